From an optimization exercise on the open Yosys and OpenROAD flow, aimed at small area; shortcuts taken in it are not production practice. The RTL was checked by simulation tests, not by an equivalence proof against the original design. Runs are listed by start time; runs that overlapped did not see each other's results, and the first one shown may already differ from the original design. The series may have gaps, and a smaller design here may also do less where the tests do not look. Power is estimated from default activity; no workload was simulated.

[design/flow/run.sh]
#!/bin/bash
# synth_recipe.tcl (not shown) runs the flow's synth.tcl, then flattens the netlist and writes it again
# the make line also repeats each setting of config.mk as NAME=value (left out here)
make -C /OpenROAD-flow-scripts/flow DESIGN_CONFIG=/design/flow/config.mk WORK_HOME=/design/flow/orfs CLKGATE_MAP_FILE= SYNTH_SCRIPT=/design/flow/synth_recipe.tcl finish
[design/flow/config.mk]
export PLATFORM = sky130hd
export DESIGN_NAME = core_debug_unit
export DESIGN_NICKNAME = core_debug_unit
export VERILOG_FILES = /design/flow/design.v
export SDC_FILE = /design/flow/constraint.sdc
export NUM_CORES = 4
export LEC_CHECK = 0
export CAP_MARGIN = 20
export CORE_MARGIN = 2
export CORE_UTILIZATION = 30
export PLACE_DENSITY = 0.45
export SETUP_SLACK_MARGIN = 1.0
export SLEW_MARGIN = 20
[design/flow/constraint.sdc]
create_clock -name core_clock -period 8.0 [get_ports {clk}]
set_input_delay 1.6000 -clock core_clock [delete_from_list [all_inputs] [get_ports {clk}]]
set_output_delay 1.6000 -clock core_clock [all_outputs]
set_load 0.01 [all_outputs]
[design/flow/design.v]
`timescale 1ns/10ps
module gpr_file #(
    parameter int NUM_REGS = 32
)(
    input  logic        clk,
    input  logic        reset_n,
    input  logic        wb_en_i,
    input  logic [4:0]  wb_addr_i,
    input  logic [31:0] wb_data_i,
    input  logic [4:0]  core_raddr_i,
    output logic [31:0] core_rdata_o,
    input  logic        dbg_we_i,
    input  logic [4:0]  dbg_addr_i,
    input  logic [31:0] dbg_wdata_i,
    output logic [31:0] dbg_rdata_o,
    input  logic        halted_i
);
    logic [31:0] regs [NUM_REGS];
    function automatic logic writable(input logic [4:0] addr);
        writable = (addr != 5'd0) && ({27'd0, addr} < NUM_REGS);
    endfunction
    function automatic logic readable(input logic [4:0] addr);
        readable = (addr != 5'd0) && ({27'd0, addr} < NUM_REGS);
    endfunction
    always_ff @(posedge clk or negedge reset_n) begin
        if (!reset_n) begin
            for (int i = 0; i < NUM_REGS; i++) begin
                regs[i] <= '0;
            end
        end else if (dbg_we_i) begin    
            if (writable(dbg_addr_i)) begin
                regs[dbg_addr_i] <= dbg_wdata_i;
            end
        end else if (wb_en_i && !halted_i && writable(wb_addr_i)) begin
            regs[wb_addr_i] <= wb_data_i;    
        end
    end
    assign core_rdata_o = readable(core_raddr_i) ? regs[core_raddr_i] : '0;
    assign dbg_rdata_o  = readable(dbg_addr_i) ? regs[dbg_addr_i] : '0;
endmodule
`timescale 1ns/10ps
module dbg_halt_fsm (
    input  logic        clk,
    input  logic        reset_n,
    input  logic        haltreq_i,
    input  logic        resumereq_i,
    input  logic        ebreak_i,
    input  logic        retire_valid_i,
    input  logic        retire_jump_i,
    input  logic        pipe_empty_i,
    input  logic [31:0] retire_pc_i,
    input  logic [31:0] retire_target_i,
    input  logic        dpc_we_i,
    input  logic [31:0] dpc_wdata_i,
    output logic        running_o,
    output logic        halted_o,
    output logic        resumeack_o,
    output logic [31:0] dpc_o,
    output logic [31:0] dcsr_o,
    output logic [31:0] resume_pc_o
);
    localparam logic [1:0] PRV_M          = 2'b11;
    localparam logic [2:0] CAUSE_EBREAK   = 3'd1;
    localparam logic [2:0] CAUSE_HALTREQ  = 3'd3;
    localparam logic [3:0] DCSR_XDEBUGVER = 4'd4;    
    localparam logic [1:0] ST_RUNNING  = 2'd0;
    localparam logic [1:0] ST_HALTING  = 2'd1;    
    localparam logic [1:0] ST_HALTED   = 2'd2;
    localparam logic [1:0] ST_RESUMING = 2'd3;    
    logic [1:0]  state_q;
    logic [31:0] next_pc_q;    
    logic [31:0] next_pc_d;
    logic [31:0] dpc_q;
    logic [2:0]  cause_q;
    always_comb begin
        next_pc_d = next_pc_q;
        if (retire_valid_i && !ebreak_i) begin
            next_pc_d = retire_jump_i ? retire_target_i : retire_pc_i + 32'd4;
        end
    end
    always_ff @(posedge clk or negedge reset_n) begin
        if (!reset_n) begin
            state_q   <= ST_RUNNING;
            next_pc_q <= '0;
            dpc_q     <= '0;
            cause_q   <= '0;
        end else begin
            case (state_q)
                ST_RUNNING: begin
                    if (retire_valid_i && ebreak_i) begin
                        state_q <= ST_HALTING;
                        dpc_q   <= retire_pc_i;    
                        cause_q <= CAUSE_EBREAK;
                    end else begin
                        next_pc_q <= next_pc_d;
                        if (haltreq_i) begin
                            state_q <= ST_HALTING;
                            dpc_q   <= next_pc_d;
                            cause_q <= CAUSE_HALTREQ;
                        end
                    end
                end
                ST_HALTING: begin
                    next_pc_q <= next_pc_d;    
                    if (cause_q == CAUSE_HALTREQ) begin
                        dpc_q <= next_pc_d;
                    end
                    if (pipe_empty_i) begin
                        state_q <= ST_HALTED;
                    end
                end
                ST_HALTED: begin
                    if (dpc_we_i) begin
                        dpc_q <= dpc_wdata_i;
                    end
                    if (resumereq_i) begin
                        state_q <= ST_RESUMING;
                    end
                end
                ST_RESUMING: begin
                    next_pc_q <= dpc_q;    
                    state_q   <= ST_RUNNING;
                end
                default: state_q <= ST_RUNNING;
            endcase
        end
    end
    assign running_o   = (state_q == ST_RUNNING);
    assign halted_o    = (state_q == ST_HALTED);
    assign resumeack_o = (state_q == ST_RESUMING);
    assign dcsr_o      = {DCSR_XDEBUGVER, 19'b0, cause_q, 4'b0, PRV_M};
    assign dpc_o       = dpc_q;
    assign resume_pc_o = dpc_q;
endmodule
`timescale 1ns/10ps
module abstract_reg_access #(
    parameter int NUM_REGS = 32
)(
    input  logic        ar_en_i,
    input  logic        ar_wr_i,
    input  logic [15:0] ar_addr_i,
    input  logic [31:0] ar_wdata_i,
    output logic [31:0] ar_rdata_o,
    output logic        ar_done_o,
    input  logic        halted_i,
    input  logic [31:0] dpc_i,
    input  logic [31:0] dcsr_i,
    input  logic [31:0] gpr_rdata_i,
    output logic        dpc_we_o,
    output logic        gpr_we_o,
    output logic [4:0]  gpr_addr_o,
    output logic [31:0] wdata_o
);
    localparam logic [15:0] CSR_MSTATUS = 16'h0300;
    localparam logic [15:0] CSR_MISA    = 16'h0301;
    localparam logic [15:0] CSR_DCSR    = 16'h07b0;
    localparam logic [15:0] CSR_DPC     = 16'h07b1;
    localparam logic [15:0] AR_GPR_BASE = 16'h1000;    
    localparam logic [31:0] MSTATUS_VALUE = 32'h0000_1800;    
    localparam logic [31:0] MISA_VALUE    = 32'h4000_0100;    
    logic [15:0] gpr_offset;    
    logic        is_gpr;
    logic        wr_ok;
    assign gpr_offset = ar_addr_i - AR_GPR_BASE;
    assign is_gpr     = (ar_addr_i >= AR_GPR_BASE) && ({16'd0, gpr_offset} < NUM_REGS);
    assign gpr_addr_o = gpr_offset[4:0];
    always_comb begin
        if (is_gpr) begin
            ar_rdata_o = gpr_rdata_i;
        end else begin
            case (ar_addr_i)
                CSR_DCSR:    ar_rdata_o = dcsr_i;
                CSR_DPC:     ar_rdata_o = dpc_i;
                CSR_MSTATUS: ar_rdata_o = MSTATUS_VALUE;
                CSR_MISA:    ar_rdata_o = MISA_VALUE;
                default:     ar_rdata_o = '0;    
            endcase
        end
    end
    assign wr_ok    = ar_en_i && ar_wr_i && halted_i;
    assign dpc_we_o = wr_ok && (ar_addr_i == CSR_DPC);
    assign gpr_we_o = wr_ok && is_gpr;    
    assign wdata_o  = ar_wdata_i;
    assign ar_done_o = ar_en_i;
endmodule
`timescale 1ns/10ps
module core_debug_unit #(
    parameter int NUM_REGS = 32
)(
    input  logic        clk,
    input  logic        reset_n,
    input  logic        retire_valid_i,
    input  logic [31:0] retire_pc_i,
    input  logic        retire_jump_i,
    input  logic [31:0] retire_target_i,
    input  logic        ebreak_i,
    input  logic        pipe_empty_i,
    input  logic        wb_en_i,
    input  logic [4:0]  wb_addr_i,
    input  logic [31:0] wb_data_i,
    input  logic [4:0]  core_raddr_i,
    output logic [31:0] core_rdata_o,
    input  logic        haltreq_i,
    input  logic        resumereq_i,
    output logic        running_o,
    output logic        halted_o,
    output logic        resumeack_o,
    output logic [31:0] resume_pc_o,
    input  logic        ar_en_i,
    input  logic        ar_wr_i,
    input  logic [15:0] ar_addr_i,
    input  logic [31:0] ar_wdata_i,
    output logic [31:0] ar_rdata_o,
    output logic        ar_done_o
);
    logic [31:0] dpc;
    logic [31:0] dcsr;
    logic        dpc_we;
    logic        gpr_we;
    logic [4:0]  gpr_addr;
    logic [31:0] ar_wdata;    
    logic [31:0] gpr_rdata;
    dbg_halt_fsm u_dbg_halt_fsm (
        .clk             (clk),
        .reset_n         (reset_n),
        .haltreq_i       (haltreq_i),
        .resumereq_i     (resumereq_i),
        .ebreak_i        (ebreak_i),
        .retire_valid_i  (retire_valid_i),
        .retire_jump_i   (retire_jump_i),
        .pipe_empty_i    (pipe_empty_i),
        .retire_pc_i     (retire_pc_i),
        .retire_target_i (retire_target_i),
        .dpc_we_i        (dpc_we),
        .dpc_wdata_i     (ar_wdata),
        .running_o       (running_o),
        .halted_o        (halted_o),
        .resumeack_o     (resumeack_o),
        .dpc_o           (dpc),
        .dcsr_o          (dcsr),
        .resume_pc_o     (resume_pc_o)
    );
    abstract_reg_access #(
        .NUM_REGS (NUM_REGS)
    ) u_abstract_reg_access (
        .ar_en_i     (ar_en_i),
        .ar_wr_i     (ar_wr_i),
        .ar_addr_i   (ar_addr_i),
        .ar_wdata_i  (ar_wdata_i),
        .ar_rdata_o  (ar_rdata_o),
        .ar_done_o   (ar_done_o),
        .halted_i    (halted_o),
        .dpc_i       (dpc),
        .dcsr_i      (dcsr),
        .gpr_rdata_i (gpr_rdata),
        .dpc_we_o    (dpc_we),
        .gpr_we_o    (gpr_we),
        .gpr_addr_o  (gpr_addr),
        .wdata_o     (ar_wdata)
    );
    gpr_file #(
        .NUM_REGS (NUM_REGS)
    ) u_gpr_file (
        .clk          (clk),
        .reset_n      (reset_n),
        .wb_en_i      (wb_en_i),
        .wb_addr_i    (wb_addr_i),
        .wb_data_i    (wb_data_i),
        .core_raddr_i (core_raddr_i),
        .core_rdata_o (core_rdata_o),
        .dbg_we_i     (gpr_we),
        .dbg_addr_i   (gpr_addr),
        .dbg_wdata_i  (ar_wdata),
        .dbg_rdata_o  (gpr_rdata),
        .halted_i     (halted_o)    
    );
endmodule
==> results of run 1 <==
==> per-stage QoR <==
stage                     setup WS [ns]  utilization [%]  cell area (sq um)  power, mW  hold WS, ns
after global placement            0.276             33.7              60800       14.6        0.466
after floorplan                    2.94                -              54300       11.7        0.446
after global routing               1.00             36.4              65500       21.8        0.497
after detailed placement          0.619             33.8              60900       14.7        0.470
final                             0.907             36.4              65600       20.9        0.483
after CTS                         0.847             36.2              65300       20.7        0.485
==> worst max-delay path by stage <==
stage | endpoint | slack [ns]
after floorplan | ar_rdata_o[10] | 2.94
after global placement | ar_rdata_o[26] | 0.28
after detailed placement | ar_rdata_o[26] | 0.62
after CTS | ar_rdata_o[10] | 0.85
after global routing | ar_rdata_o[29] | 1.00
final | ar_rdata_o[1] | 0.91
==> final cells by class <==
class	count	area share, %
sequential	1060	40.5
multi-input combinational	4496	39.8
timing repair buffer	586	8.68
clock buffer	165	5.33
tap	2370	4.52
clock inverter	59	1.03
inverter	16	0.0916
antenna	16	0.0611
==> flip-flops by register name, indices dropped and copies added (netlist names) <==
name,cells
u_dbg_halt_fsm.next_pc_q,32
u_gpr_file.regs,992
u_dbg_halt_fsm.state_q,2
u_dbg_halt_fsm.dpc_q,32
u_dbg_halt_fsm.cause_q,2
==> where the power goes <==
group | total, mW | switching, mW | internal [mW] | leakage (nW)
Combinational | 5.06 | 3.06 | 2.00 | 12.3
Sequential | 9.83 | 2.42 | 7.41 | 13.4
Clock | 5.99 | 2.57 | 3.41 | 2.06
==> logic make-up after synthesis <==
logic type      Yosys count  synth area share (%)
fa+ha+maj                 5                 0.115
xor+xnor                 19                 0.307
flops                  1060                  48.9
simple gates           2187                  18.2
compound gates         2222                  26.3
mux                      62                  1.17
buf+inv                 632                  4.97
==> worst min-delay path, cell delays in order (launching register included) <==
cell	delay [ns]
dfrtp_1	0.34
nand2_1	0.05
o21ai_0	0.06
==> cell usage in the layout (no fill, tap or decap), types with 52 or more instances in the layout <==
master,instances
dfrtp_1,1060
nand2_1,745
a22oi_1,731
nor2_1,630
a21oi_1,616
o21ai_0,473
buf_4,276
clkdlybuf4s50_1,258
nand3_1,233
and3_1,187
clkbuf_16,125
nand4_1,111
o21ai_1,87
a2111oi_0,61
a222oi_1,52
==> metal layers <==
| metal | GRT usage (%) | wire length [microns] | up-vias | share of wire, % |
|---|---|---|---|---|
| met2 | 53.9 | 146000 | 4647 | 42 |
| li1 | - | - | 22900 | - |
| met4 | 21.2 | 24500 | 20 | 7.1 |
| met5 | 0 | 338 | - | 0.098 |
| met1 | 46.7 | 133000 | 28100 | 39 |
| met3 | 10.5 | 39700 | 1270 | 12 |
==> timing repair <==
action                                  CTS  global route
pin swaps                                 3             4
cloned                                    1             0
endpoints found under the setup margin   26            21
resized for setup                        18             8
setup buffers                             9            10
==> summary.md, run 1 <==
| Metric | Value |
|---|---|
| Outcome | `complete, no violations` |
| Slew HR | `around 14%` |
| Crit path cell chain | `buf_2, buf_4, nor3b_2, and2_2, buf_4, a22oi_1, nand4_1, or4_1, a221o_1, clkdlybuf4s50_1` |
| CP endpoint kind | `primary output` |
| Final hold violation count | `0` |
| Placed insts | `approximately 8.5k` |
| Buf+Inv Stages, Crit Path | `4` |
| Setup TNS | `0 ns` |
| Pwr dens | `roughly 320 nW/um^2` |
| Total wire length | `between 300000 and 400000 microns` |
| Critical Path Stages | `10` |
| Die height | `429 microns` |
| # DRC | `0` |
| CTS hold repair buffers | `0` |
| Worst VDD drop | `roughly 210 uV` |
| GR Overflow Total | `0` |
| Total of max-cap violations | `0` |
| #FFs+latches synth | `about 1.1k` |
| Cell Area, Synth | `about 54000 sq um` |
| Synth area leaders | `dfrtp_1 (49%), a22oi_1 (10%), a21oi_1 (5.7%)` |
| Area fraction of the dominant cell type after synthesis | `roughly 50%` |
| Nets | `roughly 6.5k` |
| Core Area | `180000 sq um` |
| Detailed Place HPWL | `between 200000 and 250000 microns` |
| CP max stage delay | `just over 0.8 ns` |
| Asr flop ratio synth | `100%` |
| Syn. warnings | `4` |
| Clock Path Buffers | `3` |
| Largest net degree at the start of global routing | `147` |
| Hold depth | `2` |
| Actual slew at the worst max-slew pin | `1.29 ns` |
| CP required | `6.40 ns` |
| Share of layout cells above drive strength 1 | `roughly an eighth` |
| Via count | `~57k` |
| Max-slew violations | `0` |
| Crit path DAT | `around 5.5 ns` |
| Distinct cells, synth | `82` |
| Global-route wire length before repair | `roughly 470000 microns` |
| Multi-input logic area | `26100 sq um` |
| Starting Density | `30.1%` |
| Total track usage | `a little over a third` |
| I/O pins | `~270` |
| Post-route ant nets | `0` |
| Unrepaired setup endpoints after global routing | `no` |
| Port buffer count | `roughly 260` |
| Crit path from | `ar_addr_i[3]` |
| Area delta synth->final | `20.8%` |
| Vias/cell | `6.49` |
| Delay-heaviest family, CP | `simple AND/OR/NAND/NOR gates` |
| Gpl congestion | `0.987` |
| Iter 0 DRT Violations | `10.0k` |
| HP Start | `u_dbg_halt_fsm.next_pc_q[0]$_DFFE_PN0P_` |
| CTS tree | `done` |
| CTS Buf Count | `120` |
| Pleak | `between 20 and 30 nW` |
| Via count of the first global-routing pass | `about 53k` |
| # H-tree levels | `3` |
| Register clock-pin slew on the reported worst setup and hold paths | `approximately 0.06 ns` |
| Setup Skew | `around 0.034 ns` |
| Period utilization | `roughly nine tenths` |
| Worst R2R Setup Slack | `about 3.5 ns` |
| Die ar. | `184000 sq um` |
| Cell count after synthesis | `approximately 6.2k` |
| Fin crit period | `about 7.1 ns` |
| Pre-antenna DRT Iters | `11` |
| FF+latch area | `26500 sq um` |
| Main synth FF type | `dfrtp_1` |
| Synth area leader | `dfrtp_1` |
| Cell with the most instances after synthesis | `dfrtp_1` |
| Number of fill cells | `approximately 18k` |
| Max Clock Freq | `between 0.1 and 0.15 GHz` |
| EDFF count, synth | `0` |
| Worst r2r src | `u_dbg_halt_fsm.state_q[0]$_DFFE_PN0P_` |
| Synth cell count leaders | `dfrtp_1 (1060), nand2_1 (746), a22oi_1 (731)` |
| Worst-Skew Late Latency | `just over 0.8 ns` |
| Root cell of the clock tree | `clkbuf_16` |
| Worst Hold Path EP | `u_dbg_halt_fsm.next_pc_q[0]$_DFFE_PN0P_` |
| Initial antenna violation count | `28` |
| Final setup fails | `0` |
| Slowest stage cell, crit path | `and2_2` |
| CP Launch Type | `input pin` |
| Site Rows | `156` |
| Mean Syn Cell Area | `between 8 and 9 sq um` |
| CP max FO | `22` |
| Clock Sinks | `1060` |
| Chip width | `429 microns` |
| Hold Crit Class | `reg2reg` |
| Seq/Total Area, Yosys | `between 40% and 50%` |
| Cell depth of the worst flop-to-flop path | `10` |
| Top cell by count, worst path | `buf_4` |
| Routed WL per cell | `39.2 microns` |
| WS Path Type | `in2out` |
| Reg2reg end | `u_gpr_file.regs[29][7]$_DFFE_PN0P_` |
| Post-Layout Cell Count | `8768` |
==> inputs of run 2 (changes only) <==
==> design/flow/design.v (replaced) <==
`timescale 1ns/10ps
module gpr_file #(
    parameter int NUM_REGS = 32
)(
    input  logic        clk,
    input  logic        reset_n,
    input  logic        we_i,
    input  logic [4:0]  waddr_i,
    input  logic [31:0] wdata_i,
    input  logic [4:0]  core_raddr_i,
    output logic [31:0] core_rdata_o,
    input  logic        dbg_ren_i,
    input  logic [4:0]  dbg_raddr_i,
    input  logic        dpc_sel_i,
    input  logic [31:0] dpc_i,
    input  logic [7:0]  csr_const_i,
    output logic [31:0] dbg_rdata_o
);
    logic [32*(NUM_REGS-1)-1:0] words;
    logic [NUM_REGS-1:1]        vld_q;
    logic [NUM_REGS-1:1]        wsel;
    logic [NUM_REGS-1:1]        wsel_n;
    logic [NUM_REGS-1:1]        csel;
    logic [NUM_REGS-1:1]        dsel;
    for (genvar i = 1; i < NUM_REGS; i++) begin : g_sel
        assign wsel[i]   = we_i && (waddr_i == i);
        assign wsel_n[i] = !wsel[i];
        assign csel[i]   = vld_q[i] && (core_raddr_i == i);
        assign dsel[i]   = vld_q[i] && dbg_ren_i && (dbg_raddr_i == i);
    end
    always_ff @(posedge clk or negedge reset_n) begin
        if (!reset_n) begin
            vld_q <= '0;
        end else begin
            vld_q <= vld_q | wsel;
        end
    end
    for (genvar i = 1; i < NUM_REGS; i++) begin : g_word
        gpr_word u_word (
            .clk    (clk),
            .we_i   (wsel[i]),
            .we_n_i (wsel_n[i]),
            .d_i    (wdata_i),
            .q_o    (words[32*(i-1) +: 32])
        );
    end
    gpr_read #(
        .N (NUM_REGS-1)
    ) u_core_read (
        .sel_i  (csel),
        .words_i(words),
        .data_o (core_rdata_o)
    );
    localparam logic [31:0] CSR_BITS = 32'h4000_19c3;
    function automatic int csr_index(input int b);
        csr_index = 0;
        for (int k = 0; k < b; k++) begin
            if (CSR_BITS[k]) csr_index = csr_index + 1;
        end
    endfunction
    for (genvar b = 0; b < 32; b++) begin : g_dbg_bit
        logic [NUM_REGS-2:0] col;
        for (genvar i = 0; i < NUM_REGS-1; i++) begin : g_col
            assign col[i] = words[32*i + b];
        end
        if (CSR_BITS[b]) begin : g_or
            gpr_read_bit_x_or u_bit (
                .sel_i  (dsel),
                .d_i    (col),
                .xsel_i (dpc_sel_i),
                .xd_i   (dpc_i[b]),
                .or_i   (csr_const_i[csr_index(b)]),
                .y_o    (dbg_rdata_o[b])
            );
        end else begin : g_plain
            gpr_read_bit_x u_bit (
                .sel_i  (dsel),
                .d_i    (col),
                .xsel_i (dpc_sel_i),
                .xd_i   (dpc_i[b]),
                .y_o    (dbg_rdata_o[b])
            );
        end
    end
endmodule
module gpr_word (
    input  logic        clk,
    input  logic        we_i,
    input  logic        we_n_i,
    input  logic [31:0] d_i,
    output logic [31:0] q_o
);
    logic [31:0] nxt;
    for (genvar b = 0; b < 32; b++) begin : g_bit
        gpr_ao22 u_sel (
            .a1 (we_i),
            .a2 (d_i[b]),
            .b1 (we_n_i),
            .b2 (q_o[b]),
            .y  (nxt[b])
        );
    end
    always_ff @(posedge clk) begin
        q_o <= nxt;
    end
endmodule
module gpr_ao22 (
    input  logic a1,
    input  logic a2,
    input  logic b1,
    input  logic b2,
    output logic y
);
    assign y = (a1 & a2) | (b1 & b2);
endmodule
module cdu_aoi222 (
    input  logic a1,
    input  logic a2,
    input  logic b1,
    input  logic b2,
    input  logic c1,
    input  logic c2,
    output logic y
);
    assign y = !((a1 & a2) | (b1 & b2) | (c1 & c2));
endmodule
module gpr_read_bit (
    input  logic [30:0] sel_i,
    input  logic [30:0] d_i,
    output logic        y_o
);
    logic [10:0] grp_n;    
    for (genvar g = 0; g < 10; g++) begin : g_grp
        cdu_aoi222 u_aoi (
            .a1 (sel_i[3*g]),
            .a2 (d_i[3*g]),
            .b1 (sel_i[3*g+1]),
            .b2 (d_i[3*g+1]),
            .c1 (sel_i[3*g+2]),
            .c2 (d_i[3*g+2]),
            .y  (grp_n[g])
        );
    end
    assign grp_n[10] = !(sel_i[30] & d_i[30]);
    assign y_o = !(&grp_n);
endmodule
module gpr_read #(
    parameter int N = 31
)(
    input  logic [N-1:0]    sel_i,
    input  logic [32*N-1:0] words_i,
    output logic [31:0]     data_o
);
    for (genvar b = 0; b < 32; b++) begin : g_bit
        logic [N-1:0] col;
        for (genvar i = 0; i < N; i++) begin : g_col
            assign col[i] = words_i[32*i + b];
        end
        gpr_read_bit u_bit (
            .sel_i (sel_i),
            .d_i   (col),
            .y_o   (data_o[b])
        );
    end
endmodule
module gpr_read_bit_x (
    input  logic [30:0] sel_i,
    input  logic [30:0] d_i,
    input  logic        xsel_i,
    input  logic        xd_i,
    output logic        y_o
);
    logic [10:0] grp_n;
    for (genvar g = 0; g < 10; g++) begin : g_grp
        cdu_aoi222 u_aoi (
            .a1 (sel_i[3*g]),
            .a2 (d_i[3*g]),
            .b1 (sel_i[3*g+1]),
            .b2 (d_i[3*g+1]),
            .c1 (sel_i[3*g+2]),
            .c2 (d_i[3*g+2]),
            .y  (grp_n[g])
        );
    end
    assign grp_n[10] = !((sel_i[30] & d_i[30]) | (xsel_i & xd_i));
    assign y_o = !(&grp_n);
endmodule
module gpr_read_bit_x_or (
    input  logic [30:0] sel_i,
    input  logic [30:0] d_i,
    input  logic        xsel_i,
    input  logic        xd_i,
    input  logic        or_i,
    output logic        y_o
);
    logic [10:0] grp_n;
    for (genvar g = 0; g < 10; g++) begin : g_grp
        cdu_aoi222 u_aoi (
            .a1 (sel_i[3*g]),
            .a2 (d_i[3*g]),
            .b1 (sel_i[3*g+1]),
            .b2 (d_i[3*g+1]),
            .c1 (sel_i[3*g+2]),
            .c2 (d_i[3*g+2]),
            .y  (grp_n[g])
        );
    end
    assign grp_n[10] = !((sel_i[30] & d_i[30]) | (xsel_i & xd_i));
    assign y_o = !(&grp_n) | or_i;
endmodule
`timescale 1ns/10ps
module dbg_halt_fsm (
    input  logic        clk,
    input  logic        reset_n,
    input  logic        haltreq_i,
    input  logic        resumereq_i,
    input  logic        ebreak_i,
    input  logic        retire_valid_i,
    input  logic        retire_jump_i,
    input  logic        pipe_empty_i,
    input  logic [31:0] retire_pc_i,
    input  logic [31:0] retire_target_i,
    input  logic        dpc_we_i,
    input  logic [31:0] dpc_wdata_i,
    output logic        running_o,
    output logic        halted_o,
    output logic        resumeack_o,
    output logic [31:0] dpc_o,
    output logic [1:0]  cause_o      
);
    localparam logic [1:0] ST_RUNNING  = 2'd0;
    localparam logic [1:0] ST_HALTING  = 2'd1;    
    localparam logic [1:0] ST_HALTED   = 2'd2;
    localparam logic [1:0] ST_RESUMING = 2'd3;    
    logic [1:0]  state_q;
    logic [31:0] next_pc_q;    
    logic [31:0] dpc_q;
    logic [1:0]  cause_q;      
    logic running, halting, halted, resuming;
    logic retire_ok;           
    logic ebreak_hit;
    logic follow;              
    logic dpc_follow;          
    logic [31:0] pc_inc;
    assign running    = (state_q == ST_RUNNING);
    assign halting    = (state_q == ST_HALTING);
    assign halted     = (state_q == ST_HALTED);
    assign resuming   = (state_q == ST_RESUMING);
    assign retire_ok  = retire_valid_i && !ebreak_i;
    assign ebreak_hit = retire_valid_i && ebreak_i;
    assign follow     = !state_q[1];
    assign dpc_follow = (running && !ebreak_hit && haltreq_i) || (halting && cause_q[1]);
    logic np_tgt, np_inc, np_dpc, np_hold;
    assign np_tgt  = follow && retire_ok && retire_jump_i;
    assign np_inc  = follow && retire_ok && !retire_jump_i;
    assign np_dpc  = resuming;
    assign np_hold = !(np_tgt || np_inc || np_dpc);
    logic dp_rpc, dp_tgt, dp_inc, dp_npc, dp_wd, dp_hold;
    assign dp_rpc  = running && ebreak_hit;
    assign dp_tgt  = dpc_follow && retire_ok && retire_jump_i;
    assign dp_inc  = dpc_follow && retire_ok && !retire_jump_i;
    assign dp_npc  = dpc_follow && !retire_ok;
    assign dp_wd   = halted && dpc_we_i;
    assign dp_hold = !(dp_rpc || dp_tgt || dp_inc || dp_npc || dp_wd);
    dbg_pc_inc u_inc (
        .pc_i  (retire_pc_i),
        .inc_o (pc_inc)
    );
    logic [31:0] next_pc_nxt;
    logic [31:0] dpc_nxt;
    for (genvar b = 0; b < 32; b++) begin : g_bit
        dbg_sel4 u_np (
            .s0 (np_tgt),  .d0 (retire_target_i[b]),
            .s1 (np_inc),  .d1 (pc_inc[b]),
            .s2 (np_dpc),  .d2 (dpc_q[b]),
            .s3 (np_hold), .d3 (next_pc_q[b]),
            .y  (next_pc_nxt[b])
        );
        dbg_sel6 u_dp (
            .s0 (dp_rpc),  .d0 (retire_pc_i[b]),
            .s1 (dp_tgt),  .d1 (retire_target_i[b]),
            .s2 (dp_inc),  .d2 (pc_inc[b]),
            .s3 (dp_npc),  .d3 (next_pc_q[b]),
            .s4 (dp_wd),   .d4 (dpc_wdata_i[b]),
            .s5 (dp_hold), .d5 (dpc_q[b]),
            .y  (dpc_nxt[b])
        );
    end
    always_ff @(posedge clk or negedge reset_n) begin
        if (!reset_n) begin
            next_pc_q <= '0;
            dpc_q     <= '0;
        end else begin
            next_pc_q <= next_pc_nxt;
            dpc_q     <= dpc_nxt;
        end
    end
    always_ff @(posedge clk or negedge reset_n) begin
        if (!reset_n) begin
            state_q <= ST_RUNNING;
            cause_q <= '0;
        end else begin
            case (state_q)
                ST_RUNNING: begin
                    if (ebreak_hit) begin
                        state_q <= ST_HALTING;
                        cause_q <= 2'd1;
                    end else if (haltreq_i) begin
                        state_q <= ST_HALTING;
                        cause_q <= 2'd3;
                    end
                end
                ST_HALTING: begin
                    if (pipe_empty_i) begin
                        state_q <= ST_HALTED;
                    end
                end
                ST_HALTED: begin
                    if (resumereq_i) begin
                        state_q <= ST_RESUMING;
                    end
                end
                default: begin
                    state_q <= ST_RUNNING;
                end
            endcase
        end
    end
    assign running_o   = running;
    assign halted_o    = halted;
    assign resumeack_o = resuming;
    assign dpc_o       = dpc_q;
    assign cause_o     = cause_q;
endmodule
module dbg_pc_inc (
    input  logic [31:0] pc_i,
    output logic [31:0] inc_o
);
    logic [31:2] carry;
    assign carry[2] = 1'b1;
    for (genvar b = 3; b < 32; b++) begin : g_carry
        assign carry[b] = carry[b-1] & pc_i[b-1];
    end
    assign inc_o[1:0]  = pc_i[1:0];
    assign inc_o[31:2] = pc_i[31:2] ^ carry[31:2];
endmodule
module dbg_sel4 (
    input  logic s0, d0,
    input  logic s1, d1,
    input  logic s2, d2,
    input  logic s3, d3,
    output logic y
);
    logic g0_n;
    cdu_aoi222 u_g0 (
        .a1 (s0), .a2 (d0),
        .b1 (s1), .b2 (d1),
        .c1 (s2), .c2 (d2),
        .y  (g0_n)
    );
    assign y = !(g0_n && !(s3 && d3));
endmodule
module dbg_sel6 (
    input  logic s0, d0,
    input  logic s1, d1,
    input  logic s2, d2,
    input  logic s3, d3,
    input  logic s4, d4,
    input  logic s5, d5,
    output logic y
);
    logic g0_n, g1_n;
    cdu_aoi222 u_g0 (
        .a1 (s0), .a2 (d0),
        .b1 (s1), .b2 (d1),
        .c1 (s2), .c2 (d2),
        .y  (g0_n)
    );
    cdu_aoi222 u_g1 (
        .a1 (s3), .a2 (d3),
        .b1 (s4), .b2 (d4),
        .c1 (s5), .c2 (d5),
        .y  (g1_n)
    );
    assign y = !(g0_n && g1_n);
endmodule
`timescale 1ns/10ps
module abstract_reg_access (
    input  logic        ar_en_i,
    input  logic        ar_wr_i,
    input  logic [15:0] ar_addr_i,
    output logic        ar_done_o,
    input  logic        halted_i,
    input  logic [1:0]  cause_i,
    output logic        is_gpr_o,       
    output logic        is_dpc_o,       
    output logic [7:0]  csr_const_o,    
    output logic        dpc_we_o,
    output logic        gpr_we_o
);
    logic is_dcsr, is_mstatus, is_misa;
    logic wr_ok;
    assign is_gpr_o   = (ar_addr_i[15:5] == 11'h080);
    assign is_dcsr    = (ar_addr_i == 16'h07b0);
    assign is_dpc_o   = (ar_addr_i == 16'h07b1);
    assign is_mstatus = (ar_addr_i == 16'h0300);
    assign is_misa    = (ar_addr_i == 16'h0301);
    assign csr_const_o = {is_dcsr | is_misa, {2{is_mstatus}}, is_misa,
                          {2{is_dcsr}} & cause_i, {2{is_dcsr}}};
    assign wr_ok     = ar_en_i && ar_wr_i && halted_i;
    assign dpc_we_o  = wr_ok && is_dpc_o;
    assign gpr_we_o  = wr_ok && is_gpr_o;
    assign ar_done_o = ar_en_i;
endmodule
`timescale 1ns/10ps
module core_debug_unit #(
    parameter int NUM_REGS = 32
)(
    input  logic        clk,
    input  logic        reset_n,
    input  logic        retire_valid_i,
    input  logic [31:0] retire_pc_i,
    input  logic        retire_jump_i,
    input  logic [31:0] retire_target_i,
    input  logic        ebreak_i,
    input  logic        pipe_empty_i,
    input  logic        wb_en_i,
    input  logic [4:0]  wb_addr_i,
    input  logic [31:0] wb_data_i,
    input  logic [4:0]  core_raddr_i,
    output logic [31:0] core_rdata_o,
    input  logic        haltreq_i,
    input  logic        resumereq_i,
    output logic        running_o,
    output logic        halted_o,
    output logic        resumeack_o,
    output logic [31:0] resume_pc_o,
    input  logic        ar_en_i,
    input  logic        ar_wr_i,
    input  logic [15:0] ar_addr_i,
    input  logic [31:0] ar_wdata_i,
    output logic [31:0] ar_rdata_o,
    output logic        ar_done_o
);
    logic [31:0] dpc;
    logic [1:0]  cause;
    logic        dpc_we;
    logic        gpr_we;
    logic        is_gpr;
    logic        is_dpc;
    logic [7:0]  csr_const;
    logic        rf_we;
    logic [4:0]  rf_waddr;
    logic [31:0] rf_wdata;
    dbg_halt_fsm u_dbg_halt_fsm (
        .clk             (clk),
        .reset_n         (reset_n),
        .haltreq_i       (haltreq_i),
        .resumereq_i     (resumereq_i),
        .ebreak_i        (ebreak_i),
        .retire_valid_i  (retire_valid_i),
        .retire_jump_i   (retire_jump_i),
        .pipe_empty_i    (pipe_empty_i),
        .retire_pc_i     (retire_pc_i),
        .retire_target_i (retire_target_i),
        .dpc_we_i        (dpc_we),
        .dpc_wdata_i     (ar_wdata_i),
        .running_o       (running_o),
        .halted_o        (halted_o),
        .resumeack_o     (resumeack_o),
        .dpc_o           (dpc),
        .cause_o         (cause)
    );
    abstract_reg_access u_abstract_reg_access (
        .ar_en_i     (ar_en_i),
        .ar_wr_i     (ar_wr_i),
        .ar_addr_i   (ar_addr_i),
        .ar_done_o   (ar_done_o),
        .halted_i    (halted_o),
        .cause_i     (cause),
        .is_gpr_o    (is_gpr),
        .is_dpc_o    (is_dpc),
        .csr_const_o (csr_const),
        .dpc_we_o    (dpc_we),
        .gpr_we_o    (gpr_we)
    );
    assign rf_we    = halted_o ? gpr_we : wb_en_i;
    assign rf_waddr = halted_o ? ar_addr_i[4:0] : wb_addr_i;
    assign rf_wdata = halted_o ? ar_wdata_i : wb_data_i;
    gpr_file #(
        .NUM_REGS (NUM_REGS)
    ) u_gpr_file (
        .clk          (clk),
        .reset_n      (reset_n),
        .we_i         (rf_we),
        .waddr_i      (rf_waddr),
        .wdata_i      (rf_wdata),
        .core_raddr_i (core_raddr_i),
        .core_rdata_o (core_rdata_o),
        .dbg_ren_i    (is_gpr),
        .dbg_raddr_i  (ar_addr_i[4:0]),
        .dpc_sel_i    (is_dpc),
        .dpc_i        (dpc),
        .csr_const_i  (csr_const),
        .dbg_rdata_o  (ar_rdata_o)
    );
    assign resume_pc_o = dpc;
endmodule
--- a/design/flow/config.mk
+++ b/design/flow/config.mk
@@ -11,3 +11,5 @@
 export PLACE_DENSITY = 0.45
 export SETUP_SLACK_MARGIN = 1.0
 export SLEW_MARGIN = 20
+export SYNTH_HIERARCHICAL = 1
+export SYNTH_MINIMUM_KEEP_SIZE = 0
==> run 2 against run 1 <==
Against the previous run:
- critical path depth grew 1
- sequential power shrank 6.4%
- hold slack lost 0.014 ns
- sequential share of layout area grew 0.50 points
- still clean
- setup slack lost 0.034 ns
- final area shrank 17%
- die area shrank 19%
- area after synthesis shrank 20%
- wire length shrank 23%
- clock skew shrank 0.0053 ns
==> summary.md, run 2 <==
| Metric | Value |
|---|---|
| Outcome | `complete, no violations (unchanged)` |
| Global-route wire length before repair | `353000 microns (was 465000 microns)` |
| Placed Area | `50300 sq um (was 60900 sq um)` |
| Vias/cell | `7.41 (was 6.49)` |
| Worst R2R Setup Slack | `3.13 ns (was 3.52 ns)` |
| Max reg flops | `992 (unchanged)` |
| Cell with the most instances after synthesis | `a22o_1 (was dfrtp_1)` |
| Most flop-heavy register | `u_gpr_file.g_word.u_word.q_o (was u_gpr_file.regs)` |
| Distinct cells, synth | `51 (was 82)` |
| Most common cell after layout, fill and taps aside | `a22o_1 (was dfrtp_1)` |
| Slowest stage cell, crit path | `clkdlybuf4s50_1 (was and2_2)` |
| Total track usage | `33.8% (was 36.3%)` |
| CP endpoint kind | `primary output (unchanged)` |
| Total of max-cap violations | `0 (unchanged)` |
| Die height | `385 microns (was 429 microns)` |
| Cell count after synthesis | `3541 (was 6187)` |
| Chip width | `385 microns (was 429 microns)` |
| CP Launch Type | `input pin (unchanged)` |
| Placed insts | `5834 (was 8505)` |
| Switching power | `6.67 mW (was 8.06 mW)` |
| Site Rows | `139 (was 156)` |
| Routed WL per cell | `43.5 microns (was 39.2 microns)` |
| Via count | `44.9k (was 56.9k)` |
| Cell Area, Synth | `43700 sq um (was 54300 sq um)` |
| Worst-Skew Late Latency | `0.76 ns (was 0.82 ns)` |
| # DRC | `0 (unchanged)` |
| Number of fill cells | `14.0k (was 18.3k)` |
| Main synth FF type | `dfxtp_1 (was dfrtp_1)` |
| Unrepaired setup endpoints after global routing | `yes (was no)` |
| Area fraction of the dominant cell type after synthesis | `45.5% (was 48.9%)` |
| Actual slew at the worst max-slew pin | `1.27 ns (was 1.29 ns)` |
| #FFs+latches synth | `1091 (was 1060)` |
| Via count of the first global-routing pass | `42.1k (was 52.6k)` |
| Cell depth of the worst flop-to-flop path | `9 (was 10)` |
| CTS hold repair buffers | `0 (unchanged)` |
| Total wire length | `264000 microns (was 343000 microns)` |
| Core Area | `144000 sq um (was 180000 sq um)` |
| Syn. warnings | `9 (was 4)` |
| Seq/Total Area, Yosys | `51.2% (was 48.9%)` |
| Final hold violation count | `0 (unchanged)` |
| Synth area leader | `dfxtp_1 (was dfrtp_1)` |
| Iter 0 DRT Violations | `11.0k (was 10.0k)` |
| Setup TNS | `0 ns (unchanged)` |
| Period utilization | `89.1% (was 88.7%)` |
| Pre-antenna DRT Iters | `12 (was 11)` |
| Switch share | `34.6% (was 38.6%)` |
| Pleak | `22.0 nW (was 27.7 nW)` |
| Buf+Inv Stages, Crit Path | `4 (unchanged)` |
| CP max stage delay | `0.62 ns (was 0.82 ns)` |
| Die ar. | `149000 sq um (was 184000 sq um)` |
| Hold Crit Class | `reg2reg (unchanged)` |
| Internal power | `12.6 mW (was 12.8 mW)` |
| CTS tree | `done (unchanged)` |
| Pwr dens | `353 nW/um^2 (was 318 nW/um^2)` |
| # H-tree levels | `3 (unchanged)` |
| Final setup fails | `0 (unchanged)` |
| Crit path DAT | `5.53 ns (was 5.49 ns)` |
| Synth cell count leaders | `a22o_1 (1024), dfxtp_1 (992), a222oi_1 (737) (was dfrtp_1 (1060), nand2_1 (746), a22oi_1 (731))` |
| Crit path cell chain | `clkdlybuf4s50_1, nor4_2, nor3b_1, buf_4, and4b_1, and3_4, buf_4, a222oi_1, nand4_1, or4_1, clkdlybuf4s50_1 (was buf_2, buf_4, nor3b_2, and2_2, buf_4, a22oi_1, nand4_1, or4_1, a221o_1, clkdlybuf4s50_1)` |
| Max-slew violations | `0 (unchanged)` |
| Crit path from | `ar_addr_i[6] (was ar_addr_i[3])` |
| Root cell of the clock tree | `clkbuf_16 (unchanged)` |
| CTS Buf Count | `118 (was 120)` |
| Delay-heaviest family, CP | `simple AND/OR/NAND/NOR gates (unchanged)` |
| Commonest non-fill, non-tap cells in the layout | `a22o_1 (1024), dfxtp_1 (992), a222oi_1 (737), clkdlybuf4s50_1 (260), buf_4 (153) (was dfrtp_1 (1060), nand2_1 (745), a22oi_1 (731), nor2_1 (630), a21oi_1 (616))` |
| Mean Syn Cell Area | `12.3 sq um (was 8.77 sq um)` |
| Starting Density | `30.3% (was 30.1%)` |
| Worst VDD drop | `203 uV (was 208 uV)` |
| Asr flop ratio synth | `9.07% (was 100%)` |
| Setup crit end | `ar_rdata_o[30] (was ar_rdata_o[1])` |
| CP max FO | `20 (was 22)` |
| Detailed Place HPWL | `163000 microns (was 220000 microns)` |
| Initial antenna violation count | `14 (was 28)` |
| Port buffer count | `264 (unchanged)` |
| Gpl congestion | `0.904 (was 0.987)` |
| CP required | `6.40 ns (about the same)` |
| GR Overflow Total | `0 (unchanged)` |
| Synth area leaders | `dfxtp_1 (45%), a22o_1 (21%), a222oi_1 (17%) (was dfrtp_1 (49%), a22oi_1 (10%), a21oi_1 (5.7%))` |
| Worst r2r src | `u_dbg_halt_fsm.state_q[1]$_DFFE_PN0P_ (was u_dbg_halt_fsm.state_q[0]$_DFFE_PN0P_)` |
| Clock power share | `29.5% (was 28.7%)` |
| Nets | `4258 (was 6450)` |
| Largest net degree at the start of global routing | `65 (was 147)` |
| Clock Path Buffers | `3 (unchanged)` |
| Reg power frac | `47.7% (was 47.1%)` |
| Clock Sinks | `1091 (was 1060)` |
| WS Path Type | `in2out (unchanged)` |
| Slew HR | `15.5% (was 14.0%)` |
| I/O pins | `265 (unchanged)` |
| Register clock-pin slew on the reported worst setup and hold paths | `0.06 ns (about the same)` |
| Critical Path Stages | `11 (was 10)` |
| Max Clock Freq | `0.140 GHz (was 0.141 GHz)` |
| Post-route cell area | `54500 sq um (was 65600 sq um)` |
| Fin crit period | `7.13 ns (was 7.09 ns)` |
| Setup Skew | `0.0289 ns (was 0.0341 ns)` |
| Share of layout cells above drive strength 1 | `14.0% (was 11.7%)` |
| Combinational Power Share | `22.8% (was 24.2%)` |
| EDFF count, synth | `0 (unchanged)` |
| Post-Layout Cell Count | `6064 (was 8768)` |
| Area delta synth->final | `24.9% (was 20.8%)` |
| Post-route ant nets | `0 (unchanged)` |
| Reg2reg end | `u_gpr_file.g_word[31].u_word.q_o[16]$_DFF_P_ (was u_gpr_file.regs[29][7]$_DFFE_PN0P_)` |
| Largest registers | `u_gpr_file.g_word.u_word.q_o (992), u_dbg_halt_fsm.dpc_q (32), u_dbg_halt_fsm.next_pc_q (32) (was u_gpr_file.regs (992), u_dbg_halt_fsm.dpc_q (32), u_dbg_halt_fsm.next_pc_q (32))` |
run 2: through the flow:
| step | hold slack [ns] | setup slack [ns] | utilization (%) | power (mW) |
|---|---|---|---|---|
| 6_report | 0.469 | 0.873 | 37.9 | 19.3 |
| 5_1_grt | 0.479 | 0.921 | 37.9 | 19.9 |
| 3_3_place_gp | 0.449 | 0.0482 | 34.9 | 13.3 |
| 4_1_cts | 0.472 | 0.982 | 37.8 | 19.0 |
| 2_1_floorplan | 0.433 | 1.00 | - | 11.2 |
| 3_5_place_dp | 0.452 | 0.104 | 35.0 | 13.4 |
run 2: final cells by class:
class / instances / area [sq um] / share of cell area, %
repair buffers: 435 / 4160 / 7.62
flip-flops and latches: 1091 / 22300 / 41.0
diodes: 4 / 10.0 / 0.0184
well taps: 1903 / 2380 / 4.37
inverters: 9 / 33.8 / 0.0620
multi-input cells: 2405 / 21700 / 39.8
clock buffers: 181 / 3510 / 6.44
clock inverters: 36 / 408 / 0.748
run 2: routing by layer:
layer  part of all wire (%)  global-route usage, %  vias to the layer above
met4                    5.4                   16.3                       12
li1                       -                      -                    17600
met1                     40                   44.6                    22700
met3                     14                   12.3                      756
met2                     41                   48.5                     3886
met5                  0.028                      0                        -
run 2: worst min-delay path by stage:
| stage | from | to | cells past startpoint |
|---|---|---|---|
| after floorplan | u_gpr_file.vld_q[10]$_DFF_PN0_ | u_gpr_file.vld_q[10]$_DFF_PN0_ | 1 |
| after global placement | u_gpr_file.vld_q[1]$_DFF_PN0_ | u_gpr_file.vld_q[1]$_DFF_PN0_ | 1 |
| after detailed placement | u_gpr_file.vld_q[7]$_DFF_PN0_ | u_gpr_file.vld_q[7]$_DFF_PN0_ | 1 |
| after CTS | u_dbg_halt_fsm.cause_q[0]$_DFFE_PN0P_ | u_dbg_halt_fsm.cause_q[0]$_DFFE_PN0P_ | 1 |
| after global routing | u_dbg_halt_fsm.cause_q[0]$_DFFE_PN0P_ | u_dbg_halt_fsm.cause_q[0]$_DFFE_PN0P_ | 1 |
| final | u_dbg_halt_fsm.cause_q[0]$_DFFE_PN0P_ | u_dbg_halt_fsm.cause_q[0]$_DFFE_PN0P_ | 1 |
run 2: cell families (layout without fill, tap and decap cells):
group | count (synthesis) | after routing | synth area share (%)
AO/OA/AOI/OAI | 1862 | 1862 | 39.6
XOR/XNOR | 1 | 1 | 0.0201
adder cells (fa/ha/maj) | 33 | 33 | 0.946
buffers and inverters | 45 | 661 | 0.582
flip-flops | 1091 | 1091 | 51.2
multiplexers | 40 | 40 | 1.20
other | 0 | 4 | 0
AND/OR/NAND/NOR | 469 | 469 | 6.49
run 2: power groups by stage:
stage / sequential [mW] / combinational (mW) / clock (mW)
after floorplan: 8.55 / 2.68 / 0
after global placement: 9.14 / 4.20 / 0
after detailed placement: 9.12 / 4.27 / 0
after CTS: 9.06 / 4.27 / 5.72
after global routing: 9.37 / 4.60 / 5.92
final: 9.20 / 4.38 / 5.68
run 2: per-module statistics from Yosys (local to each module, per instance), excerpt:
module	flip-flops and latches	copies in the design	cells inside
dbg_halt_fsm	68	1	102
gpr_read_bit_x	0	24	5
gpr_read_bit	0	32	4
cdu_aoi222	0	736	1
dbg_sel4	0	32	1
gpr_ao22	0	992	1
run 2: what timing repair did:
| action | CTS | global route |
|---|---|---|
| setup buffers | 3 | 5 |
| setup endpoints to repair | 34 | 37 |
| pin swaps | 8 | 16 |
| gates resized for setup | 29 | 15 |
==> inputs of run 3 (changes only) <==
--- a/design/flow/config.mk
+++ b/design/flow/config.mk
@@ -7,9 +7,10 @@
 export LEC_CHECK = 0
 export CAP_MARGIN = 20
 export CORE_MARGIN = 2
-export CORE_UTILIZATION = 30
-export PLACE_DENSITY = 0.45
-export SETUP_SLACK_MARGIN = 1.0
+export CORE_UTILIZATION = 45
+export CTS_BUF_LIST = sky130_fd_sc_hd__clkbuf_8
+export PLACE_DENSITY = 0.55
+export SETUP_SLACK_MARGIN = 0.3
 export SLEW_MARGIN = 20
 export SYNTH_HIERARCHICAL = 1
 export SYNTH_MINIMUM_KEEP_SIZE = 0
==> run 3 against run 2 <==
Against the previous run:
- maximum frequency down 5.7%
- cell count down 8.0%
- global-route usage up 12 points
- clock power down 11%
- critical path type unchanged
- largest cell class unchanged
==> summary.md, run 3 <==
| Metric | Value |
|---|---|
| Clock Path Buffers | `3 (unchanged)` |
| Buf+Inv Stages, Crit Path | `3 (was 4)` |
| Routed WL per cell | `43.1 microns (was 43.5 microns)` |
| Clock power share | `27.1% (was 29.5%)` |
| Post-route cell area | `53600 sq um (was 54500 sq um)` |
| Reg power frac | `49.3% (was 47.7%)` |
| Final hold violation count | `0 (unchanged)` |
| Placed Area | `49700 sq um (was 50300 sq um)` |
| Max reg flops | `992 (unchanged)` |
| Vias/cell | `8.31 (was 7.41)` |
| Share of layout cells above drive strength 1 | `13.9% (was 14.0%)` |
| Seq/Total Area, Yosys | `51.2% (unchanged)` |
| CTS Buf Count | `182 (was 118)` |
| Synth cell count leaders | `a22o_1 (1024), dfxtp_1 (992), a222oi_1 (737) (unchanged)` |
| Combinational Power Share | `23.6% (was 22.8%)` |
| Pre-CTS setup slack | `-0.0866 ns (was 0.104 ns)` |
| Cell with the most instances after synthesis | `a22o_1 (unchanged)` |
| Asr flop ratio synth | `9.07% (unchanged)` |
| Area fraction of the dominant cell type after synthesis | `45.5% (unchanged)` |
| Total wire length | `240000 microns (was 264000 microns)` |
| Final setup fails | `0 (unchanged)` |
| Post-Layout Cell Count | `5579 (was 6064)` |
| Max-slew violations | `0 (unchanged)` |
| Root cell of the clock tree | `clkbuf_8 (was clkbuf_16)` |
| Setup TNS | `0 ns (unchanged)` |
| CTS tree | `done (unchanged)` |
| Switching power | `6.62 mW (was 6.67 mW)` |
| CP max FO | `23 (was 20)` |
| Setup Skew | `0.0560 ns (was 0.0289 ns)` |
| CTS hold repair buffers | `0 (unchanged)` |
| Pre-antenna DRT Iters | `14 (was 12)` |
| Chip width | `315 microns (was 385 microns)` |
| Period utilization | `94.5% (was 89.1%)` |
| Largest registers | `u_gpr_file.g_word.u_word.q_o (992), u_dbg_halt_fsm.dpc_q (32), u_dbg_halt_fsm.next_pc_q (32) (unchanged)` |
| Final Power | `18.6 mW (was 19.3 mW)` |
| Synth area leader | `dfxtp_1 (unchanged)` |
| Most flop-heavy register | `u_gpr_file.g_word.u_word.q_o (unchanged)` |
| Port buffer count | `264 (unchanged)` |
| Pwr dens | `347 nW/um^2 (was 353 nW/um^2)` |
| Crit path DAT | `5.96 ns (was 5.53 ns)` |
| Cell Area, Synth | `43700 sq um (unchanged)` |
| Via count of the first global-routing pass | `44.6k (was 42.1k)` |
| Synth area leaders | `dfxtp_1 (45%), a22o_1 (21%), a222oi_1 (17%) (unchanged)` |
| Nets | `4351 (was 4258)` |
| Slew HR | `10.1% (was 15.5%)` |
| # H-tree levels | `4 (was 3)` |
| Via count | `46.4k (was 44.9k)` |
| Largest net degree at the start of global routing | `78 (was 65)` |
| #FFs+latches synth | `1091 (unchanged)` |
| Clock Sinks | `1091 (unchanged)` |
| # DRC | `0 (unchanged)` |
| Worst VDD drop | `268 uV (was 203 uV)` |
| CP required | `6.40 ns (about the same)` |
| I/O pins | `265 (unchanged)` |
| Core Area | `96400 sq um (was 144000 sq um)` |
| Pleak | `22.4 nW (was 22.0 nW)` |
| Core Util, Final | `55.6% (was 37.9%)` |
| Crit path cell chain | `clkdlybuf4s50_1, and2_0, and3_1, buf_12, a222oi_1, nand4_1, or4_4, clkdlybuf4s50_1 (was clkdlybuf4s50_1, nor4_2, nor3b_1, buf_4, and4b_1, and3_4, buf_4, a222oi_1, nand4_1, or4_1, clkdlybuf4s50_1)` |
| Starting Density | `45.3% (was 30.3%)` |
| Iter 0 DRT Violations | `13.1k (was 11.0k)` |
| Slowest stage cell, crit path | `or4_4 (was clkdlybuf4s50_1)` |
| Gpl congestion | `0.996 (was 0.904)` |
| Worst-Skew Late Latency | `0.90 ns (was 0.76 ns)` |
| Commonest non-fill, non-tap cells in the layout | `a22o_1 (1024), dfxtp_1 (992), a222oi_1 (737), clkdlybuf4s50_1 (263), clkbuf_8 (219) (was a22o_1 (1024), dfxtp_1 (992), a222oi_1 (737), clkdlybuf4s50_1 (260), buf_4 (153))` |
| GR Overflow Total | `0 (unchanged)` |
| CP max stage delay | `0.79 ns (was 0.62 ns)` |
| Post-route ant nets | `0 (unchanged)` |
| Fin crit period | `7.56 ns (was 7.13 ns)` |
| Distinct cells, synth | `51 (unchanged)` |
| Global-route wire length before repair | `332000 microns (was 353000 microns)` |
| Mean Syn Cell Area | `12.3 sq um (unchanged)` |
| Detailed Place HPWL | `149000 microns (was 163000 microns)` |
| Placed insts | `5233 (was 5834)` |
| Delay-heaviest family, CP | `simple AND/OR/NAND/NOR gates (unchanged)` |
| EDFF count, synth | `0 (unchanged)` |
| Initial antenna violation count | `8 (was 14)` |
| Outcome | `complete, no violations (unchanged)` |
| Switch share | `35.6% (was 34.6%)` |
| Die ar. | `99500 sq um (was 149000 sq um)` |
| Main synth FF type | `dfxtp_1 (unchanged)` |
| Hold Crit Class | `reg2reg (unchanged)` |
| Cell count after synthesis | `3541 (unchanged)` |
| CP endpoint kind | `primary output (unchanged)` |
| Total of max-cap violations | `0 (unchanged)` |
| Top cell by count, worst path | `clkdlybuf4s50_1` |
| Register clock-pin slew on the reported worst setup and hold paths | `0.06 ns (about the same)` |
| Max Clock Freq | `0.132 GHz (was 0.140 GHz)` |
| Most common cell after layout, fill and taps aside | `a22o_1 (unchanged)` |
| Fin Hold WS | `0.462 ns (was 0.469 ns)` |
| Actual slew at the worst max-slew pin | `1.35 ns (was 1.27 ns)` |
| Worst Setup Slack, final | `0.444 ns (was 0.873 ns)` |
| Die height | `315 microns (was 385 microns)` |
| Area delta synth->final | `22.9% (was 24.9%)` |
| Site Rows | `114 (was 139)` |
| WS Path Type | `in2out (unchanged)` |
| Syn. warnings | `9 (unchanged)` |
| Total track usage | `46.1% (was 33.8%)` |
| Internal power | `12.0 mW (was 12.6 mW)` |
| CP Launch Type | `input pin (unchanged)` |
| Unrepaired setup endpoints after global routing | `no (was yes)` |
run 3: final cells by class:
cell class / instances / area (sq um)
multi-input combinational: 2405 / 21400
sequential: 1091 / 22300
inverter: 9 / 33.8
timing repair buffer: 464 / 4640
fill: 8240 / 42800
tap: 1276 / 1600
clock inverter: 108 / 624
clock buffer: 219 / 3010
antenna: 7 / 17.5
run 3: worst paths after layout:
| kind | start | to | slack, ns | cells after the start |
|---|---|---|---|---|
| setup / recovery | ar_addr_i[2] | ar_rdata_o[4] | 0.44 | 8 |
| max in group asynchronous | reset_n | u_gpr_file.vld_q[21]$_DFF_PN0_ | 6.28 | 2 |
| hold / removal | u_gpr_file.vld_q[10]$_DFF_PN0_ | u_gpr_file.vld_q[10]$_DFF_PN0_ | 0.46 | 1 |
| setup reg to reg | u_dbg_halt_fsm.state_q[0]$_DFFE_PN0P_ | u_gpr_file.g_word[31].u_word.q_o[27]$_DFF_P_ | 3.96 | 9 |
| hold reg to reg | u_gpr_file.vld_q[10]$_DFF_PN0_ | u_gpr_file.vld_q[10]$_DFF_PN0_ | 0.46 | 1 |
| min in group asynchronous | reset_n | u_dbg_halt_fsm.next_pc_q[24]$_DFF_PN0_ | 0.64 | 1 |
run 3: repair_timing:
| item | in CTS | in global routing |
|---|---|---|
| endpoints found under the hold margin | 0 | 0 |
| setup buffers | 0 | 0 |
| resized for setup | 0 | 1 |
| endpoints found under the setup margin | 0 | 6 |
run 3: routing by layer:
layer  up-vias  GRT usage [%]  share of wire, %
li1      17800              -                 -
met1     22800           57.8                35
met2      4852           64.7                41
met3       927           17.4                15
met4         6           33.6               8.3
met5         -          0.616             0.034
run 3: modules after synthesis, one instance, submodules excluded, a selection:
module	times used	cells	flops+latches	area [sq um]
dbg_sel6	32	1	0	3.75
gpr_ao22	992	1	0	8.76
gpr_word	31	32	32	641
gpr_read_bit	32	4	0	27.5
gpr_read_bit_x	24	5	0	36.3
abstract_reg_access	1	32	0	244
dbg_pc_inc	1	32	0	378
run 3: power groups by stage:
stage | combinational (mW) | clock [mW] | sequential [mW]
finish | 4.40 | 5.04 | 9.19
detailed placement | 4.20 | 0 | 9.10
CTS | 4.22 | 5.04 | 9.04
floorplan | 2.68 | 0 | 8.55
global route | 4.56 | 5.28 | 9.32
global placement | 4.05 | 0 | 8.97
run 3: worst register-to-register path: stages (launching register included):
cell and delay [ns]:
dfrtp_1 0.43, inv_1 0.13, ha_2 0.41, and3_1 0.26, and4bb_2 0.24, mux2_2 0.34, and4_1 0.46, nand2_1 0.83
buf_4 0.58, a22o_1 0.28
run 3: kinds of logic (layout without fill, tap and decap cells):
logic type	Yosys count	count (layout)	synth area share, %
AO/OA/AOI/OAI	1862	1862	39.6
multiplexers	40	40	1.20
XOR/XNOR	1	1	0.0201
buffers and inverters	45	800	0.582
AND/OR/NAND/NOR	469	469	6.49
adder cells (fa/ha/maj)	33	33	0.946
other	0	7	0
flip-flops	1091	1091	51.2
==> inputs of run 4 (changes only) <==
--- a/design/flow/design.v
+++ b/design/flow/design.v
@@ -17,23 +17,30 @@
     output logic [31:0] dbg_rdata_o
 );
     logic [32*(NUM_REGS-1)-1:0] words;
-    logic [NUM_REGS-1:1]        vld_q;
     logic [NUM_REGS-1:1]        wsel;
     logic [NUM_REGS-1:1]        wsel_n;
     logic [NUM_REGS-1:1]        csel;
     logic [NUM_REGS-1:1]        dsel;
+    logic [3:0] w_lo, c_lo, d_lo;
+    logic [7:0] w_hi, c_hi, d_hi;
+    gpr_predec u_wdec (.en_i (we_i),      .addr_i (waddr_i),      .lo_o (w_lo), .hi_o (w_hi));
+    gpr_predec u_cdec (.en_i (1'b1),      .addr_i (core_raddr_i), .lo_o (c_lo), .hi_o (c_hi));
+    gpr_predec u_ddec (.en_i (dbg_ren_i), .addr_i (dbg_raddr_i),  .lo_o (d_lo), .hi_o (d_hi));
     for (genvar i = 1; i < NUM_REGS; i++) begin : g_sel
-        assign wsel[i]   = we_i && (waddr_i == i);
-        assign wsel_n[i] = !wsel[i];
-        assign csel[i]   = vld_q[i] && (core_raddr_i == i);
-        assign dsel[i]   = vld_q[i] && dbg_ren_i && (dbg_raddr_i == i);
-    end
-    always_ff @(posedge clk or negedge reset_n) begin
-        if (!reset_n) begin
-            vld_q <= '0;
-        end else begin
-            vld_q <= vld_q | wsel;
-        end
+        gpr_regsel u_sel (
+            .clk      (clk),
+            .reset_n  (reset_n),
+            .w_lo_i   (w_lo[i % 4]),
+            .w_hi_i   (w_hi[i / 4]),
+            .c_lo_i   (c_lo[i % 4]),
+            .c_hi_i   (c_hi[i / 4]),
+            .d_lo_i   (d_lo[i % 4]),
+            .d_hi_i   (d_hi[i / 4]),
+            .wsel_o   (wsel[i]),
+            .wsel_n_o (wsel_n[i]),
+            .csel_o   (csel[i]),
+            .dsel_o   (dsel[i])
+        );
     end
     for (genvar i = 1; i < NUM_REGS; i++) begin : g_word
         gpr_word u_word (
@@ -83,6 +90,49 @@
         end
     end
 endmodule
+module gpr_predec (
+    input  logic       en_i,
+    input  logic [4:0] addr_i,
+    output logic [3:0] lo_o,
+    output logic [7:0] hi_o
+);
+    for (genvar j = 0; j < 4; j++) begin : g_lo
+        assign lo_o[j] = en_i && (addr_i[1:0] == j);
+    end
+    for (genvar k = 0; k < 8; k++) begin : g_hi
+        assign hi_o[k] = (addr_i[4:2] == k);
+    end
+endmodule
+module gpr_regsel (
+    input  logic clk,
+    input  logic reset_n,
+    input  logic w_lo_i,
+    input  logic w_hi_i,
+    input  logic c_lo_i,
+    input  logic c_hi_i,
+    input  logic d_lo_i,
+    input  logic d_hi_i,
+    output logic wsel_o,
+    output logic wsel_n_o,
+    output logic csel_o,
+    output logic dsel_o
+);
+    logic vld_q;
+    assign wsel_n_o = !(w_lo_i && w_hi_i);
+    gpr_inv u_wsel (
+        .a (wsel_n_o),
+        .y (wsel_o)
+    );
+    assign csel_o   = vld_q && c_lo_i && c_hi_i;
+    assign dsel_o   = vld_q && d_lo_i && d_hi_i;
+    always_ff @(posedge clk or negedge reset_n) begin
+        if (!reset_n) begin
+            vld_q <= 1'b0;
+        end else begin
+            vld_q <= vld_q || !wsel_n_o;
+        end
+    end
+endmodule
 module gpr_word (
     input  logic        clk,
     input  logic        we_i,
@@ -104,6 +154,12 @@
         q_o <= nxt;
     end
 endmodule
+module gpr_inv (
+    input  logic a,
+    output logic y
+);
+    assign y = !a;
+endmodule
 module gpr_ao22 (
     input  logic a1,
     input  logic a2,
@@ -234,6 +290,7 @@
     localparam logic [1:0] ST_RESUMING = 2'd3;    
     logic [1:0]  state_q;
     logic [31:0] next_pc_q;    
+    logic        next_pc_vld_q;    
     logic [31:0] dpc_q;
     logic [1:0]  cause_q;      
     logic running, halting, halted, resuming;
@@ -254,14 +311,12 @@
     assign np_tgt  = follow && retire_ok && retire_jump_i;
     assign np_inc  = follow && retire_ok && !retire_jump_i;
     assign np_dpc  = resuming;
-    assign np_hold = !(np_tgt || np_inc || np_dpc);
-    logic dp_rpc, dp_tgt, dp_inc, dp_npc, dp_wd, dp_hold;
+    assign np_hold = !(np_tgt || np_inc || np_dpc) && next_pc_vld_q;
+    logic dp_rpc, dp_npc, dp_wd, dp_hold;
     assign dp_rpc  = running && ebreak_hit;
-    assign dp_tgt  = dpc_follow && retire_ok && retire_jump_i;
-    assign dp_inc  = dpc_follow && retire_ok && !retire_jump_i;
-    assign dp_npc  = dpc_follow && !retire_ok;
+    assign dp_npc  = dpc_follow;
     assign dp_wd   = halted && dpc_we_i;
-    assign dp_hold = !(dp_rpc || dp_tgt || dp_inc || dp_npc || dp_wd);
+    assign dp_hold = !(dp_rpc || dp_npc || dp_wd);
     dbg_pc_inc u_inc (
         .pc_i  (retire_pc_i),
         .inc_o (pc_inc)
@@ -276,23 +331,24 @@
             .s3 (np_hold), .d3 (next_pc_q[b]),
             .y  (next_pc_nxt[b])
         );
-        dbg_sel6 u_dp (
+        dbg_sel4 u_dp (
             .s0 (dp_rpc),  .d0 (retire_pc_i[b]),
-            .s1 (dp_tgt),  .d1 (retire_target_i[b]),
-            .s2 (dp_inc),  .d2 (pc_inc[b]),
-            .s3 (dp_npc),  .d3 (next_pc_q[b]),
-            .s4 (dp_wd),   .d4 (dpc_wdata_i[b]),
-            .s5 (dp_hold), .d5 (dpc_q[b]),
+            .s1 (dp_npc),  .d1 (next_pc_nxt[b]),
+            .s2 (dp_wd),   .d2 (dpc_wdata_i[b]),
+            .s3 (dp_hold), .d3 (dpc_q[b]),
             .y  (dpc_nxt[b])
         );
     end
+    always_ff @(posedge clk) begin
+        next_pc_q <= next_pc_nxt;
+    end
     always_ff @(posedge clk or negedge reset_n) begin
         if (!reset_n) begin
-            next_pc_q <= '0;
-            dpc_q     <= '0;
+            next_pc_vld_q <= 1'b0;
+            dpc_q         <= '0;
         end else begin
-            next_pc_q <= next_pc_nxt;
-            dpc_q     <= dpc_nxt;
+            next_pc_vld_q <= 1'b1;
+            dpc_q         <= dpc_nxt;
         end
     end
     always_ff @(posedge clk or negedge reset_n) begin
@@ -360,30 +416,6 @@
     );
     assign y = !(g0_n && !(s3 && d3));
 endmodule
-module dbg_sel6 (
-    input  logic s0, d0,
-    input  logic s1, d1,
-    input  logic s2, d2,
-    input  logic s3, d3,
-    input  logic s4, d4,
-    input  logic s5, d5,
-    output logic y
-);
-    logic g0_n, g1_n;
-    cdu_aoi222 u_g0 (
-        .a1 (s0), .a2 (d0),
-        .b1 (s1), .b2 (d1),
-        .c1 (s2), .c2 (d2),
-        .y  (g0_n)
-    );
-    cdu_aoi222 u_g1 (
-        .a1 (s3), .a2 (d3),
-        .b1 (s4), .b2 (d4),
-        .c1 (s5), .c2 (d5),
-        .y  (g1_n)
-    );
-    assign y = !(g0_n && g1_n);
-endmodule
 `timescale 1ns/10ps
 module abstract_reg_access (
     input  logic        ar_en_i,
@@ -484,9 +516,19 @@
         .dpc_we_o    (dpc_we),
         .gpr_we_o    (gpr_we)
     );
+    logic halted_n;
+    assign halted_n = !halted_o;
     assign rf_we    = halted_o ? gpr_we : wb_en_i;
     assign rf_waddr = halted_o ? ar_addr_i[4:0] : wb_addr_i;
-    assign rf_wdata = halted_o ? ar_wdata_i : wb_data_i;
+    for (genvar b = 0; b < 32; b++) begin : g_wdata
+        gpr_ao22 u_wd (
+            .a1 (halted_o),
+            .a2 (ar_wdata_i[b]),
+            .b1 (halted_n),
+            .b2 (wb_data_i[b]),
+            .y  (rf_wdata[b])
+        );
+    end
     gpr_file #(
         .NUM_REGS (NUM_REGS)
     ) u_gpr_file (
==> design/flow/flow/run.sh (new file) <==
#!/bin/bash
# Standard ORFS layout (standard.sh, standard synthesis), with two
# changes to how the layout is made:
#  - port buffers use the smallest buffer cell instead of the default pick
#  - clock tree: larger sink clusters and no dummy loads
set -euo pipefail
export BUFFER_PORTS_ARGS="-buffer_cell sky130_fd_sc_hd__buf_1"
export CTS_ARGS="-sink_clustering_enable -repair_clock_nets -dont_use_dummy_load -buf_list sky130_fd_sc_hd__clkbuf_16 -sink_clustering_size 20 -sink_clustering_max_diameter 100"
bash standard.sh BUFFER_PORTS_ARGS="$BUFFER_PORTS_ARGS" CTS_ARGS="$CTS_ARGS" finish > make_finish.log 2>&1
==> design/flow/standard.sh (new file) <==
#!/bin/bash
# synth_recipe.tcl (not shown) runs the flow's synth.tcl, then flattens the netlist and writes it again
# the make line also repeats each setting of config.mk as NAME=value (left out here)
make -C /OpenROAD-flow-scripts/flow DESIGN_CONFIG=/design/flow/config.mk WORK_HOME=/design/flow/orfs CLKGATE_MAP_FILE= SYNTH_SCRIPT=/design/flow/synth_recipe.tcl "${@:-finish}"
==> design/flow/config.mk (replaced) <==
export PLATFORM = sky130hd
export DESIGN_NAME = core_debug_unit
export DESIGN_NICKNAME = core_debug_unit
export VERILOG_FILES = /design/flow/design.v
export SDC_FILE = /design/flow/constraint.sdc
export NUM_CORES = 4
export LEC_CHECK = 0
export CAP_MARGIN = 20
export CORE_MARGIN = 2
export CORE_UTILIZATION = 30
export PLACE_DENSITY = 0.45
export SETUP_SLACK_MARGIN = 1.0
export SLEW_MARGIN = 20
export SYNTH_HIERARCHICAL = 1
export SYNTH_MINIMUM_KEEP_SIZE = 0
removed: design/flow/run.sh
==> run 4 against run 3 <==
Against the previous run:
- still clean
- total power fell by 4.0%
- clock skew fell by 0.022 ns
- final area fell by 7.5%
- hold slack got worse by 0.0020 ns
- sequential power rose by 9.9%
- register-to-register slack got worse by 0.14 ns
- global-route usage fell by 17 points
- sequential share of layout area rose by 3.1 points
- highest routed layer is now met4
==> summary.md, run 4 <==
| Metric | Value |
|---|---|
| Starting Density | `30.3% (was 45.3%)` |
| Vias/cell | `7.14 (was 8.31)` |
| Outcome | `complete, no violations (unchanged)` |
| HP Start | `u_dbg_halt_fsm.next_pc_q[9]$_DFF_P_ (was u_gpr_file.vld_q[10]$_DFF_PN0_)` |
| Share of layout cells above drive strength 1 | `9.17% (was 13.9%)` |
| Final hold violation count | `0 (unchanged)` |
| Initial antenna violation count | `9 (was 8)` |
| #FFs+latches synth | `1092 (was 1091)` |
| Site Rows | `138 (was 114)` |
| Worst Setup Slack, final | `1.21 ns (was 0.444 ns)` |
| Mean Syn Cell Area | `12.4 sq um (was 12.3 sq um)` |
| # DRC | `0 (unchanged)` |
| Max reg flops | `992 (unchanged)` |
| Pre-antenna DRT Iters | `11 (was 14)` |
| Area delta synth->final | `15.3% (was 22.9%)` |
| EDFF count, synth | `0 (unchanged)` |
| Pwr dens | `360 nW/um^2 (was 347 nW/um^2)` |
| CTS Buf Count | `60 (was 182)` |
| I/O pins | `265 (unchanged)` |
| Post-route cell area | `49600 sq um (was 53600 sq um)` |
| Largest family of logic cells by synthesized area | `compound AO/OA/AOI/OAI gates (unchanged)` |
| Distinct cells, synth | `44 (was 51)` |
| Syn. warnings | `9 (unchanged)` |
| Routed WL per cell | `38.2 microns (was 43.1 microns)` |
| Worst VDD drop | `268 uV (about the same)` |
| Port buffer count | `264 (unchanged)` |
| Adder-cell share of the synthesized area | `0.960% (was 0.946%)` |
| Via count | `41.8k (was 46.4k)` |
| Worst Hold Path EP | `u_dbg_halt_fsm.next_pc_q[9]$_DFF_P_ (was u_gpr_file.vld_q[10]$_DFF_PN0_)` |
| Reg2reg end | `u_gpr_file.g_word[18].u_word.q_o[14]$_DFF_P_ (was u_gpr_file.g_word[31].u_word.q_o[27]$_DFF_P_)` |
| Root cell of the clock tree | `clkbuf_16 (was clkbuf_8)` |
| Slew HR | `20.5% (was 10.1%)` |
| Final Power | `17.9 mW (was 18.6 mW)` |
| # H-tree levels | `2 (was 4)` |
| Seq/Total Area, Yosys | `51.6% (was 51.2%)` |
| CTS tree | `done (unchanged)` |
| Top cell by count, worst path | `buf_1 (was clkdlybuf4s50_1)` |
| Hold depth | `1 (unchanged)` |
| Complex-gate fraction of the synthesized area | `40.9% (was 39.6%)` |
| Largest net degree at the start of global routing | `44 (was 78)` |
| Max-slew violations | `0 (unchanged)` |
| Most common cell after layout, fill and taps aside | `a22o_1 (unchanged)` |
| Worst R2R Setup Slack | `3.82 ns (was 3.96 ns)` |
| Max Clock Freq | `0.147 GHz (was 0.132 GHz)` |
| Actual slew at the worst max-slew pin | `1.19 ns (was 1.35 ns)` |
| Period utilization | `84.9% (was 94.5%)` |
| Core Area | `142000 sq um (was 96400 sq um)` |
| CTS resizes | `0 (unchanged)` |
| WS Path Type | `in2out (unchanged)` |
| Cell Area, Synth | `43000 sq um (was 43700 sq um)` |
| Global-route wire length before repair | `310000 microns (was 332000 microns)` |
| Fin Hold WS | `0.460 ns (was 0.462 ns)` |
| Total wire length | `224000 microns (was 240000 microns)` |
| Die height | `383 microns (was 315 microns)` |
| Asr flop ratio synth | `6.23% (was 9.07%)` |
| Clock Sinks | `1092 (was 1091)` |
| Clock Path Buffers | `3 (unchanged)` |
| Worst-Skew Late Latency | `0.73 ns (was 0.90 ns)` |
| Ant diodes | `0 (was 7)` |
| Hold Crit Class | `reg2reg (unchanged)` |
| Cell with the most instances after synthesis | `a22o_1 (unchanged)` |
| Chip width | `383 microns (was 315 microns)` |
| Fin crit period | `6.79 ns (was 7.56 ns)` |
| Pleak | `20.3 nW (was 22.4 nW)` |
| Die ar. | `146000 sq um (was 99500 sq um)` |
| Synth cell count leaders | `a22o_1 (1056), dfxtp_1 (1024), a222oi_1 (704) (was a22o_1 (1024), dfxtp_1 (992), a222oi_1 (737))` |
| Buf+Inv Stages, Crit Path | `2 (was 3)` |
| GR Overflow Total | `0 (unchanged)` |
| Via count of the first global-routing pass | `38.5k (was 44.6k)` |
| Pre-CTS setup slack | `0.606 ns (was -0.0866 ns)` |
| Synth area leader | `dfxtp_1 (unchanged)` |
| XOR/XNOR Fraction of Synth Area | `0.0204% (was 0.0201%)` |
| CP Launch Type | `input pin (unchanged)` |
| Post-CTS Setup Repair Bufs | `0 (unchanged)` |
| Register clock-pin slew on the reported worst setup and hold paths | `0.09 ns (was 0.06 ns)` |
| Total of max-cap violations | `0 (unchanged)` |
| Gpl congestion | `0.897 (was 0.996)` |
| Setup TNS | `0 ns (unchanged)` |
| Main synth FF type | `dfxtp_1 (unchanged)` |
| Delay-heaviest family, CP | `simple AND/OR/NAND/NOR gates (unchanged)` |
| Synth area leaders | `dfxtp_1 (48%), a22o_1 (22%), a222oi_1 (16%) (was dfxtp_1 (45%), a22o_1 (21%), a222oi_1 (17%))` |
| Simple-gate share of the synthesized area | `5.70% (was 6.49%)` |
| Final setup fails | `0 (unchanged)` |
| Area fraction of the dominant cell type after synthesis | `47.7% (was 45.5%)` |
| Commonest non-fill, non-tap cells in the layout | `a22o_1 (1056), dfxtp_1 (1024), a222oi_1 (704), buf_1 (263), buf_4 (182) (was a22o_1 (1024), dfxtp_1 (992), a222oi_1 (737), clkdlybuf4s50_1 (263), clkbuf_8 (219))` |
| Crit path cell chain | `buf_1, nor4_1, nor3b_1, and3_1, and3_2, a222oi_1, nand4_1, or4_1, buf_1 (was clkdlybuf4s50_1, and2_0, and3_1, buf_12, a222oi_1, nand4_1, or4_4, clkdlybuf4s50_1)` |
| Most flop-heavy register | `u_gpr_file.g_word.u_word.q_o (unchanged)` |
| Worst r2r src | `u_dbg_halt_fsm.state_q[0]$_DFFE_PN0P_ (unchanged)` |
| CP max FO | `32 (was 23)` |
| Proportion of synthesized area in mux cells | `0.244% (was 1.20%)` |
| Setup Skew | `0.0337 ns (was 0.0560 ns)` |
| Nets | `4169 (was 4351)` |
| Slowest stage cell, crit path | `and3_2 (was or4_4)` |
| CP required | `6.40 ns (about the same)` |
| Placed Area | `48100 sq um (was 49700 sq um)` |
| Cell depth of the worst flop-to-flop path | `10 (was 9)` |
| Iter 0 DRT Violations | `10.4k (was 13.1k)` |
| Cell count after synthesis | `3467 (was 3541)` |
| CTS hold repair buffers | `0 (unchanged)` |
| Unrepaired setup endpoints after global routing | `no (unchanged)` |
| Largest registers | `u_gpr_file.g_word.u_word.q_o (992), u_dbg_halt_fsm.dpc_q (32), u_dbg_halt_fsm.next_pc_q (32) (unchanged)` |
| Detailed Place HPWL | `144000 microns (was 149000 microns)` |
| CP max stage delay | `1.03 ns (was 0.79 ns)` |
| Crit path DAT | `5.19 ns (was 5.96 ns)` |
| Total track usage | `28.9% (was 46.1%)` |
| CP endpoint kind | `primary output (unchanged)` |
| Post-route ant nets | `0 (unchanged)` |
## run 4: cell types whose count changed after synthesis, sizes merged, moves of 30 or more
cell    previous run  this run
nand2            123        88
a22o            1024      1056
dfxtp            992      1024
nor2              42         7
a222oi           737       704
inv                9        39
a21bo             32        64
dfrtp             99        68
mux2              39         7
## run 4: report_power, final
| part | switching [mW] | total (mW) | internal (mW) |
|---|---|---|---|
| logic | 2.39 | 4.53 | 2.13 |
| clock network | 1.95 | 3.28 | 1.33 |
| registers | 2.10 | 10.1 | 7.97 |
## run 4: area by class of cell
class                           instances  area, sq um
Clock buffer                           60         1500
Fill cell                           14100        92300
Inverter                               40          150
Multi-Input combinational cell       2329        21000
Sequential cell                      1092        22200
Tap cell                             1890         2360
Timing Repair Buffer                  448         2390
## run 4: kinds of logic (layout without fill, tap and decap cells)
| group | Yosys count | in the layout |
|---|---|---|
| flops | 1092 | 1092 |
| xor+xnor | 1 | 1 |
| mux | 7 | 7 |
| other cells | 2 | 5 |
| compound gates | 1895 | 1895 |
| fa+ha+maj | 33 | 33 |
| simple gates | 388 | 388 |
| buf+inv | 49 | 548 |
## run 4: worst max-delay path by stage
stage / startpoint / to / slack (ns) / cells past startpoint
6_report: ar_addr_i[6] / ar_rdata_o[30] / 1.21 / 9
4_1_cts: retire_pc_i[2] / u_dbg_halt_fsm.dpc_q[31]$_DFF_PN0_ / 1.35 / 34
3_5_place_dp: retire_pc_i[2] / u_dbg_halt_fsm.dpc_q[31]$_DFF_PN0_ / 0.61 / 34
2_1_floorplan: retire_pc_i[2] / u_dbg_halt_fsm.dpc_q[31]$_DFF_PN0_ / 1.00 / 33
5_1_grt: retire_pc_i[2] / u_dbg_halt_fsm.dpc_q[31]$_DFF_PN0_ / 1.09 / 34
3_3_place_gp: retire_pc_i[2] / u_dbg_halt_fsm.dpc_q[31]$_DFF_PN0_ / 0.63 / 34
## run 4: metrics by stage
stage	util, %	std cells
2_1_floorplan	-	3470
3_5_place_dp	33.9	5798
3_3_place_gp	33.9	5798
5_1_grt	35.0	5859
4_1_cts	34.9	5858
6_report	35.0	5859
## run 4: per-module statistics from Yosys (local to each module, per instance), excerpt
module / times used / area [sq um]
gpr_inv: 31 / 3.75
gpr_predec: 3 / 96.3
gpr_ao22: 1024 / 8.76
gpr_read_bit_x_or: 8 / 36.3
gpr_regsel: 31 / 48.8
abstract_reg_access: 1 / 244
core_debug_unit: 1 / 105
gpr_word: 31 / 641
gpr_read_bit: 32 / 27.5
## run 4: routing by layer
metal,wire (microns),vias up,global-route usage [%]
met4,12100,0,13.8
li1,-,17100,-
met5,0,-,0
met1,93000,21400,40.8
met2,97300,2981,43.4
met3,21500,394,3.71
==> inputs of run 5 (changes only) <==
==> design/flow/config.mk (replaced) <==
export PLATFORM = sky130hd
export DESIGN_NAME = core_debug_unit
export DESIGN_NICKNAME = core_debug_unit
export VERILOG_FILES = /design/flow/design.v
export SDC_FILE = /design/flow/constraint.sdc
export NUM_CORES = 4
export LEC_CHECK = 0
export CAP_MARGIN = 5
export CORE_MARGIN = 2
export CORE_UTILIZATION = 30
export PLACE_DENSITY = 0.45
export SETUP_SLACK_MARGIN = 0.5
export SLEW_MARGIN = 5
export SYNTH_HIERARCHICAL = 1
export SYNTH_MINIMUM_KEEP_SIZE = 0
==> run 5 against run 4 <==
Against the previous run:
- synthesized cell count did not move
- combinational power barely moved
- first-iteration DRC count barely moved
- die area did not move
- non-clock buffer count rose by 1
- register-to-register slack got worse by 0.41 ns
- setup slack got worse by 0.58 ns
- count of clock-buffer cells in the layout did not move
- maximum frequency fell by 7.9%
- critical endpoint is now u_dbg_halt_fsm.dpc_q[30]$_DFF_PN0_
- final area fell by 0.27%
- flip-flop and latch count did not move
- core utilization fell by 0.095 points
- largest cell class unchanged
==> summary.md, run 5 <==
| Metric | Value |
|---|---|
| Total of max-cap violations | `0 (unchanged)` |
| XOR/XNOR Fraction of Synth Area | `0.0204% (unchanged)` |
| Period utilization | `92.1% (was 84.9%)` |
| Cell count after synthesis | `3467 (unchanged)` |
| Chip width | `383 microns (unchanged)` |
| Synth area leader | `dfxtp_1 (unchanged)` |
| Vias/cell | `7.17 (was 7.14)` |
| Setup Skew | `0.0288 ns (was 0.0337 ns)` |
| Iter 0 DRT Violations | `10.4k (about the same)` |
| Mean Syn Cell Area | `12.4 sq um (unchanged)` |
| Max Clock Freq | `0.136 GHz (was 0.147 GHz)` |
| Ant diodes | `0 (unchanged)` |
| Cell with the most instances after synthesis | `a22o_1 (unchanged)` |
| Final hold violation count | `0 (unchanged)` |
| Clock Path Buffers | `3 (unchanged)` |
| #FFs+latches synth | `1092 (unchanged)` |
| EDFF count, synth | `0 (unchanged)` |
| CP max stage delay | `0.27 ns (was 1.03 ns)` |
| Unrepaired setup endpoints after global routing | `no (unchanged)` |
| Pwr dens | `361 nW/um^2 (was 360 nW/um^2)` |
| Actual slew at the worst max-slew pin | `1.44 ns (was 1.19 ns)` |
| Post-route cell area | `49500 sq um (was 49600 sq um)` |
| Largest registers | `u_gpr_file.g_word.u_word.q_o (992), u_dbg_halt_fsm.dpc_q (32), u_dbg_halt_fsm.next_pc_q (32) (unchanged)` |
| Distinct cells, synth | `44 (unchanged)` |
| Via count of the first global-routing pass | `38.5k (about the same)` |
| Post-route ant nets | `0 (unchanged)` |
| Gpl congestion | `0.917 (was 0.897)` |
| Clock power share | `18.3% (about the same)` |
| CP Launch Type | `input pin (unchanged)` |
| Max reg flops | `992 (unchanged)` |
| Slowest stage cell, crit path | `ha_2 (was and3_2)` |
| Max-slew violations | `0 (unchanged)` |
| # DRC | `0 (unchanged)` |
| Reg power frac | `56.4% (was 56.3%)` |
| Register clock-pin slew on the reported worst setup and hold paths | `0.09 ns (about the same)` |
| Post-Layout Cell Count | `5860 (was 5859)` |
| Share of layout cells above drive strength 1 | `9.55% (was 9.17%)` |
| Fin crit period | `7.37 ns (was 6.79 ns)` |
| Most common cell after layout, fill and taps aside | `a22o_1 (unchanged)` |
| Final setup fails | `0 (unchanged)` |
| Core Area | `142000 sq um (unchanged)` |
| GR Overflow Total | `0 (unchanged)` |
| Placed insts | `5800 (was 5798)` |
| Worst VDD drop | `281 uV (was 268 uV)` |
| Pre-antenna DRT Iters | `12 (was 11)` |
| CP max FO | `2 (was 32)` |
| CTS Buf Count | `60 (unchanged)` |
| Switch share | `36.0% (was 36.1%)` |
| Detailed Place HPWL | `145000 microns (was 144000 microns)` |
| Seq/Total Area, Yosys | `51.6% (unchanged)` |
| Initial antenna violation count | `7 (was 9)` |
| Top cell by count, worst path | `ha_2 (was buf_1)` |
| Asr flop ratio synth | `6.23% (unchanged)` |
| Global-route wire length before repair | `311000 microns (was 310000 microns)` |
| Pleak | `20.3 nW (about the same)` |
| Starting Density | `30.3% (unchanged)` |
| FF+latch area | `22200 sq um (unchanged)` |
| Slew HR | `3.86% (was 20.5%)` |
| Cell Area, Synth | `43000 sq um (unchanged)` |
| Worst-Skew Late Latency | `0.72 ns (was 0.73 ns)` |
| Outcome | `complete, no violations (unchanged)` |
| Commonest non-fill, non-tap cells in the layout | `a22o_1 (1056), dfxtp_1 (1024), a222oi_1 (704), buf_1 (262), buf_4 (183) (was a22o_1 (1056), dfxtp_1 (1024), a222oi_1 (704), buf_1 (263), buf_4 (182))` |
| Largest net degree at the start of global routing | `50 (was 44)` |
| I/O pins | `265 (unchanged)` |
| Crit path DAT | `7.98 ns (was 5.19 ns)` |
| Total wire length | `226000 microns (was 224000 microns)` |
| Synth cell count leaders | `a22o_1 (1056), dfxtp_1 (1024), a222oi_1 (704) (unchanged)` |
| Root cell of the clock tree | `clkbuf_16 (unchanged)` |
| Total track usage | `29.1% (was 28.9%)` |
| Core Util, Final | `34.9% (was 35.0%)` |
| CTS tree | `done (unchanged)` |
| Site Rows | `138 (unchanged)` |
| Hold Crit Class | `reg2reg (unchanged)` |
| Placed Area | `47900 sq um (was 48100 sq um)` |
| Syn. warnings | `9 (unchanged)` |
| Proportion of synthesized area in mux cells | `0.244% (unchanged)` |
| Multi-input logic area | `20800 sq um (was 21000 sq um)` |
| CP required | `8.62 ns (was 6.40 ns)` |
| Simple-gate share of the synthesized area | `5.70% (unchanged)` |
| Via count | `42.0k (was 41.8k)` |
| # H-tree levels | `2 (unchanged)` |
| CP endpoint kind | `flip-flop (was primary output)` |
| Combinational Power Share | `25.3% (about the same)` |
| Most flop-heavy register | `u_gpr_file.g_word.u_word.q_o (unchanged)` |
| Die height | `383 microns (unchanged)` |
| Clock Sinks | `1092 (unchanged)` |
| Switching power | `6.43 mW (was 6.45 mW)` |
| Area delta synth->final | `15.0% (was 15.3%)` |
| Die ar. | `146000 sq um (unchanged)` |
| Complex-gate fraction of the synthesized area | `40.9% (unchanged)` |
| Area fraction of the dominant cell type after synthesis | `47.7% (unchanged)` |
| Internal power | `11.4 mW (about the same)` |
| Synth area leaders | `dfxtp_1 (48%), a22o_1 (22%), a222oi_1 (16%) (unchanged)` |
| Adder-cell share of the synthesized area | `0.960% (unchanged)` |
| Number of fill cells | `14.2k (was 14.1k)` |
| Routed WL per cell | `38.6 microns (was 38.2 microns)` |
| Main synth FF type | `dfxtp_1 (unchanged)` |
| Final Power | `17.9 mW (about the same)` |
| Port buffer count | `264 (unchanged)` |
| Nets | `4170 (was 4169)` |
| WS Path Type | `in2reg (was in2out)` |
| Largest family of logic cells by synthesized area | `compound AO/OA/AOI/OAI gates (unchanged)` |
| CTS hold repair buffers | `0 (unchanged)` |
[run 5: cell counts after synthesis]
Identical to the previous run, type by type.
[run 5: worst max-delay path, delay by kind of cell]
family | cells | cell delay (ns)
fa+ha+maj | 28 | 5.22
compound gates | 4 | 1.05
buf+inv | 1 | 0.11
[run 5: path summary, 6_finish.rpt]
path	from	end	slack, ns	cells after the start
max in group asynchronous	reset_n	u_dbg_halt_fsm.dpc_q[25]$_DFF_PN0_	6.11	2
min in group asynchronous	reset_n	u_gpr_file.g_sel[19].u_sel.vld_q$_DFF_PN0_	0.79	1
hold / removal	u_dbg_halt_fsm.next_pc_q[1]$_DFF_P_	u_dbg_halt_fsm.next_pc_q[1]$_DFF_P_	0.45	1
setup reg to reg	u_dbg_halt_fsm.state_q[0]$_DFFE_PN0P_	u_gpr_file.g_word[17].u_word.q_o[6]$_DFF_P_	3.41	11
setup / recovery	retire_pc_i[2]	u_dbg_halt_fsm.dpc_q[30]$_DFF_PN0_	0.63	33
hold reg to reg	u_dbg_halt_fsm.next_pc_q[1]$_DFF_P_	u_dbg_halt_fsm.next_pc_q[1]$_DFF_P_	0.45	1
[run 5: final cells by class]
class / count / area share [%]
repair buffers: 449 / 4.87
multi-input cells: 2329 / 42.1
clock buffers: 60 / 3.03
well taps: 1890 / 4.78
inverters: 40 / 0.303
flip-flops and latches: 1092 / 44.9
[run 5: cells by family after synthesis]
group                      Yosys count
muxes                                7
DFF                               1092
AOI/OAI and AO/OA                 1895
xor gates and xnor gates             1
adders and majority gates           33
buffers and inverters               49
and+or+nand+nor                    388
other                                2
[run 5: routing by layer]
| layer | global-route usage [%] | vias to the layer above | wire [microns] |
|---|---|---|---|
| li1 | - | 17100 | - |
| met1 | 41.0 | 21400 | 93300 |
| met4 | 15.3 | 2 | 13300 |
| met5 | 0 | - | 9 |
| met3 | 4.19 | 431 | 22800 |
| met2 | 42.9 | 3121 | 96700 |
[run 5: through the flow]
step | setup TNS, ns | hold WS (ns) | setup WS, ns
final | 0 | 0.452 | 0.631
after global routing | 0 | 0.459 | 0.475
after CTS | 0 | 0.454 | 0.505
after detailed placement | -0.597 | 0.435 | -0.339
after global placement | -0.629 | 0.433 | -0.390
after floorplan | 0 | 0.421 | 0.511
[run 5: repair_timing]
item	in CTS	in global routing
gates resized for setup	1	10
setup buffers	0	0
endpoints found under the hold margin	0	0
setup endpoints to repair	1	2
pin swaps	0	4
[run 5: Yosys stat by module (local to each module, per instance), excerpt]
module | copies in the design | cell area [sq um] | flip-flops and latches | cells inside
abstract_reg_access | 1 | 244 | 0 | 32
core_debug_unit | 1 | 105 | 0 | 8
dbg_halt_fsm | 1 | 1800 | 69 | 100
gpr_inv | 31 | 3.75 | 0 | 1
gpr_predec | 3 | 96.3 | 0 | 12
gpr_read_bit | 32 | 27.5 | 0 | 4
gpr_read_bit_x | 24 | 36.3 | 0 | 5
gpr_read_bit_x_or | 8 | 36.3 | 0 | 5
gpr_word | 31 | 641 | 32 | 32
[run 5: power groups by stage]
stage / sequential [mW] / combinational, mW / clock [mW]
global placement: 10.0 / 4.37 / 0
CTS: 9.96 / 4.45 / 3.31
floorplan: 9.45 / 3.03 / 0
detailed placement: 10.0 / 4.45 / 0
finish: 10.1 / 4.52 / 3.27
global route: 10.3 / 4.81 / 3.49
==> inputs of run 6 (changes only) <==
--- a/design/flow/design.v
+++ b/design/flow/design.v
@@ -392,14 +392,35 @@
     input  logic [31:0] pc_i,
     output logic [31:0] inc_o
 );
-    logic [31:2] carry;
-    assign carry[2] = 1'b1;
-    for (genvar b = 3; b < 32; b++) begin : g_carry
-        assign carry[b] = carry[b-1] & pc_i[b-1];
+    logic [31:2] carry;     
+    logic [10:0] gcarry;    
+    assign gcarry[0] = 1'b1;
+    for (genvar g = 0; g < 10; g++) begin : g_grp
+        localparam int B = 2 + 3*g;
+        assign carry[B] = gcarry[g];
+        if (g == 0) begin : g_first
+            assign carry[B+1]  = pc_i[B];
+            assign carry[B+2]  = pc_i[B] & pc_i[B+1];
+            assign gcarry[g+1] = pc_i[B] & pc_i[B+1] & pc_i[B+2];
+        end else begin : g_rest
+            dbg_and2 u_c1 (.a (gcarry[g]), .b (pc_i[B]), .y (carry[B+1]));
+            dbg_and3 u_c2 (.a (gcarry[g]), .b (pc_i[B]), .c (pc_i[B+1]), .y (carry[B+2]));
+            dbg_and4 u_gc (.a (gcarry[g]), .b (pc_i[B]), .c (pc_i[B+1]), .d (pc_i[B+2]),
+                           .y (gcarry[g+1]));
+        end
     end
     assign inc_o[1:0]  = pc_i[1:0];
     assign inc_o[31:2] = pc_i[31:2] ^ carry[31:2];
 endmodule
+module dbg_and2 (input logic a, b, output logic y);
+    assign y = a & b;
+endmodule
+module dbg_and3 (input logic a, b, c, output logic y);
+    assign y = a & b & c;
+endmodule
+module dbg_and4 (input logic a, b, c, d, output logic y);
+    assign y = a & b & c & d;
+endmodule
 module dbg_sel4 (
     input  logic s0, d0,
     input  logic s1, d1,
==> run 6 against run 5 <==
Against the previous run:
- core utilization is 0.35 points lower
- wire length up 4.1%
- combinational power up 4%
- clock skew up 0.020 ns
- total power up 2.2%
- via count rose by 1.6%
- count of clock-buffer cells in the layout unchanged
- non-clock buffer count did not move
- cell count rose by 0.77%
- register-to-register slack gained 0.14 ns
- maximum frequency up 5.3%
- area after synthesis grew 0.20%
- critical path type is now in2out
==> summary.md, run 6 <==
| Metric | Value |
|---|---|
| I/O pins | `265 (unchanged)` |
| Syn. warnings | `9 (unchanged)` |
| CTS Buf Count | `60 (unchanged)` |
| Distinct cells, synth | `45 (was 44)` |
| Site Rows | `139 (was 138)` |
| Unrepaired setup endpoints after global routing | `no (unchanged)` |
| Clock Path Buffers | `3 (unchanged)` |
| Final setup fails | `0 (unchanged)` |
| CTS resizes | `0 (was 1)` |
| Crit path cell chain | `buf_1, nor4_1, nor3b_1, nor3b_1, buf_4, and3_1, buf_4, a222oi_1, nand4_1, or4_1, buf_1` |
| Pleak | `20.3 nW (about the same)` |
| EDFF count, synth | `0 (unchanged)` |
| Actual slew at the worst max-slew pin | `1.22 ns (was 1.44 ns)` |
| Crit path from | `ar_addr_i[6] (was retire_pc_i[2])` |
| Period utilization | `87.5% (was 92.1%)` |
| Mean Syn Cell Area | `12.3 sq um (was 12.4 sq um)` |
| # H-tree levels | `2 (unchanged)` |
| Most common cell after layout, fill and taps aside | `a22o_1 (unchanged)` |
| CP Launch Type | `input pin (unchanged)` |
| Initial antenna violation count | `11 (was 7)` |
| Hold Crit Class | `reg2reg (unchanged)` |
| Share of layout cells above drive strength 1 | `8.46% (was 9.55%)` |
| Register clock-pin slew on the reported worst setup and hold paths | `0.08 ns (was 0.09 ns)` |
| Commonest non-fill, non-tap cells in the layout | `a22o_1 (1056), dfxtp_1 (1024), a222oi_1 (704), buf_1 (263), buf_4 (185) (was a22o_1 (1056), dfxtp_1 (1024), a222oi_1 (704), buf_1 (262), buf_4 (183))` |
| Slowest stage cell, crit path | `nor3b_1 (was ha_2)` |
| Fin crit period | `7.00 ns (was 7.37 ns)` |
| Cell Area, Synth | `43100 sq um (was 43000 sq um)` |
| Worst Setup Slack, final | `1.00 ns (was 0.631 ns)` |
| Max Clock Freq | `0.143 GHz (was 0.136 GHz)` |
| CP required | `6.40 ns (was 8.62 ns)` |
| Reg2reg end | `u_gpr_file.g_word[4].u_word.q_o[17]$_DFF_P_ (was u_gpr_file.g_word[17].u_word.q_o[6]$_DFF_P_)` |
| Root cell of the clock tree | `clkbuf_16 (unchanged)` |
| Synth area leaders | `dfxtp_1 (48%), a22o_1 (21%), a222oi_1 (16%) (was dfxtp_1 (48%), a22o_1 (22%), a222oi_1 (16%))` |
| Global-route wire length before repair | `321000 microns (was 311000 microns)` |
| Area delta synth->final | `14.6% (was 15.0%)` |
| CP max stage delay | `0.57 ns (was 0.27 ns)` |
| Max-slew violations | `0 (unchanged)` |
| Pre-antenna DRT Iters | `14 (was 12)` |
| Worst Hold Path EP | `u_dbg_halt_fsm.next_pc_q[20]$_DFF_P_ (was u_dbg_halt_fsm.next_pc_q[1]$_DFF_P_)` |
| Via count | `42.7k (was 42.0k)` |
| Clock Sinks | `1092 (unchanged)` |
| Crit path DAT | `5.40 ns (was 7.98 ns)` |
| Synth cell count leaders | `a22o_1 (1056), dfxtp_1 (1024), a222oi_1 (704) (unchanged)` |
| Main synth FF type | `dfxtp_1 (unchanged)` |
| CTS hold repair buffers | `0 (unchanged)` |
| Total of max-cap violations | `0 (unchanged)` |
| Via count of the first global-routing pass | `38.7k (was 38.5k)` |
| Total track usage | `30.4% (was 29.1%)` |
| WS Path Type | `in2out (was in2reg)` |
| GR Overflow Total | `0 (unchanged)` |
| Outcome | `complete, no violations (unchanged)` |
| Die ar. | `147000 sq um (was 146000 sq um)` |
| Pwr dens | `369 nW/um^2 (was 361 nW/um^2)` |
| Worst-Skew Late Latency | `0.74 ns (was 0.72 ns)` |
| Final hold violation count | `0 (unchanged)` |
| Worst VDD drop | `247 uV (was 281 uV)` |
| Iter 0 DRT Violations | `10.8k (was 10.4k)` |
| # DRC | `0 (unchanged)` |
| Max reg flops | `992 (unchanged)` |
| Routed WL per cell | `39.9 microns (was 38.6 microns)` |
| CTS tree | `done (unchanged)` |
| Total wire length | `236000 microns (was 226000 microns)` |
| Cell count after synthesis | `3493 (was 3467)` |
| Delay-heaviest family, CP | `simple AND/OR/NAND/NOR gates (was adder cells)` |
| Synth area leader | `dfxtp_1 (unchanged)` |
| Detailed Place HPWL | `159000 microns (was 145000 microns)` |
| Port buffer count | `264 (unchanged)` |
| Worst R2R Setup Slack | `3.55 ns (was 3.41 ns)` |
| HP Start | `u_dbg_halt_fsm.next_pc_q[20]$_DFF_P_ (was u_dbg_halt_fsm.next_pc_q[1]$_DFF_P_)` |
| Most flop-heavy register | `u_gpr_file.g_word.u_word.q_o (unchanged)` |
| Core Area | `143000 sq um (was 142000 sq um)` |
| Worst r2r src | `u_dbg_halt_fsm.state_q[0]$_DFFE_PN0P_ (unchanged)` |
| Cell with the most instances after synthesis | `a22o_1 (unchanged)` |
| Chip width | `383 microns (about the same)` |
| Cell depth of the worst flop-to-flop path | `11 (unchanged)` |
| CP max FO | `25 (was 2)` |
| Vias/cell | `7.23 (was 7.17)` |
| Hold depth | `1 (unchanged)` |
| Starting Density | `30.1% (was 30.3%)` |
| Buf+Inv Stages, Crit Path | `4 (was 1)` |
| Slew HR | `18.3% (was 3.86%)` |
| Gpl congestion | `0.958 (was 0.917)` |
| Largest registers | `u_gpr_file.g_word.u_word.q_o (992), u_dbg_halt_fsm.dpc_q (32), u_dbg_halt_fsm.next_pc_q (32) (unchanged)` |
| Die height | `383 microns (about the same)` |
| Area fraction of the dominant cell type after synthesis | `47.6% (was 47.7%)` |
| Post-route ant nets | `0 (unchanged)` |
| Asr flop ratio synth | `6.23% (unchanged)` |
| Setup Skew | `0.0487 ns (was 0.0288 ns)` |
| Post-CTS Setup Repair Bufs | `0 (unchanged)` |
| Pre-CTS setup slack | `1.18 ns (was -0.339 ns)` |
| CP endpoint kind | `primary output (was flip-flop)` |
| Setup TNS | `0 ns (unchanged)` |
| Seq/Total Area, Yosys | `51.5% (was 51.6%)` |
| Nets | `4170 (unchanged)` |
| #FFs+latches synth | `1092 (unchanged)` |
| Largest net degree at the start of global routing | `56 (was 50)` |
==> run 6: area by class of cell <==
cell class | instances | area [sq um]
timing repair buffer | 449 | 2380
fill | 14400 | 93700
antenna | 6 | 15.0
clock buffer | 60 | 1500
tap | 1903 | 2380
inverter | 40 | 150
sequential | 1092 | 22200
multi-input combinational | 2355 | 20800
==> run 6: power by group <==
part	internal (mW)	leakage, nW	switching [mW]
Combinational	2.13	10.3	2.57
Sequential	7.97	9.30	2.32
Clock	1.33	0.739	1.93
==> run 6: modules after synthesis (local to each module, per instance), excerpt <==
module | times used | flip-flops and latches | cell area, sq um | cells inside
gpr_predec | 3 | 0 | 96.3 | 12
dbg_and4 | 8 | 0 | 8.76 | 1
dbg_and3 | 9 | 0 | 6.26 | 1
cdu_aoi222 | 704 | 0 | 10.0 | 1
gpr_word | 31 | 32 | 641 | 32
gpr_read_bit | 32 | 0 | 27.5 | 4
==> run 6: layer usage <==
metal / share of wire (%) / vias to the layer above / track usage [%]
li1: - / 17200 / -
met1: 40 / 21700 / 41.8
met2: 43 / 3398 / 45.1
met3: 11 / 442 / 5.58
met4: 5.9 / 4 / 15.6
met5: 0.011 / - / 0
==> run 6: how the worst max path moves through the flow <==
stage,to,slack (ns),cells past startpoint
after floorplan,ar_rdata_o[0],2.18,5
after detailed placement,ar_rdata_o[11],1.18,11
final,ar_rdata_o[11],1.00,11
after CTS,ar_rdata_o[11],1.15,11
after global routing,ar_rdata_o[11],0.80,11
after global placement,ar_rdata_o[11],1.27,11
==> run 6: cell families (layout without fill, tap and decap cells) <==
kind of cell,Yosys count,in the layout,synth area share [%]
mux,7,7,0.244
compound gates,1895,1895,40.8
xor+xnor,27,27,0.549
fa+ha+maj,7,7,0.203
other cells,2,11,0.0174
flops,1092,1092,51.5
buf+inv,49,549,0.514
simple gates,414,414,6.11
==> run 6: stage by stage <==
stage | total power [mW] | cell area [sq um] | hold slack (ns) | util, % | instances
after floorplan | 12.5 | 43100 | 0.421 | - | 3496
after global placement | 14.8 | 47900 | 0.433 | 33.4 | 5839
after detailed placement | 14.8 | 47900 | 0.435 | 33.4 | 5839
after CTS | 18.0 | 49400 | 0.460 | 34.5 | 5899
after global routing | 18.9 | 49400 | 0.469 | 34.5 | 5900
final | 18.2 | 49400 | 0.459 | 34.5 | 5905
==> run 6: worst register-to-register path, delay by kind of cell, from the launching register on <==
| family | cells | cell delay, ns |
|---|---|---|
| multiplexers | 1 | 0.18 |
| adder cells (fa/ha/maj) | 1 | 0.40 |
| AND/OR/NAND/NOR | 4 | 1.42 |
| buffers and inverters | 4 | 1.77 |
| AO/OA/AOI/OAI | 1 | 0.22 |
| flip-flops | 1 | 0.43 |
==> inputs of run 7 (changes only) <==
==> design/flow/flow/run.sh (replaced) <==
#!/bin/bash
# Standard ORFS layout (standard.sh, standard synthesis), with two
# changes to how the layout is made:
#  - port buffers use the smallest buffer cell instead of the default pick
#  - clock tree: larger sink clusters and no dummy loads
set -euo pipefail
export BUFFER_PORTS_ARGS="-buffer_cell sky130_fd_sc_hd__buf_1"
export CTS_ARGS="-sink_clustering_enable -repair_clock_nets -dont_use_dummy_load -buf_list sky130_fd_sc_hd__clkbuf_16 -sink_clustering_size 22 -sink_clustering_max_diameter 120"
bash standard.sh BUFFER_PORTS_ARGS="$BUFFER_PORTS_ARGS" CTS_ARGS="$CTS_ARGS" finish > make_finish.log 2>&1
==> run 7 against run 6 <==
Against the previous run:
- maximum frequency grew 0.26%
- area after synthesis is the same
- hold slack gained 0.0017 ns
- highest routed layer unchanged
- synthesized cell count is the same
- largest power group unchanged
- sequential power is essentially flat
- via count shrank 0.54%
- still clean on timing, DRC and antenna
- wire length shrank 0.29%
- critical path depth is the same
- clock power shrank 4%
- setup slack gained 0.018 ns
==> summary.md, run 7 <==
| Metric | Value |
|---|---|
| Nets | `4165 (was 4170)` |
| Chip width | `383 microns (unchanged)` |
| Asr flop ratio synth | `6.23% (unchanged)` |
| Via count of the first global-routing pass | `38.6k (was 38.7k)` |
| Share of layout cells above drive strength 1 | `8.34% (was 8.46%)` |
| Gpl congestion | `0.958 (unchanged)` |
| CTS tree | `done (unchanged)` |
| Largest registers | `u_gpr_file.g_word.u_word.q_o (992), u_dbg_halt_fsm.dpc_q (32), u_dbg_halt_fsm.next_pc_q (32) (unchanged)` |
| Initial antenna violation count | `11 (unchanged)` |
| Worst VDD drop | `247 uV (about the same)` |
| Clock power share | `17.3% (was 17.8%)` |
| Crit path cell chain | `buf_1, nor4_1, nor3b_1, nor3b_1, buf_4, and3_1, buf_4, a222oi_1, nand4_1, or4_1, buf_1 (unchanged)` |
| CTS Buf Count | `55 (was 60)` |
| Die ar. | `147000 sq um (unchanged)` |
| CTS hold repair buffers | `0 (unchanged)` |
| Port buffer count | `264 (unchanged)` |
| Most flop-heavy register | `u_gpr_file.g_word.u_word.q_o (unchanged)` |
| Post-CTS Setup Repair Bufs | `0 (unchanged)` |
| Total track usage | `30.3% (was 30.4%)` |
| CP max stage delay | `0.60 ns (was 0.57 ns)` |
| CP max FO | `25 (unchanged)` |
| Actual slew at the worst max-slew pin | `1.23 ns (was 1.22 ns)` |
| Global-route wire length before repair | `321000 microns (about the same)` |
| Setup TNS | `0 ns (unchanged)` |
| Root cell of the clock tree | `clkbuf_16 (unchanged)` |
| Slowest stage cell, crit path | `nor3b_1 (unchanged)` |
| Post-route ant nets | `0 (unchanged)` |
| Seq/Total Area, Yosys | `51.5% (unchanged)` |
| Total of max-cap violations | `0 (unchanged)` |
| Setup Skew | `0.0512 ns (was 0.0487 ns)` |
| Cell count after synthesis | `3493 (unchanged)` |
| Via count | `42.5k (was 42.7k)` |
| WS Path Type | `in2out (unchanged)` |
| Max Clock Freq | `0.143 GHz (about the same)` |
| Switch share | `37.5% (was 37.4%)` |
| Total wire length | `235000 microns (was 236000 microns)` |
| Clock Path Buffers | `3 (unchanged)` |
| Multi-input logic area | `20800 sq um (unchanged)` |
| Unrepaired setup endpoints after global routing | `no (unchanged)` |
| Iter 0 DRT Violations | `10.5k (was 10.8k)` |
| Pwr dens | `368 nW/um^2 (was 369 nW/um^2)` |
| Area fraction of the dominant cell type after synthesis | `47.6% (unchanged)` |
| Max reg flops | `992 (unchanged)` |
| Worst R2R Setup Slack | `3.64 ns (was 3.55 ns)` |
| I/O pins | `265 (unchanged)` |
| Synth area leader | `dfxtp_1 (unchanged)` |
| Commonest non-fill, non-tap cells in the layout | `a22o_1 (1056), dfxtp_1 (1024), a222oi_1 (704), buf_1 (263), buf_4 (185) (unchanged)` |
| Main synth FF type | `dfxtp_1 (unchanged)` |
| FF+latch area | `22200 sq um (unchanged)` |
| Internal power | `11.3 mW (was 11.4 mW)` |
| # DRC | `0 (unchanged)` |
| Site Rows | `139 (unchanged)` |
| Largest net degree at the start of global routing | `56 (unchanged)` |
| Synth area leaders | `dfxtp_1 (48%), a22o_1 (21%), a222oi_1 (16%) (unchanged)` |
| Combinational Power Share | `25.9% (was 25.8%)` |
| Period utilization | `87.2% (was 87.5%)` |
| Synth cell count leaders | `a22o_1 (1056), dfxtp_1 (1024), a222oi_1 (704) (unchanged)` |
| Slew HR | `18.0% (was 18.3%)` |
| Register clock-pin slew on the reported worst setup and hold paths | `0.09 ns (was 0.08 ns)` |
| GR Overflow Total | `0 (unchanged)` |
| Fin crit period | `6.98 ns (was 7.00 ns)` |
| Pleak | `20.3 nW (about the same)` |
| Crit path DAT | `5.38 ns (was 5.40 ns)` |
| #FFs+latches synth | `1092 (unchanged)` |
| Cell Area, Synth | `43100 sq um (unchanged)` |
| Post-route cell area | `49300 sq um (was 49400 sq um)` |
| Routed WL per cell | `39.8 microns (was 39.9 microns)` |
| Detailed Place HPWL | `159000 microns (unchanged)` |
| Hold Crit Class | `reg2reg (unchanged)` |
| Pre-antenna DRT Iters | `13 (was 14)` |
| CP required | `6.40 ns (about the same)` |
| Final setup fails | `0 (unchanged)` |
| Placed Area | `47900 sq um (unchanged)` |
| Starting Density | `30.1% (unchanged)` |
| Area delta synth->final | `14.3% (was 14.6%)` |
| # H-tree levels | `2 (unchanged)` |
| Die height | `383 microns (unchanged)` |
| Mean Syn Cell Area | `12.3 sq um (unchanged)` |
| CP Launch Type | `input pin (unchanged)` |
| CTS resizes | `0 (unchanged)` |
| Number of fill cells | `14.4k (about the same)` |
| Max-slew violations | `0 (unchanged)` |
| Switching power | `6.81 mW (was 6.82 mW)` |
| Vias/cell | `7.20 (was 7.23)` |
| Syn. warnings | `9 (unchanged)` |
| Distinct cells, synth | `45 (unchanged)` |
| Most common cell after layout, fill and taps aside | `a22o_1 (unchanged)` |
| Clock Sinks | `1092 (unchanged)` |
| Outcome | `complete, no violations (unchanged)` |
| Core Area | `143000 sq um (unchanged)` |
| Final hold violation count | `0 (unchanged)` |
| Reg power frac | `56.8% (was 56.4%)` |
| Cell with the most instances after synthesis | `a22o_1 (unchanged)` |
| CP endpoint kind | `primary output (unchanged)` |
| EDFF count, synth | `0 (unchanged)` |
| Worst-Skew Late Latency | `0.73 ns (was 0.74 ns)` |
run 7: cell types whose count changed in the layout (fill, tap and decap cells not counted), sizes merged:
cell	change
clkbuf	-5
diode	+2
run 7: final timing paths:
check	start	endpoint	cells past startpoint
worst max-delay path	ar_addr_i[6]	ar_rdata_o[30]	11
worst min-delay path	u_dbg_halt_fsm.next_pc_q[19]$_DFF_P_	u_dbg_halt_fsm.next_pc_q[19]$_DFF_P_	1
worst max register to register	u_dbg_halt_fsm.state_q[0]$_DFFE_PN0P_	u_gpr_file.g_word[4].u_word.q_o[0]$_DFF_P_	11
worst min register to register	u_dbg_halt_fsm.next_pc_q[19]$_DFF_P_	u_dbg_halt_fsm.next_pc_q[19]$_DFF_P_	1
max in group asynchronous	reset_n	u_dbg_halt_fsm.state_q[1]$_DFFE_PN0P_	2
min in group asynchronous	reset_n	u_dbg_halt_fsm.dpc_q[23]$_DFF_PN0_	1
run 7: worst max-delay path: cells and delay by family:
family                 cells  cell delay (ns)
AOI/OAI and AO/OA          1             0.27
buffers and inverters      4             1.01
and+or+nand+nor            6             2.50
run 7: stage by stage:
| stage | std cells | hold WS [ns] | util (%) | setup slack (ns) | power [mW] |
|---|---|---|---|---|---|
| 2_1_floorplan | 3496 | 0.421 | - | 2.18 | 12.5 |
| 3_3_place_gp | 5839 | 0.433 | 33.4 | 1.27 | 14.8 |
| 3_5_place_dp | 5839 | 0.435 | 33.4 | 1.18 | 14.8 |
| 4_1_cts | 5894 | 0.461 | 34.4 | 1.15 | 17.9 |
| 5_1_grt | 5897 | 0.471 | 34.4 | 0.786 | 18.8 |
| 6_report | 5902 | 0.461 | 34.4 | 1.02 | 18.1 |
run 7: cells by family (layout without fill, tap and decap cells):
logic type	after synthesis	after routing	share of synthesized area [%]
compound gates	1895	1895	40.8
flops	1092	1092	51.5
simple gates	414	414	6.11
buf+inv	49	544	0.514
xor+xnor	27	27	0.549
fa+ha+maj	7	7	0.203
mux	7	7	0.244
other cells	2	13	0.0174
run 7: Yosys stat by module (local to each module, per instance), excerpt:
module / cell area [sq um] / flip-flops and latches / cells inside
gpr_regsel: 48.8 / 1 / 5
gpr_inv: 3.75 / 0 / 1
dbg_sel4: 10.0 / 0 / 1
abstract_reg_access: 244 / 0 / 32
gpr_read_bit: 27.5 / 0 / 4
dbg_pc_inc: 280 / 0 / 32
gpr_read_bit_x_or: 36.3 / 0 / 5
run 7: power groups by stage:
stage	sequential (mW)	clock, mW	combinational (mW)
CTS	10.1	3.17	4.59
global placement	10.3	0	4.51
floorplan	9.45	0	3.03
detailed placement	10.2	0	4.60
finish	10.3	3.14	4.70
global route	10.5	3.34	4.94
run 7: cell type report:
class	instances	area share [%]
sequential	1092	45.1
multi-input combinational	2355	42.1
timing repair buffer	449	4.84
tap	1903	4.83
clock buffer	55	2.79
inverter	40	0.305
antenna	8	0.0406
run 7: routing by layer:
| layer | track usage, % | vias up | share of wire, % |
|---|---|---|---|
| li1 | - | 17200 | - |
| met1 | 41.6 | 21500 | 41 |
| met2 | 45.0 | 3361 | 42 |
| met3 | 5.97 | 423 | 11 |
| met4 | 15.7 | 4 | 6.0 |
| met5 | 0 | - | 0.011 |
==> inputs of run 8 (changes only) <==
==> design/flow/flow/run.sh (replaced) <==
#!/bin/bash
# Standard ORFS layout (standard.sh, standard synthesis), with two
# changes to how the layout is made:
#  - port buffers use the smallest buffer cell instead of the default pick
#  - clock tree: larger sink clusters and no dummy loads
set -euo pipefail
export BUFFER_PORTS_ARGS="-buffer_cell sky130_fd_sc_hd__buf_1"
export CTS_ARGS="-sink_clustering_enable -repair_clock_nets -dont_use_dummy_load -buf_list sky130_fd_sc_hd__clkbuf_8 -sink_clustering_size 14 -sink_clustering_max_diameter 80"
bash standard.sh BUFFER_PORTS_ARGS="$BUFFER_PORTS_ARGS" CTS_ARGS="$CTS_ARGS" finish > make_finish.log 2>&1
==> run 8 against run 7 <==
Against the previous run:
- clock power fell by 6.7%
- count of clock-buffer cells in the layout increased by 33
- synthesized cell count is the same
- cell count grew 0.54%
- die area is the same
- critical endpoint unchanged
- largest power group unchanged
==> summary.md, run 8 <==
| Metric | Value |
|---|---|
| Total of max-cap violations | `0 (unchanged)` |
| Routed WL per cell | `39.8 microns (about the same)` |
| FF+latch area | `22200 sq um (unchanged)` |
| Die height | `383 microns (unchanged)` |
| Max-slew violations | `0 (unchanged)` |
| Share of layout cells above drive strength 1 | `9.10% (was 8.34%)` |
| Clock Path Buffers | `3 (unchanged)` |
| Setup TNS | `0 ns (unchanged)` |
| Slew HR | `18.8% (was 18.0%)` |
| Commonest non-fill, non-tap cells in the layout | `a22o_1 (1056), dfxtp_1 (1024), a222oi_1 (704), buf_1 (263), buf_4 (185) (unchanged)` |
| CP required | `6.40 ns (about the same)` |
| Post-route ant nets | `0 (unchanged)` |
| Pre-antenna DRT Iters | `15 (was 13)` |
| Max Clock Freq | `0.143 GHz (about the same)` |
| Gpl congestion | `0.958 (unchanged)` |
| Multi-input logic area | `20800 sq um (unchanged)` |
| EDFF count, synth | `0 (unchanged)` |
| Final Power | `17.9 mW (was 18.1 mW)` |
| Mean Syn Cell Area | `12.3 sq um (unchanged)` |
| Largest net degree at the start of global routing | `56 (unchanged)` |
| Main synth FF type | `dfxtp_1 (unchanged)` |
| Die ar. | `147000 sq um (unchanged)` |
| Distinct cells, synth | `45 (unchanged)` |
| I/O pins | `265 (unchanged)` |
| Fin crit period | `7.01 ns (was 6.98 ns)` |
| Unrepaired setup endpoints after global routing | `no (unchanged)` |
| Cell count after synthesis | `3493 (unchanged)` |
| Total track usage | `30.5% (was 30.3%)` |
| Via count | `42.8k (was 42.5k)` |
| Register clock-pin slew on the reported worst setup and hold paths | `0.09 ns (about the same)` |
| CTS hold repair buffers | `0 (unchanged)` |
| CP max stage delay | `0.60 ns (about the same)` |
| Syn. warnings | `9 (unchanged)` |
| CP Launch Type | `input pin (unchanged)` |
| Initial antenna violation count | `13 (was 11)` |
| CP endpoint kind | `primary output (unchanged)` |
| WS Path Type | `in2out (unchanged)` |
| Synth area leader | `dfxtp_1 (unchanged)` |
| Synth cell count leaders | `a22o_1 (1056), dfxtp_1 (1024), a222oi_1 (704) (unchanged)` |
| # DRC | `0 (unchanged)` |
| Via count of the first global-routing pass | `38.9k (was 38.6k)` |
| Detailed Place HPWL | `159000 microns (unchanged)` |
| Final hold violation count | `0 (unchanged)` |
| Slowest stage cell, crit path | `nor3b_1 (unchanged)` |
| Global-route wire length before repair | `322000 microns (was 321000 microns)` |
| Period utilization | `87.6% (was 87.2%)` |
| Synth area leaders | `dfxtp_1 (48%), a22o_1 (21%), a222oi_1 (16%) (unchanged)` |
| Site Rows | `139 (unchanged)` |
| CP max FO | `25 (unchanged)` |
| Iter 0 DRT Violations | `10.4k (was 10.5k)` |
| Vias/cell | `7.21 (was 7.20)` |
| Most common cell after layout, fill and taps aside | `a22o_1 (unchanged)` |
| GR Overflow Total | `0 (unchanged)` |
| Total wire length | `236000 microns (was 235000 microns)` |
| Actual slew at the worst max-slew pin | `1.22 ns (was 1.23 ns)` |
| Hold Crit Class | `reg2reg (unchanged)` |
| Crit path DAT | `5.41 ns (was 5.38 ns)` |
| Starting Density | `30.1% (unchanged)` |
| # H-tree levels | `3 (was 2)` |
| Core Area | `143000 sq um (unchanged)` |
| Setup Skew | `0.0805 ns (was 0.0512 ns)` |
| Placed Area | `47900 sq um (unchanged)` |
| Cell with the most instances after synthesis | `a22o_1 (unchanged)` |
| CTS Buf Count | `88 (was 55)` |
| Area delta synth->final | `13.9% (was 14.3%)` |
| Chip width | `383 microns (unchanged)` |
| #FFs+latches synth | `1092 (unchanged)` |
| Worst VDD drop | `250 uV (was 247 uV)` |
| Worst-Skew Late Latency | `0.88 ns (was 0.73 ns)` |
| Final setup fails | `0 (unchanged)` |
| Cell Area, Synth | `43100 sq um (unchanged)` |
| Buf+Inv Stages, Crit Path | `4 (unchanged)` |
| Clock Sinks | `1092 (unchanged)` |
| Delay-heaviest family, CP | `simple AND/OR/NAND/NOR gates (unchanged)` |
| Area fraction of the dominant cell type after synthesis | `47.6% (unchanged)` |
| Crit path cell chain | `buf_1, nor4_1, nor3b_1, nor3b_1, buf_4, and3_1, buf_4, a222oi_1, nand4_1, or4_1, buf_1 (unchanged)` |
| Most flop-heavy register | `u_gpr_file.g_word.u_word.q_o (unchanged)` |
| Port buffer count | `264 (unchanged)` |
| Largest registers | `u_gpr_file.g_word.u_word.q_o (992), u_dbg_halt_fsm.dpc_q (32), u_dbg_halt_fsm.next_pc_q (32) (unchanged)` |
| Number of fill cells | `14.4k (about the same)` |
| Nets | `4198 (was 4165)` |
| Pwr dens | `365 nW/um^2 (was 368 nW/um^2)` |
| CTS resizes | `0 (unchanged)` |
| Post-CTS Setup Repair Bufs | `0 (unchanged)` |
| Max reg flops | `992 (unchanged)` |
| Seq/Total Area, Yosys | `51.5% (unchanged)` |
| Core Util, Final | `34.3% (was 34.4%)` |
| Outcome | `complete, no violations (unchanged)` |
| Root cell of the clock tree | `clkbuf_8 (was clkbuf_16)` |
| CTS tree | `done (unchanged)` |
| Pleak | `20.2 nW (was 20.3 nW)` |
| Post-route cell area | `49100 sq um (was 49300 sq um)` |
| Asr flop ratio synth | `6.23% (unchanged)` |
==> run 8: cell counts after synthesis <==
Identical to the previous run, type by type.
==> run 8: worst register-to-register path, stage by stage (launching register included) <==
cell and delay [ns]:
dfrtp_1 0.43, inv_1 0.13, ha_2 0.40, and3_1 0.27, and4bb_2 0.30, mux2_4 0.17, nor3b_2 0.73, nand2_2 0.09
buf_4 0.32, inv_1 0.79, buf_4 0.45, a22o_1 0.21
==> run 8: cells by family (layout without fill, tap and decap cells) <==
kind of cell             count (synthesis)  in the layout  synth area share (%)
AO/OA/AOI/OAI                         1895           1895                  40.8
XOR/XNOR                                27             27                 0.549
adder cells (fa/ha/maj)                  7              7                 0.203
buffers and inverters                   49            577                 0.514
flip-flops                            1092           1092                  51.5
multiplexers                             7              7                 0.244
other                                    2             12                0.0174
AND/OR/NAND/NOR                        414            414                  6.11
==> run 8: final timing paths <==
check                                                       from                                          end  slack [ns]  cells after the start
hold reg to reg              u_dbg_halt_fsm.next_pc_q[9]$_DFF_P_          u_dbg_halt_fsm.next_pc_q[9]$_DFF_P_        0.46                      1
hold / removal               u_dbg_halt_fsm.next_pc_q[9]$_DFF_P_          u_dbg_halt_fsm.next_pc_q[9]$_DFF_P_        0.46                      1
min in group asynchronous                                reset_n           u_dbg_halt_fsm.dpc_q[28]$_DFF_PN0_        0.68                      1
max in group asynchronous                                reset_n       u_dbg_halt_fsm.next_pc_vld_q$_DFF_PN0_        6.27                      2
setup / recovery                                    ar_addr_i[6]                               ar_rdata_o[30]        0.99                     11
setup reg to reg           u_dbg_halt_fsm.state_q[0]$_DFFE_PN0P_  u_gpr_file.g_word[4].u_word.q_o[23]$_DFF_P_        3.68                     11
==> run 8: stage by stage <==
step / std cells / hold slack [ns] / setup WS [ns]
floorplan: 3496 / 0.421 / 2.18
global placement: 5839 / 0.433 / 1.27
detailed placement: 5839 / 0.435 / 1.18
CTS: 5927 / 0.461 / 1.15
global route: 5930 / 0.471 / 0.803
finish: 5934 / 0.460 / 0.990
==> run 8: Yosys stat by module, one instance, submodules excluded, excerpt <==
module,times used,cells inside,flops+latches
gpr_ao22,1024,1,0
cdu_aoi222,704,1,0
gpr_regsel,31,5,1
gpr_read_bit,32,4,0
gpr_read_bit_x,24,5,0
gpr_read_bit_x_or,8,5,0
core_debug_unit,1,8,0
gpr_word,31,32,32
dbg_sel4,64,1,0
gpr_predec,3,12,0
dbg_pc_inc,1,32,0
dbg_and4,8,1,0
abstract_reg_access,1,32,0
==> run 8: cell type report <==
| type | instances | area share [%] |
|---|---|---|
| multi-input combinational | 2355 | 42.3 |
| timing repair buffer | 449 | 4.85 |
| inverter | 40 | 0.306 |
| sequential | 1092 | 45.2 |
| antenna | 7 | 0.0357 |
| clock buffer | 88 | 2.47 |
| tap | 1903 | 4.85 |
==> run 8: power breakdown <==
part           total, mW  switching (mW)  internal [mW]
Sequential          10.3            2.32           7.96
Clock               2.93            1.94          0.984
Combinational       4.69            2.56           2.13
==> run 8: metal layers <==
| layer | wire, microns | global-route usage [%] | part of all wire, % | up-vias |
|---|---|---|---|---|
| met5 | 41 | 0 | 0.017 | - |
| met4 | 14100 | 15.6 | 6.0 | 6 |
| met3 | 26200 | 6.08 | 11 | 484 |
| met2 | 100000 | 45.1 | 42 | 3452 |
| met1 | 95700 | 42.1 | 41 | 21600 |
| li1 | - | - | - | 17200 |

## separate check: timing with driven ports
No port has a modelled driver above. Below, the same layouts with a new extraction and two added sets of constraints.
Step 1: set_driving_cell puts a clkbuf_16 on clk and a buf_2 on each other input, an assumption about the parent block.
Step 2, shift: input delay + t, output delay - t, t = (earliest + latest rising clock arrival at the registers) / 2. This alone moves slack from input paths to output paths.
Three values: no drivers, after step 1, after step 2; two values: the first two.
run | t (ns) | setup slack, ns | slew at the worst register clock pin (ns) | worst data-port slew with drivers (ns)
run 1 | 0.873 | 0.907 / 0.763 / 0.763 | 0.07 / 0.07 | 0.14
run 2 | 0.839 | 0.873 / 0.844 / 0.319 | 0.07 / 0.07 | 0.13
run 3 | 0.948 | 0.444 / 0.416 / -0.235 | 0.07 / 0.07 | 0.09
run 4 | 0.786 | 1.210 / 1.188 / 0.585 | 0.10 / 0.10 | 0.07
run 5 | 0.787 | 0.631 / 0.687 / -0.100 | 0.10 / 0.10 | 0.08
run 6 | 0.794 | 1.003 / 0.984 / 0.984 | 0.10 / 0.10 | 0.17
run 7 | 0.793 | 1.021 / 1.001 / 1.001 | 0.11 / 0.11 | 0.19
run 8 | 0.908 | 0.990 / 0.971 / 0.971 | 0.11 / 0.11 | 0.18
Met with ideal ports but missed after step 2: setup timing in run 3 and run 5. For run 5, which loses most, drivers alone change the setup slack by +0.056 ns; drivers and shift together by -0.731 ns.
